This is an optimization exercise on Yosys and OpenROAD, whose aim is small area, not a production implementation. Only simulation tests tie the RTL to the original design; equivalence was not proved. Runs are listed by start time; runs that overlapped did not see each other's results, and the first one shown may already differ from the original design. The series may have gaps, and a smaller design here may also do less where the tests do not look. The flow treats the clock pin as an ideal source, which a real chip does not have.

### flow/config.mk
export PLATFORM = sky130hd
export DESIGN_NAME = imageWrite
export DESIGN_NICKNAME = imageWrite
export VERILOG_FILES = /design/flow/design.v
export SDC_FILE = /design/flow/constraint.sdc
export NUM_CORES = 4
export LEC_CHECK = 0
export CAP_MARGIN = 20
export CELL_PAD_IN_SITES_DETAIL_PLACEMENT = 2
export CELL_PAD_IN_SITES_GLOBAL_PLACEMENT = 2
export CORE_MARGIN = 2
export CORE_UTILIZATION = 30
export PLACE_DENSITY = 0.35
export SLEW_MARGIN = 20
### flow/constraint.sdc
create_clock -name core_clock -period 10.0 [get_ports {HCLK}]
set_input_delay 2.0000 -clock core_clock [delete_from_list [all_inputs] [get_ports {HCLK}]]
set_output_delay 2.0000 -clock core_clock [all_outputs]
set_load 0.01 [all_outputs]
### flow/design.v
`timescale 1ns/1ps
module pixelCapture
(
    input  logic                                   HCLK,
    input  logic                                   HRESETn,
    input  logic                                   hsync,
    input  logic [2*24-1:0]         beat,
    input  logic                                   busy,
    input  logic [$clog2(((16 * 3) * 4))-1:0]        rdAddr,
    output logic [7:0]                             rdByte,
    output logic                                   frameDone
);
    localparam int COL_W  = $clog2((16 / 2)+1);
    localparam int ROW_W  = $clog2(4+1);
    localparam int ADDR_W = $clog2(((16 * 3) * 4));
    localparam logic [COL_W-1:0] COL_LAST = COL_W'((16 / 2) - 1);
    localparam logic [ROW_W-1:0] ROW_LAST = ROW_W'(4 - 1);
    logic [7:0]        frameMem [0:((16 * 3) * 4)-1];      
    logic [COL_W-1:0]  col;
    logic [ROW_W-1:0]  row;
    logic              takeBeat;
    logic              lastBeat;
    logic [ADDR_W-1:0] beatBase;
    assign takeBeat = hsync && !busy && !frameDone;
    assign lastBeat = (col == COL_LAST) && (row == ROW_LAST);
    assign beatBase = ADDR_W'((int'(ROW_LAST) - int'(row)) * (16 * 3)
                              + int'(col) * (2 * 3));
    always_ff @(posedge HCLK or negedge HRESETn) begin
        if (!HRESETn) begin
            col <= '0;
            row <= '0;
        end else if (takeBeat) begin
            if (col == COL_LAST) begin
                col <= '0;
                if (row == ROW_LAST) begin
                    row <= '0;                           
                end else begin
                    row <= row + 1'b1;
                end
            end else begin
                col <= col + 1'b1;
            end
        end
    end
    always_ff @(posedge HCLK or negedge HRESETn) begin
        if (!HRESETn) begin
            frameDone <= 1'b0;
        end else begin
            frameDone <= takeBeat && lastBeat;
        end
    end
    always_ff @(posedge HCLK) begin
        if (takeBeat) begin
            for (int p = 0; p < 2; p++) begin
                frameMem[beatBase + ADDR_W'(3 * p)]     <= beat[24*p +: 8];
                frameMem[beatBase + ADDR_W'(3 * p + 1)] <= beat[24*p + 8 +: 8];
                frameMem[beatBase + ADDR_W'(3 * p + 2)] <= beat[24*p + 16 +: 8];
            end
        end
    end
    assign rdByte = frameMem[rdAddr];                    
endmodule
`timescale 1ns/1ps
module bmpHeaderGen
(
    input  logic [$clog2((54 + ((16 * 3) * 4)))-1:0] headerIdx,
    output logic [7:0]                       headerByte
);
    localparam logic [31:0] IMAGE_SIZE  = 32'(((16 * 3) * 4));
    localparam logic [31:0] FILE_SIZE   = 32'((54 + ((16 * 3) * 4)));
    localparam logic [31:0] PIX_OFFSET  = 32'(54);
    localparam logic [31:0] DIB_SIZE    = 32'd40;
    localparam logic [31:0] IMG_W       = 32'(16);
    localparam logic [31:0] IMG_H       = 32'(4);    
    localparam logic [15:0] PLANES      = 16'd1;
    localparam logic [15:0] BIT_DEPTH   = 16'd24;
    localparam logic [31:0] COMPRESSION = 32'd0;
    localparam logic [8*54-1:0] HEADER = {
        128'd0,                                          
        IMAGE_SIZE,                                      
        COMPRESSION,                                     
        BIT_DEPTH,                                       
        PLANES,                                          
        IMG_H,                                           
        IMG_W,                                           
        DIB_SIZE,                                        
        PIX_OFFSET,                                      
        32'd0,                                           
        FILE_SIZE,                                       
        8'h4D,                                           
        8'h42                                            
    };
    always_comb begin
        if (int'(headerIdx) < 54) begin
            headerByte = HEADER[8*int'(headerIdx) +: 8];
        end else begin
            headerByte = '0;
        end
    end
endmodule
`timescale 1ns/1ps
module bmpByteSerializer
(
    input  logic                              HCLK,
    input  logic                              HRESETn,
    input  logic                              frameDone,
    input  logic [7:0]                        headerByte,
    input  logic [7:0]                        rdByte,
    input  logic                              bmpAck,
    output logic [$clog2((54 + ((16 * 3) * 4)))-1:0]  headerIdx,
    output logic [$clog2(((16 * 3) * 4))-1:0]   rdAddr,
    output logic [8:0]                        bmpOut,      
    output logic                              busy
);
    localparam int IDX_W  = $clog2((54 + ((16 * 3) * 4)));
    localparam int ADDR_W = $clog2(((16 * 3) * 4));
    localparam logic [IDX_W-1:0] HDR_LAST    = IDX_W'(54 - 1);
    localparam logic [IDX_W-1:0] STREAM_LAST = IDX_W'((54 + ((16 * 3) * 4)) - 1);
    localparam logic [IDX_W-1:0] HDR_LEN     = IDX_W'(54);
    localparam logic [2:0] IDLE       = 3'd0;
    localparam logic [2:0] HEADER_REQ = 3'd1;
    localparam logic [2:0] HEADER_REL = 3'd2;
    localparam logic [2:0] PIXEL_REQ  = 3'd3;
    localparam logic [2:0] PIXEL_REL  = 3'd4;
    logic [2:0]       state;
    logic [IDX_W-1:0] streamCnt;                         
    logic             inPixel;
    always_ff @(posedge HCLK or negedge HRESETn) begin
        if (!HRESETn) begin
            state     <= IDLE;
            streamCnt <= '0;
        end else begin
            case (state)
                IDLE: begin
                    if (frameDone) begin
                        streamCnt <= '0;
                        state     <= HEADER_REQ;
                    end
                end
                HEADER_REQ: begin
                    if (bmpAck) begin
                        state <= HEADER_REL;
                    end
                end
                HEADER_REL: begin
                    if (!bmpAck) begin
                        streamCnt <= streamCnt + 1'b1;
                        if (streamCnt == HDR_LAST) begin
                            state <= PIXEL_REQ;
                        end else begin
                            state <= HEADER_REQ;
                        end
                    end
                end
                PIXEL_REQ: begin
                    if (bmpAck) begin
                        state <= PIXEL_REL;
                    end
                end
                PIXEL_REL: begin
                    if (!bmpAck) begin
                        if (streamCnt == STREAM_LAST) begin
                            streamCnt <= '0;
                            state     <= IDLE;               
                        end else begin
                            streamCnt <= streamCnt + 1'b1;
                            state     <= PIXEL_REQ;
                        end
                    end
                end
                default: begin
                    state <= IDLE;
                end
            endcase
        end
    end
    assign inPixel = (state == PIXEL_REQ) || (state == PIXEL_REL);
    assign headerIdx = streamCnt;
    assign rdAddr    = inPixel ? ADDR_W'(streamCnt - HDR_LEN) : '0;
    assign bmpOut[8]   = (state == HEADER_REQ) || (state == PIXEL_REQ);
    assign bmpOut[7:0] = inPixel ? rdByte : headerByte;
    assign busy = (state != IDLE);
endmodule
`timescale 1ns/1ps
module imageWrite
(
    input  logic                           HCLK,
    input  logic                           HRESETn,
    input  logic                           hsync,
    input  logic [2*24-1:0] beat,         
    input  logic                           bmpAck,
    output logic [8:0]                     bmpOut,       
    output logic                           writeDone
);
    logic                              busy;
    logic [$clog2(((16 * 3) * 4))-1:0]   rdAddr;
    logic [7:0]                        rdByte;
    logic [$clog2((54 + ((16 * 3) * 4)))-1:0]  headerIdx;
    logic [7:0]                        headerByte;
    pixelCapture uCapture (
        .HCLK      (HCLK),
        .HRESETn   (HRESETn),
        .hsync     (hsync),
        .beat      (beat),
        .busy      (busy),
        .rdAddr    (rdAddr),
        .rdByte    (rdByte),
        .frameDone (writeDone)                           
    );
    bmpHeaderGen uHeader (
        .headerIdx  (headerIdx),
        .headerByte (headerByte)
    );
    bmpByteSerializer uSerializer (
        .HCLK       (HCLK),
        .HRESETn    (HRESETn),
        .frameDone  (writeDone),
        .headerByte (headerByte),
        .rdByte     (rdByte),
        .bmpAck     (bmpAck),
        .headerIdx  (headerIdx),
        .rdAddr     (rdAddr),
        .bmpOut     (bmpOut),
        .busy       (busy)
    );
endmodule
### flow/run.sh
#!/bin/bash
# synth_recipe.tcl (not shown) runs the flow's synth.tcl, then flattens the netlist and writes it again
# the make line also repeats each setting of config.mk as NAME=value (left out here)
make -C /OpenROAD-flow-scripts/flow DESIGN_CONFIG=/design/flow/config.mk WORK_HOME=/design/flow/orfs CLKGATE_MAP_FILE= SYNTH_SCRIPT=/design/flow/synth_recipe.tcl finish
==> results.py, run 1 <==
metrics = {
    "run_status": {
        "status": "timing/DRC/antenna clean",
    },
    "critical_path": {
        "crit_fanout": 28,
        "reg2reg_from": "uCapture.col[0]",
        "timing.rr.end": "uCapture.frameMem[100][4]",
        "cp_data_arrival_time_ps": 7330,
        "ff2ff_setup_slack_ps": 2920,
        "worst_setup_path_end_kind": "primary output",
        "worst_ep_required_time_ps": 8000,
        "setup.worst_path.start_class": "flip-flop",
        "criticalPathCategory": "flip-flop to primary output",
        "rr_worst_depth": 14,
    },
    "clock_network": {
        "clock-root-buffer": "clkbuf_16",
        "h-tree-depth": 4,
        "post_cts_hold_buffer_count": 0,
        "clock_path_buffers": 4,
        "cts_tree": "built",
        "cts.sink_count": 1555,
        "cts.repair_timing.setup_buffer_count": 0,
        "cts-resized-gates": 0,
        "clock_slew_seen_by_the_registers_of_the_worst_setup_and_hold_paths_ps": 60,
        "cts_inserted_buffers": 209,
        "worstSkewPairLatency_ps": 960,
    },
    "die": {
        "die_width_um": 576,
        "rows": 210,
        "design.core.area_sq_um": 327000,
        "io_pins": 62,
        "initial_core_util": 0.301,
        "fp.dieH_um": 576,
        "fp.dieArea_sq_um": 332000,
    },
    "cells_and_area": {
        "area_growth_pct": 11.5,
        "post-route-util": 0.335,
        "most-common-layout-cells": "mux2i_1 (1758), edfxtp_1 (1536), nand2_1 (1428)",
        "layout.cells.non_filler": 13746,
        "final_layout_size_suffix_gt1_frac": 0.123,
        "layout_commonest_cell": "mux2i_1",
        "final_layout_net_count": 9289,
    },
    "sta": {
        "hold_viol_final": 0,
        "final.min_clock_period_ps": 9330,
        "timing.final.crit_share": 0.933,
        "totalNegativeSetupSlack_ps": 0,
        "final-setup-viol-count": 0,
        "worst_slew_pin_slew_ps": 1350,
        "relSlewSlack": 0.0879,
        "max_freq_ghz": 0.107,
        "timing.final.max_slew_violations": 0,
        "worst_clock_skew_ps": 44.5,
        "rsz0062_at_grt": "no",
    },
    "synthesis": {
        "postSynthCellCount": 9812,
        "ys_types": 100,
        "post_synth_instance_area_sq_um": 98200,
        "netlist.top_cell.by_area": "edfxtp_1",
        "ys_async_sr_fraction": 0.0122,
        "synth_flop_cell": "edfxtp_1",
        "yosys_register_bits": 1555,
        "mappedNetlistNets": 9881,
        "seq_area_frac_synth": 0.474,
        "synth_edf_count": 1536,
        "yosys_warnings": 3,
        "syn-mean-instance-area_sq_um": 10.0,
        "synth_top_area_frac": 0.469,
        "top_post_synthesis_cells_by_area": "edfxtp_1 (47%), mux2i_1 (18%), o21ai_0 (6.0%)",
    },
    "global_routing": {
        "vias_in_the_first_global_route": 87144,
        "grt_max_degree": 86,
        "grt_util_all_layers": 0.362,
        "initial_antenna_violation_count": 60,
        "grt-ovfl-total": 0,
        "grt_pass1_wl_mm": 822,
    },
    "drt": {
        "route.detailed.vias_per_inst": 6.34,
        "drc": 0,
        "route.vias.total": 87086,
        "final_wirelength_mm": 617,
        "drt.antenna.violating_nets": 0,
        "drt_first_iter_violations": 10754,
        "wire_per_inst_um": 44.9,
        "drt_pass1_iterations": 8,
    },
    "min_path": {
        "hold_end": "uSerializer.streamCnt[4]",
        "hold_class": "flip-flop to flip-flop",
        "min-delay-start": "uSerializer.streamCnt[4]",
        "holdPathStages": 1,
    },
    "place": {
        "placed_cells": 13345,
        "place_hpwl_mm": 372,
        "port_buffers": 61,
        "globalplace.congestion": 0.937,
    },
    "run": {
        "maxCapViolations": 0,
    },
}
[critical path, cell delays in order (launching register included)]
cell,delay [ps]
dfrtp_1,1070
and3b_1,870
nor2_4,200
buf_4,350
nor2_1,680
nand2_1,480
o311ai_1,1110
a22oi_1,570
a221o_1,510
clkdlybuf4s50_1,530
[layout make-up]
| cell class | instances | area, sq um |
|---|---|---|
| Timing Repair Buffer | 430 | 3830 |
| Fill cell | 34924 | 217000 |
| Antenna cell | 18 | 45.0 |
| Clock inverter | 104 | 783 |
| Clock buffer | 269 | 5540 |
| Tap cell | 4346 | 5440 |
| Sequential cell | 1555 | 46600 |
| Multi-Input combinational cell | 6993 | 47200 |
| Inverter | 31 | 123 |
[sequential cells by signal, summed over array words and instances, names as in the netlist]
name / cells
uCapture.frameMem: 1536
uSerializer.streamCnt: 8
uCapture.frameDone: 1
uCapture.row: 3
uSerializer.state: 3
uCapture.col: 4
[Yosys cell counts, types with 84 or more instances]
master and instances:
mux2i_1 1760, edfxtp_1 1536, nand2_1 1438, o21ai_0 1179
clkbuf_1 850, nor2_1 697, a21oi_1 631, buf_2 178
buf_4 115, o221ai_1 115, mux2_2 90, a211oi_1 86
mux4_2 85, nand3_1 84
[cell families after synthesis]
kind of cell | after synthesis | share of synthesized area
flops | 1555 | 0.474
fa+ha+maj | 17 | 0.00239
buf+inv | 1264 | 0.0564
simple gates | 2527 | 0.108
mux | 1935 | 0.209
xor+xnor | 20 | 0.00211
compound gates | 2494 | 0.147
[through the flow]
stage	setup slack (ps)	hold WS, ps	instance area [sq um]
2_1_floorplan	5030	502	98200
3_3_place_gp	2130	467	103000
3_5_place_dp	1970	485	103000
4_1_cts	970	492	109000
5_1_grt	924	507	110000
6_report	666	497	110000
[routing by layer]
layer	wire, um	vias up	track usage
met5	46	-	0
met2	273000	3837	0.558
met1	278000	47648	0.518
met3	43800	860	0.0505
met4	22300	8	0.121
li1	-	34733	-
[worst max path at each step]
stage                             start  depth (start not counted)  slack (ps)        end
3_3_place_gp       uSerializer.state[1]                         11        2130  bmpOut[1]
6_report           uSerializer.state[1]                          9         670  bmpOut[4]
5_1_grt            uSerializer.state[1]                          9         920  bmpOut[4]
2_1_floorplan  uSerializer.streamCnt[1]                         11        5030  bmpOut[3]
3_5_place_dp       uSerializer.state[1]                         11        1970  bmpOut[1]
4_1_cts            uSerializer.state[1]                         11         970  bmpOut[1]
Power of run 1 is not shown: the default activity estimate is doubtful for this run.
==> inputs of run 2 (changes only) <==
==> flow/design.v (replaced) <==
`timescale 1ns/1ps
module pixelCapture
(
    input  logic                           HCLK,
    input  logic [2*24-1:0] beat,
    input  logic [4-1:0]         rowShift,    
    input  logic [1:0]                     rdRow,
    input  logic [2:0]                     rdByteSel,   
    output logic [7:0]                     rdByte
);
    localparam int BW = 2 * 24;
    localparam int NB = (16 / 2);
    logic [BW-1:0] rows [0:4-1][0:NB-1];       
    always_ff @(posedge HCLK) begin
        for (int r = 0; r < 4; r++) begin
            if (rowShift[r]) begin
                rows[r][0] <= beat;
                for (int b = 1; b < NB; b++) begin
                    rows[r][b] <= rows[r][b-1];
                end
            end
        end
    end
    logic [BW-1:0] outBeat;
    assign outBeat = rows[rdRow][NB-1];
    assign rdByte  = outBeat[8*rdByteSel +: 8];
endmodule
`timescale 1ns/1ps
module bmpHeaderGen
(
    input  logic [5:0] headerIdx,
    output logic [7:0] headerByte
);
    localparam logic [31:0] IMAGE_SIZE  = 32'(((16 * 3) * 4));
    localparam logic [31:0] FILE_SIZE   = 32'((54 + ((16 * 3) * 4)));
    localparam logic [31:0] PIX_OFFSET  = 32'(54);
    localparam logic [31:0] DIB_SIZE    = 32'd40;
    localparam logic [31:0] IMG_W       = 32'(16);
    localparam logic [31:0] IMG_H       = 32'(4);
    localparam logic [15:0] PLANES      = 16'd1;
    localparam logic [15:0] BIT_DEPTH   = 16'd24;
    localparam logic [31:0] COMPRESSION = 32'd0;
    localparam logic [8*64-1:0] HEADER = {
        80'd0,                                           
        128'd0,                                          
        IMAGE_SIZE,                                      
        COMPRESSION,                                     
        BIT_DEPTH,                                       
        PLANES,                                          
        IMG_H,                                           
        IMG_W,                                           
        DIB_SIZE,                                        
        PIX_OFFSET,                                      
        32'd0,                                           
        FILE_SIZE,                                       
        8'h4D,                                           
        8'h42                                            
    };
    assign headerByte = HEADER[8*headerIdx +: 8];
endmodule
`timescale 1ns/1ps
`timescale 1ns/1ps
module imageWrite
(
    input  logic                           HCLK,
    input  logic                           HRESETn,
    input  logic                           hsync,
    input  logic [2*24-1:0] beat,         
    input  logic                           bmpAck,
    output logic [8:0]                     bmpOut,       
    output logic                           writeDone
);
    logic       busy;        
    logic       req;         
    logic       pix;         
    logic [5:0] hcnt;        
    logic [4:0] bcnt;        
    logic       takeBeat;
    logic       relDone;     
    logic       beatSent;    
    assign takeBeat = hsync && !busy && !writeDone;
    assign relDone  = busy && !req && !bmpAck;
    assign beatSent = relDone && pix && (hcnt[2:0] == 3'd5);
    always_ff @(posedge HCLK or negedge HRESETn) begin
        if (!HRESETn) begin
            busy      <= 1'b0;
            req       <= 1'b0;
            pix       <= 1'b0;
            hcnt      <= '0;
            bcnt      <= '0;
            writeDone <= 1'b0;
        end else begin
            writeDone <= takeBeat && (bcnt == 5'd31);
            if (takeBeat || beatSent) begin
                bcnt <= bcnt + 1'b1;
            end
            if (!busy) begin
                if (writeDone) begin
                    busy <= 1'b1;
                    req  <= 1'b1;
                    pix  <= 1'b0;
                    hcnt <= '0;
                end
            end else if (req) begin
                if (bmpAck) begin
                    req <= 1'b0;
                end
            end else if (!bmpAck) begin
                if (!pix) begin
                    req <= 1'b1;
                    if (hcnt == 6'd54 - 6'd1) begin
                        pix  <= 1'b1;
                        hcnt <= '0;
                    end else begin
                        hcnt <= hcnt + 1'b1;
                    end
                end else if (hcnt[2:0] == 3'd5) begin
                    hcnt <= '0;
                    if (bcnt == 5'd31) begin
                        busy <= 1'b0;
                        pix  <= 1'b0;
                    end else begin
                        req  <= 1'b1;
                    end
                end else begin
                    hcnt <= hcnt + 1'b1;
                    req  <= 1'b1;
                end
            end
        end
    end
    logic [1:0] capRow;
    logic [1:0] rdRow;
    logic [3:0] rowShift;
    assign capRow = bcnt[4:3];
    assign rdRow  = ~bcnt[4:3];
    always_comb begin
        for (int r = 0; r < 4; r++) begin
            rowShift[r] = (takeBeat && capRow == 2'(r)) || (beatSent && rdRow == 2'(r));
        end
    end
    logic [7:0] pixByte;
    logic [7:0] headerByte;
    pixelCapture uCapture (
        .HCLK      (HCLK),
        .beat      (beat),
        .rowShift  (rowShift),
        .rdRow     (rdRow),
        .rdByteSel (hcnt[2:0]),
        .rdByte    (pixByte)
    );
    bmpHeaderGen uHeader (
        .headerIdx  (hcnt),
        .headerByte (headerByte)
    );
    assign bmpOut[8]   = req;
    assign bmpOut[7:0] = pix ? pixByte : headerByte;
endmodule
--- a/flow/config.mk
+++ b/flow/config.mk
@@ -5,10 +5,11 @@
 export SDC_FILE = /design/flow/constraint.sdc
 export NUM_CORES = 4
 export LEC_CHECK = 0
+export ABC_AREA = 1
 export CAP_MARGIN = 20
 export CELL_PAD_IN_SITES_DETAIL_PLACEMENT = 2
 export CELL_PAD_IN_SITES_GLOBAL_PLACEMENT = 2
 export CORE_MARGIN = 2
-export CORE_UTILIZATION = 30
-export PLACE_DENSITY = 0.35
+export CORE_UTILIZATION = 55
+export PLACE_DENSITY = 0.65
 export SLEW_MARGIN = 20
==> run 2 against run 1 <==
Against the previous run: synthesized area down 50%; synthesized cell count down 78%; the run now fails in detailed placement (3_5_place_dp).
==> results.py, run 2 <==
metrics = {
    "run_status": {
        "status": "did not finish",
        "failed_stage": "detailed placement (3_5_place_dp)",
        "error_line": "[ERROR DPL-0033] detailed placement checks failed during check placement.",
    },
    "place": {
        "globalplace.congestion": 0.751,
        "place_hpwl_mm": 70.8,
        "port_buffers": 61,
    },
    "die": {
        "rows": 109,
        "io_pins": 62,
        "fp.dieH_um": 303,
        "initial_core_util": 0.556,
        "die_width_um": 303,
    },
    "synthesis": {
        "top_post_synthesis_cells_by_area": "edfxtp_1 (94%), nand2_1 (1.9%), nand3_1 (0.85%)",
        "synth_top_area_frac": 0.939,
        "yosys_register_bits": 1551,
        "synth_edf_count": 1536,
        "mappedNetlistNets": 2200,
        "post_synth_instance_area_sq_um": 49100,
        "synth_common_cells": "edfxtp_1 (1536), nand2_1 (242), nand3_1 (83)",
        "postSynthCellCount": 2141,
        "ys_async_sr_fraction": 0.00967,
        "seq_area_frac_synth": 0.947,
        "synth_flop_cell": "edfxtp_1",
        "synth.most_common_cell": "edfxtp_1",
        "netlist.top_cell.by_area": "edfxtp_1",
        "ys_types": 29,
        "yosys_warnings": 3,
        "syn-mean-instance-area_sq_um": 22.9,
    },
}
-- run 2: cell types whose count changed after synthesis, moves of 114 or more --
cell / before / now
o221ai_1: 115 / 1
mux2i_1: 1760 / 0
nand2_1: 1438 / 242
buf_2: 178 / 8
a21oi_1: 631 / 28
clkbuf_1: 850 / 14
nor2_1: 697 / 76
o21ai_0: 1179 / 4
-- run 2: stage by stage --
step | worst slack (ps) | hold slack (ps) | setup TNS [ps] | cells | instance area [sq um]
floorplan | -3120 | 400 | -4786270 | 2141 | 49100
global placement | 4190 | 400 | 0 | 3359 | 51300
-- run 2: worst max-delay path by stage --
stage	to	from	slack [ps]	cells after the start
after floorplan	uCapture.rows[0][0]	bmpAck	-3120	5
after global placement	bmpOut[4]	bcnt[4]	4190	15
-- run 2: cell families after synthesis --
family	synth area share
DFF	0.947
buffers and inverters	0.00892
muxes	0.000229
and+or+nand+nor	0.0357
xor gates and xnor gates	0.000892
adders and majority gates	0.00178
AOI/OAI and AO/OA	0.00545
==> inputs of run 3 (changes only) <==
--- a/flow/design.v
+++ b/flow/design.v
@@ -2,28 +2,38 @@
 module pixelCapture
 (
     input  logic                           HCLK,
+    input  logic                           HRESETn,
     input  logic [2*24-1:0] beat,
     input  logic [4-1:0]         rowShift,    
+    input  logic [4-1:0]         rowHold,     
     input  logic [1:0]                     rdRow,
     input  logic [2:0]                     rdByteSel,   
     output logic [7:0]                     rdByte
 );
     localparam int BW = 2 * 24;
     localparam int NB = (16 / 2);
+    logic          phase;
     logic [BW-1:0] rows [0:4-1][0:NB-1];       
+    logic [BW-1:0] beatIn;
+    always_ff @(posedge HCLK or negedge HRESETn) begin
+        if (!HRESETn) begin
+            phase <= 1'b0;
+        end else begin
+            phase <= ~phase;
+        end
+    end
+    assign beatIn = beat ^ {BW{phase}};
     always_ff @(posedge HCLK) begin
         for (int r = 0; r < 4; r++) begin
-            if (rowShift[r]) begin
-                rows[r][0] <= beat;
-                for (int b = 1; b < NB; b++) begin
-                    rows[r][b] <= rows[r][b-1];
-                end
+            rows[r][0] <= ~(({BW{rowShift[r]}} | rows[r][0]) & ({BW{rowHold[r]}} | beatIn));
+            for (int b = 1; b < NB; b++) begin
+                rows[r][b] <= ~(({BW{rowShift[r]}} | rows[r][b]) & ({BW{rowHold[r]}} | rows[r][b-1]));
             end
         end
     end
     logic [BW-1:0] outBeat;
     assign outBeat = rows[rdRow][NB-1];
-    assign rdByte  = outBeat[8*rdByteSel +: 8];
+    assign rdByte  = outBeat[8*rdByteSel +: 8] ^ {8{phase}};
 endmodule
 `timescale 1ns/1ps
 module bmpHeaderGen
@@ -132,19 +142,22 @@
     logic [1:0] capRow;
     logic [1:0] rdRow;
     logic [3:0] rowShift;
+    logic [3:0] rowHold;
     assign capRow = bcnt[4:3];
     assign rdRow  = ~bcnt[4:3];
-    always_comb begin
-        for (int r = 0; r < 4; r++) begin
-            rowShift[r] = (takeBeat && capRow == 2'(r)) || (beatSent && rdRow == 2'(r));
-        end
+    for (genvar r = 0; r < 4; r++) begin : gRow
+        assign rowShift[r] = (takeBeat && capRow == 2'(r)) || (beatSent && rdRow == 2'(r));
+        assign rowHold[r]  = !(takeBeat && capRow == 2'(r))
+                          && !(pix && !req && !bmpAck && hcnt[2:0] == 3'd5 && rdRow == 2'(r));
     end
     logic [7:0] pixByte;
     logic [7:0] headerByte;
     pixelCapture uCapture (
         .HCLK      (HCLK),
+        .HRESETn   (HRESETn),
         .beat      (beat),
         .rowShift  (rowShift),
+        .rowHold   (rowHold),
         .rdRow     (rdRow),
         .rdByteSel (hcnt[2:0]),
         .rdByte    (pixByte)
==> flow/flow/run.sh (new file) <==
#!/bin/bash
# Own layout flow: the standard ORFS flow, run from a copy of the ORFS scripts with
#  - an area-oriented ABC mapping script (combinational logic only; registers come from
#    the same dfflibmap step as the standard synthesis),
#  - CTS without dummy loads,
#  - port buffers of the smallest buffer cell.
# Each tool's output goes to a log file in the work folder (and ORFS's own logs under orfs/logs).
set -euo pipefail
W=$PWD
rm -rf "$W/scripts_mod"
cp -r "$FLOW_HOME/scripts" "$W/scripts_mod"
printf 'strash\ndch\n&get -n\n&nf -R 1000\n&put\ntopo\n' > "$W/scripts_mod/abc_area.script"
sed -i 's/  -repair_clock_nets\]/  -repair_clock_nets -dont_use_dummy_load]/' "$W/scripts_mod/cts.tcl"
grep -q -- '-dont_use_dummy_load' "$W/scripts_mod/cts.tcl"
sed -i 's/buffer_ports {\*}\[env_var_or_empty BUFFER_PORTS_ARGS\]/buffer_ports -buffer_cell sky130_fd_sc_hd__buf_1/' "$W/scripts_mod/global_place.tcl"
grep -q -- '-buffer_cell sky130_fd_sc_hd__buf_1' "$W/scripts_mod/global_place.tcl"
bash standard.sh synth "SCRIPTS_DIR=$W/scripts_mod" > "$W/synth.log" 2>&1
bash standard.sh finish "SCRIPTS_DIR=$W/scripts_mod" > "$W/layout.log" 2>&1
test -f "$W/out/final.def"
==> flow/standard.sh (new file) <==
#!/bin/bash
# synth_recipe.tcl (not shown) runs the flow's synth.tcl, then flattens the netlist and writes it again
# the make line also repeats each setting of config.mk as NAME=value (left out here)
make -C /OpenROAD-flow-scripts/flow DESIGN_CONFIG=/design/flow/config.mk WORK_HOME=/design/flow/orfs CLKGATE_MAP_FILE= SYNTH_SCRIPT=/design/flow/synth_recipe.tcl "${@:-finish}"
--- a/flow/config.mk
+++ b/flow/config.mk
@@ -7,9 +7,12 @@
 export LEC_CHECK = 0
 export ABC_AREA = 1
 export CAP_MARGIN = 20
-export CELL_PAD_IN_SITES_DETAIL_PLACEMENT = 2
-export CELL_PAD_IN_SITES_GLOBAL_PLACEMENT = 2
+export CELL_PAD_IN_SITES_DETAIL_PLACEMENT = 1
+export CELL_PAD_IN_SITES_GLOBAL_PLACEMENT = 1
 export CORE_MARGIN = 2
 export CORE_UTILIZATION = 55
-export PLACE_DENSITY = 0.65
+export CTS_BUF_LIST = sky130_fd_sc_hd__clkbuf_16
+export CTS_CLUSTER_DIAMETER = 60
+export CTS_CLUSTER_SIZE = 25
+export PLACE_DENSITY = 0.7
 export SLEW_MARGIN = 20
removed: flow/run.sh
==> run 3 against run 2 <==
Against the previous run: synthesized area fell by 12%; the run now finishes clean; synthesized cell count grew 59%.
==> results.py, run 3 <==
metrics = {
    "place": {
        "place_hpwl_mm": 62.6,
        "globalplace.congestion": 0.801,
        "port_buffers": 61,
    },
    "sta": {
        "max_freq_ghz": 0.165,
        "hold_viol_final": 0,
        "final.min_clock_period_ps": 6060,
        "rsz0062_at_grt": "no",
        "relSlewSlack": 0.267,
        "totalNegativeSetupSlack_ps": 0,
        "timing.final.crit_share": 0.606,
        "worst_clock_skew_ps": 73.1,
        "final-setup-viol-count": 0,
        "timing.final.max_slew_violations": 0,
        "worst_slew_pin_slew_ps": 1100,
    },
    "die": {
        "initial_core_util": 0.555,
        "io_pins": 62,
        "design.core.area_sq_um": 77500,
        "die_width_um": 284,
        "rows": 102,
        "fp.dieArea_sq_um": 80500,
        "fp.dieH_um": 284,
    },
    "synthesis": {
        "seq_area_frac_synth": 0.724,
        "yosys_register_bits": 1552,
        "synth.most_common_cell": "o22ai_1",
        "mappedNetlistNets": 3466,
        "ys_async_sr_fraction": 0.0103,
        "netlist.top_cell.by_area": "dfxtp_1",
        "post_synth_instance_area_sq_um": 43000,
        "syn-mean-instance-area_sq_um": 12.6,
        "synth_common_cells": "o22ai_1 (1537), dfxtp_1 (1536), a21oi_1 (61)",
        "ys_types": 38,
        "synth_flop_cell": "dfxtp_1",
        "synth_top_area_frac": 0.715,
        "yosys_warnings": 3,
        "top_post_synthesis_cells_by_area": "dfxtp_1 (71%), o22ai_1 (22%), a222oi_1 (1.1%)",
        "postSynthCellCount": 3407,
        "synth_edf_count": 0,
    },
    "critical_path": {
        "criticalPathCategory": "flip-flop to primary output",
        "rr_worst_depth": 9,
        "worst_setup_path_end_kind": "primary output",
        "ff2ff_setup_slack_ps": 5140,
        "reg2reg_from": "hcnt[1]",
        "setup.worst_path.start_class": "flip-flop",
        "worst_ep_required_time_ps": 8000,
        "timing.rr.end": "uCapture.rows[7][0]",
        "crit_fanout": 26,
        "cp_data_arrival_time_ps": 4060,
    },
    "drt": {
        "drt.antenna.violating_nets": 0,
        "route.detailed.vias_per_inst": 6.66,
        "route.vias.total": 30844,
        "wire_per_inst_um": 22.9,
        "final_wirelength_mm": 106,
        "drt_pass1_iterations": 8,
        "drt_first_iter_violations": 2032,
        "drc": 0,
    },
    "clock_network": {
        "cts_inserted_buffers": 83,
        "clock_slew_seen_by_the_registers_of_the_worst_setup_and_hold_paths_ps": 90,
        "clock_path_buffers": 3,
        "h-tree-depth": 3,
        "cts.repair_timing.setup_buffer_count": 0,
        "post_cts_hold_buffer_count": 0,
        "clock-root-buffer": "clkbuf_16",
        "cts_tree": "built",
        "cts-resized-gates": 0,
        "worstSkewPairLatency_ps": 670,
        "cts.sink_count": 1552,
    },
    "global_routing": {
        "grt_pass1_wl_mm": 171,
        "grt_max_degree": 239,
        "vias_in_the_first_global_route": 30584,
        "grt_util_all_layers": 0.257,
        "initial_antenna_violation_count": 2,
        "grt-ovfl-total": 0,
    },
    "min_path": {
        "holdPathStages": 1,
        "hold_class": "flip-flop to flip-flop",
        "hold_end": "uCapture.rows[5][2]",
        "min-delay-start": "uCapture.rows[4][2]",
    },
    "cells_and_area": {
        "final_layout_size_suffix_gt1_frac": 0.0387,
        "top_register": "uCapture.rows",
        "largest_register_ff_count": 1536,
        "area_growth_pct": 9.70,
        "largest_registers": "uCapture.rows (1536), hcnt (6), bcnt (5)",
        "final_layout_net_count": 3653,
        "most-common-layout-cells": "o22ai_1 (1537), dfxtp_1 (1536), clkbuf_16 (83)",
        "layout_commonest_cell": "o22ai_1",
    },
    "run": {
        "maxCapViolations": 0,
    },
    "run_status": {
        "status": "timing/DRC/antenna clean",
    },
}
==> run 3: changes by cell type after synthesis, moves of 33 or more <==
cell      previous run  this run
a21oi_1             28        61
nand3_1             83        11
nor2_1              76        14
inv_1               72         0
a222oi_1             0        48
xor2_1               4        50
dfxtp_1              0      1536
nand2_1            242        28
edfxtp_1          1536         0
o22ai_1              9      1537
==> run 3: worst max path at each step <==
stage / end / slack, ps / from
finish: bmpOut[5] / 3940 / bcnt[4]
global route: bmpOut[0] / 3890 / bcnt[3]
CTS: bmpOut[5] / 4080 / bcnt[3]
detailed placement: uCapture.rows[1][28] / 4540 / bmpAck
global placement: uCapture.rows[4][29] / 4640 / bmpAck
floorplan: uCapture.rows[24][0] / -13380 / hsync
==> run 3: through the flow <==
step	util	instances	hold slack, ps	setup WS, ps	instance area (sq um)
6_report	0.609	4634	416	3940	47200
5_1_grt	0.609	4634	433	3890	47200
4_1_cts	0.608	4629	419	4080	47100
3_5_place_dp	0.581	4546	428	4540	45000
3_3_place_gp	0.581	4546	417	4640	45000
2_1_floorplan	-	3407	411	-13380	43000
==> run 3: per-layer routing <==
| layer | vias up | GRT usage | wire length [um] |
|---|---|---|---|
| met4 | 0 | 0.0743 | 2710 |
| met2 | 549 | 0.422 | 50800 |
| li1 | 14420 | - | - |
| met3 | 158 | 0.0323 | 3910 |
| met5 | - | 0 | 0 |
| met1 | 15717 | 0.357 | 48900 |
==> run 3: cells by family (layout without fill, tap and decap cells) <==
logic type	count (synthesis)	count (layout)	synth area share
buffers and inverters	5	190	0.000524
adder cells (fa/ha/maj)	7	7	0.00204
AO/OA/AOI/OAI	1707	1707	0.253
other	0	2	0
multiplexers	2	2	0.000524
flip-flops	1552	1552	0.724
XOR/XNOR	54	54	0.0110
AND/OR/NAND/NOR	80	80	0.00878
==> run 3: area by class of cell <==
class | count | area (sq um)
Clock buffer | 83 | 2080
Sequential cell | 1552 | 31200
Antenna cell | 2 | 5.00
Tap cell | 1040 | 1300
Inverter | 4 | 15.0
Fill cell | 7710 | 30300
Timing Repair Buffer | 103 | 687
Multi-Input combinational cell | 1850 | 12000
==> run 3: critical path, stage by stage (launching register included) <==
cell and delay, ps:
dfrtp_1 530, and2_2 390, buf_4 440, buf_4 320, a222oi_1 150, a221o_1 390, a21oi_1 500, nor2_1 110
o21ai_0 350, buf_1 210
Power of run 3 is not shown: the default activity estimate is doubtful for this run.
==> inputs of run 4 (changes only) <==
==> flow/config.mk (replaced) <==
export PLATFORM = sky130hd
export DESIGN_NAME = imageWrite
export DESIGN_NICKNAME = imageWrite
export VERILOG_FILES = /design/flow/design.v
export SDC_FILE = /design/flow/constraint.sdc
export NUM_CORES = 4
export LEC_CHECK = 0
export ABC_AREA = 1
export CAP_MARGIN = 0
export CELL_PAD_IN_SITES_DETAIL_PLACEMENT = 1
export CELL_PAD_IN_SITES_GLOBAL_PLACEMENT = 1
export CORE_MARGIN = 2
export CORE_UTILIZATION = 55
export CTS_BUF_LIST = sky130_fd_sc_hd__clkbuf_16
export CTS_CLUSTER_DIAMETER = 80
export CTS_CLUSTER_SIZE = 30
export PLACE_DENSITY = 0.7
export SLEW_MARGIN = 0
==> run 4 against run 3 <==
Against the previous run: fmax grew 0.55%; die area unchanged; utilization fell by 0.93 points; final area shrank 1.5%; count of clock-buffer cells in the layout decreased by 25; wire length decreased by 0.49%; global-route usage fell by 0.30 points; highest routed layer unchanged.
==> results.py, run 4 <==
metrics = {
    "place": {
        "placement.setup.worst_slack_ps": 4490,
        "place_hpwl_mm": 62.7,
        "port_buffers": 61,
        "globalplace.congestion": 0.801,
    },
    "clock_network": {
        "post_cts_hold_buffer_count": 0,
        "worstSkewPairLatency_ps": 670,
        "cts.sink_count": 1552,
        "cts-resized-gates": 0,
        "h-tree-depth": 2,
        "clock-root-buffer": "clkbuf_16",
        "cts_inserted_buffers": 58,
        "cts_tree": "built",
        "clock_slew_seen_by_the_registers_of_the_worst_setup_and_hold_paths_ps": 110,
        "clock_path_buffers": 3,
        "cts.repair_timing.setup_buffer_count": 0,
    },
    "sta": {
        "totalNegativeSetupSlack_ps": 0,
        "hold_viol_final": 0,
        "worst_slew_pin_slew_ps": 1430,
        "layout_setup_ws_ps": 3980,
        "final-setup-viol-count": 0,
        "relSlewSlack": 0.0461,
        "hold_slack_ps": 437,
        "worst_clock_skew_ps": 45.2,
        "max_freq_ghz": 0.166,
        "final.min_clock_period_ps": 6020,
        "timing.final.crit_share": 0.602,
        "timing.final.max_slew_violations": 0,
        "rsz0062_at_grt": "no",
    },
    "die": {
        "rows": 102,
        "fp.dieH_um": 284,
        "die_width_um": 284,
        "design.core.area_sq_um": 77500,
        "fp.dieArea_sq_um": 80500,
        "initial_core_util": 0.555,
        "io_pins": 62,
    },
    "run": {
        "maxCapViolations": 0,
    },
    "synthesis": {
        "netlist.top_cell.by_area": "dfxtp_1",
        "synth_edf_count": 0,
        "top_post_synthesis_cells_by_area": "dfxtp_1 (71%), o22ai_1 (22%), a222oi_1 (1.1%)",
        "synth.most_common_cell": "o22ai_1",
        "mappedNetlistNets": 3466,
        "ys_async_sr_fraction": 0.0103,
        "yosys_warnings": 3,
        "postSynthCellCount": 3407,
        "ys_types": 38,
        "syn-mean-instance-area_sq_um": 12.6,
        "synth_flop_cell": "dfxtp_1",
        "yosys_register_bits": 1552,
        "synth_top_area_frac": 0.715,
        "synth_common_cells": "o22ai_1 (1537), dfxtp_1 (1536), a21oi_1 (61)",
        "post_synth_instance_area_sq_um": 43000,
        "seq_area_frac_synth": 0.724,
    },
    "cells_and_area": {
        "layout_commonest_cell": "o22ai_1",
        "area_growth_pct": 8.03,
        "largest_register_ff_count": 1536,
        "top_register": "uCapture.rows",
        "final_layout_size_suffix_gt1_frac": 0.0311,
        "most-common-layout-cells": "o22ai_1 (1537), dfxtp_1 (1536), buf_1 (61)",
        "nFillCells": 7788,
        "final_layout_net_count": 3625,
        "largest_registers": "uCapture.rows (1536), hcnt (6), bcnt (5)",
    },
    "drt": {
        "wire_per_inst_um": 23.0,
        "route.vias.total": 30656,
        "route.detailed.vias_per_inst": 6.66,
        "drt.antenna.violating_nets": 0,
        "drt_first_iter_violations": 2104,
        "drt_pass1_iterations": 8,
        "drc": 0,
        "final_wirelength_mm": 106,
    },
    "critical_path": {
        "criticalPathCategory": "flip-flop to primary output",
        "reg2reg_from": "hcnt[1]",
        "crit_fanout": 26,
        "cp_data_arrival_time_ps": 4020,
        "worst_ep_required_time_ps": 8000,
        "ff2ff_setup_slack_ps": 4810,
        "timing.rr.end": "uCapture.rows[6][17]",
        "setup.worst_path.start_class": "flip-flop",
        "rr_worst_depth": 9,
        "worst_setup_path_end_kind": "primary output",
    },
    "global_routing": {
        "grt_max_degree": 239,
        "grt-ovfl-total": 0,
        "grt_pass1_wl_mm": 170,
        "initial_antenna_violation_count": 1,
        "grt_util_all_layers": 0.254,
        "vias_in_the_first_global_route": 30579,
    },
    "min_path": {
        "min-delay-start": "uCapture.rows[18][44]",
        "hold_end": "uCapture.rows[19][44]",
        "hold_class": "flip-flop to flip-flop",
        "holdPathStages": 1,
    },
    "run_status": {
        "status": "timing/DRC/antenna clean",
    },
}
==> run 4: how the worst max path moves through the flow <==
stage / start / endpoint / slack (ps) / cells after the start
global placement: bmpAck / uCapture.rows[4][29] / 4640 / 6
detailed placement: bmpAck / uCapture.rows[1][28] / 4490 / 6
global route: bcnt[4] / bmpOut[5] / 3880 / 10
CTS: bcnt[4] / bmpOut[5] / 4120 / 10
finish: bcnt[4] / bmpOut[5] / 3980 / 9
floorplan: hsync / uCapture.rows[24][0] / -13380 / 3
==> run 4: metal layers <==
| metal | share of wire | vias to the layer above | global-route usage |
|---|---|---|---|
| met3 | 0.037 | 117 | 0.0298 |
| met4 | 0.022 | 0 | 0.0652 |
| met2 | 0.48 | 498 | 0.422 |
| li1 | - | 14354 | - |
| met5 | 0 | - | 0 |
| met1 | 0.46 | 15687 | 0.353 |
==> run 4: worst max-delay path, stage by stage, from the launching register on <==
cell	delay, ps
dfrtp_1	530
and2_2	390
buf_4	430
buf_4	310
a222oi_1	150
a221o_1	400
a21oi_1	500
nor2_1	100
o21ai_0	370
buf_1	210
==> run 4: metrics by stage <==
stage               utilization  instances  area (sq um)
detailed placement        0.581       4546         45000
floorplan                     -       3407         43000
CTS                       0.600       4604         46500
global route              0.600       4605         46500
global placement          0.581       4546         45000
finish                    0.600       4605         46500
==> run 4: area by class of cell <==
| cell class | instances | area (sq um) | area share |
|---|---|---|---|
| repair buffers | 100 | 597 | 0.0128 |
| well taps | 1040 | 1300 | 0.0280 |
| multi-input cells | 1850 | 12000 | 0.257 |
| diodes | 1 | 2.50 | 0.0000538 |
| flip-flops and latches | 1552 | 31200 | 0.670 |
| clock buffers | 58 | 1450 | 0.0312 |
| inverters | 4 | 15.0 | 0.000323 |
==> run 4: cell families (layout without fill, tap and decap cells) <==
kind of cell / after synthesis / after routing / synth area share
DFF: 1552 / 1552 / 0.724
xor gates and xnor gates: 54 / 54 / 0.0110
other: 0 / 1 / 0
muxes: 2 / 2 / 0.000524
AOI/OAI and AO/OA: 1707 / 1707 / 0.253
and+or+nand+nor: 80 / 80 / 0.00878
adders and majority gates: 7 / 7 / 0.00204
buffers and inverters: 5 / 162 / 0.000524
Power of run 4 is not shown: the default activity estimate is doubtful for this run.
==> inputs of run 5 (changes only) <==
--- a/flow/design.v
+++ b/flow/design.v
@@ -96,7 +96,6 @@
             busy      <= 1'b0;
             req       <= 1'b0;
             pix       <= 1'b0;
-            hcnt      <= '0;
             bcnt      <= '0;
             writeDone <= 1'b0;
         end else begin
@@ -109,7 +108,6 @@
                     busy <= 1'b1;
                     req  <= 1'b1;
                     pix  <= 1'b0;
-                    hcnt <= '0;
                 end
             end else if (req) begin
                 if (bmpAck) begin
@@ -120,12 +118,8 @@
                     req <= 1'b1;
                     if (hcnt == 6'd54 - 6'd1) begin
                         pix  <= 1'b1;
-                        hcnt <= '0;
-                    end else begin
-                        hcnt <= hcnt + 1'b1;
                     end
                 end else if (hcnt[2:0] == 3'd5) begin
-                    hcnt <= '0;
                     if (bcnt == 5'd31) begin
                         busy <= 1'b0;
                         pix  <= 1'b0;
@@ -133,9 +127,19 @@
                         req  <= 1'b1;
                     end
                 end else begin
-                    hcnt <= hcnt + 1'b1;
                     req  <= 1'b1;
                 end
+            end
+        end
+    end
+    always_ff @(posedge HCLK) begin
+        if (!busy) begin
+            hcnt <= '0;
+        end else if (relDone) begin
+            if (pix ? (hcnt[2:0] == 3'd5) : (hcnt == 6'd54 - 6'd1)) begin
+                hcnt <= '0;
+            end else begin
+                hcnt <= hcnt + 1'b1;
             end
         end
     end
==> run 5 against run 4 <==
Against the previous run: still clean on timing, DRC and antenna; die area shrank 0.17%; worst setup slack gained 2.7 ps; final area decreased by 0.23%; synthesized area fell by 0.17%; critical path depth shrank 1; synthesized cell count shrank 0.35%; utilization about the same; cell count decreased by 0.26%; critical endpoint is now bmpOut[1]; highest routed layer unchanged.
==> results.py, run 5 <==
metrics = {
    "synthesis": {
        "synth.area.mux_share": 0.000524,
        "seq_area_frac_synth": 0.725,
        "postSynthCellCount": 3395,
        "synth_top_area_frac": 0.719,
        "ys_types": 39,
        "synth_xor_xnor_area_share": 0.0112,
        "ys_async_sr_fraction": 0.00644,
        "yosys_warnings": 3,
        "synth_common_cells": "dfxtp_1 (1542), o22ai_1 (1537), a21oi_1 (59)",
        "synth.most_common_cell": "dfxtp_1",
        "post_synth_instance_area_sq_um": 42900,
        "synth_edf_count": 0,
        "synth_comb_area_leader": "compound AO/OA/AOI/OAI gates",
        "top_post_synthesis_cells_by_area": "dfxtp_1 (72%), o22ai_1 (22%), a222oi_1 (1.1%)",
        "mappedNetlistNets": 3454,
        "synth_compound_gate_area_share": 0.253,
        "syn-mean-instance-area_sq_um": 12.6,
        "synth_flop_cell": "dfxtp_1",
        "netlist.top_cell.by_area": "dfxtp_1",
        "synth_fa_ha_area_frac": 0.00204,
        "synthSimpleGateAreaFrac": 0.00787,
        "yosys_register_bits": 1552,
    },
    "cells_and_area": {
        "most-common-layout-cells": "dfxtp_1 (1542), o22ai_1 (1537), buf_1 (61)",
        "multi_input_area_sq_um": 11900,
        "area_growth_pct": 7.97,
        "nFillCells": 7641,
        "final_layout_net_count": 3613,
        "layout_commonest_cell": "dfxtp_1",
        "final-seq-area_sq_um": 31100,
        "top_register": "uCapture.rows",
        "post-route-util": 0.600,
        "final_layout_size_suffix_gt1_frac": 0.0310,
        "largest_register_ff_count": 1536,
        "largest_registers": "uCapture.rows (1536), hcnt (6), bcnt (5)",
    },
    "drt": {
        "route.vias.total": 30449,
        "final_wirelength_mm": 107,
        "drt_pass1_iterations": 6,
        "drt_first_iter_violations": 2050,
        "drc": 0,
        "route.detailed.vias_per_inst": 6.63,
        "wire_per_inst_um": 23.3,
        "drt.antenna.violating_nets": 0,
    },
    "critical_path": {
        "ff2ff_setup_slack_ps": 5610,
        "crit_fanout": 28,
        "cp_data_arrival_time_ps": 4020,
        "worstSetupStartpoint": "bcnt[4]",
        "worst_setup_path_end_kind": "primary output",
        "endpoint": "bmpOut[1]",
        "worst_ep_required_time_ps": 8000,
        "setup.worst_path.start_class": "flip-flop",
        "rr_worst_depth": 7,
        "timing.rr.end": "uCapture.rows[3][8]",
        "reg2reg_from": "bcnt[4]",
        "criticalPathCategory": "flip-flop to primary output",
    },
    "place": {
        "place_hpwl_mm": 64.1,
        "globalplace.congestion": 0.807,
        "placement.setup.worst_slack_ps": 4710,
        "port_buffers": 61,
    },
    "clock_network": {
        "cts_tree": "built",
        "h-tree-depth": 2,
        "cts.sink_count": 1552,
        "post_cts_hold_buffer_count": 0,
        "clock_slew_seen_by_the_registers_of_the_worst_setup_and_hold_paths_ps": 110,
        "cts.repair_timing.setup_buffer_count": 0,
        "worstSkewPairLatency_ps": 670,
        "cts-resized-gates": 0,
        "clock_path_buffers": 3,
        "cts_inserted_buffers": 58,
        "clock-root-buffer": "clkbuf_16",
    },
    "global_routing": {
        "grt_pass1_wl_mm": 172,
        "grt_max_degree": 225,
        "grt_util_all_layers": 0.258,
        "vias_in_the_first_global_route": 30399,
        "initial_antenna_violation_count": 0,
        "grt-ovfl-total": 0,
    },
    "sta": {
        "hold_slack_ps": 419,
        "worst_clock_skew_ps": 34.4,
        "final.min_clock_period_ps": 6020,
        "relSlewSlack": 0.195,
        "worst_slew_pin_slew_ps": 1210,
        "hold_viol_final": 0,
        "layout_setup_ws_ps": 3980,
        "totalNegativeSetupSlack_ps": 0,
        "timing.final.max_slew_violations": 0,
        "max_freq_ghz": 0.166,
        "rsz0062_at_grt": "no",
        "timing.final.crit_share": 0.602,
        "final-setup-viol-count": 0,
    },
    "die": {
        "initial_core_util": 0.555,
        "die_width_um": 283,
        "io_pins": 62,
        "design.core.area_sq_um": 77300,
        "fp.dieH_um": 283,
        "fp.dieArea_sq_um": 80300,
        "rows": 102,
    },
    "run_status": {
        "status": "timing/DRC/antenna clean",
    },
    "run": {
        "maxCapViolations": 0,
    },
    "min_path": {
        "hold_class": "flip-flop to flip-flop",
    },
}
[run 5: cells by family after synthesis]
| logic type | after synthesis |
|---|---|
| AOI/OAI and AO/OA | 1703 |
| xor gates and xnor gates | 55 |
| adders and majority gates | 7 |
| buffers and inverters | 9 |
| DFF | 1552 |
| muxes | 2 |
| and+or+nand+nor | 67 |
[run 5: worst min-delay path by stage]
stage	start	endpoint	cells after the start
global placement	uCapture.rows[15][14]	uCapture.rows[15][14]	1
detailed placement	uCapture.rows[23][30]	uCapture.rows[23][30]	1
global route	uCapture.rows[0][11]	uCapture.rows[1][11]	1
floorplan	uCapture.rows[15][12]	uCapture.rows[15][12]	1
CTS	uCapture.rows[30][6]	uCapture.rows[31][6]	1
finish	uCapture.rows[0][11]	uCapture.rows[1][11]	1
[run 5: metrics by stage]
step | instance area, sq um | std cells
3_3_place_gp | 44900 | 4534
6_report | 46400 | 4593
2_1_floorplan | 42900 | 3395
4_1_cts | 46400 | 4592
3_5_place_dp | 44900 | 4534
5_1_grt | 46400 | 4592
[run 5: layout make-up]
cell class                 instances  share of cell area
clock buffer                      58              0.0313
antenna                            1           0.0000540
sequential                      1552               0.671
timing repair buffer             100              0.0121
inverter                           8            0.000648
multi-input combinational       1834               0.257
tap                             1040              0.0281
[run 5: layer usage]
| layer | track usage | wire (um) |
|---|---|---|
| met4 | 0.0626 | 2450 |
| met5 | 0 | 0 |
| met2 | 0.432 | 51000 |
| met3 | 0.0300 | 4080 |
| met1 | 0.359 | 49600 |
[run 5: worst max-delay path, stage by stage, from the launching register on]
cell and delay, ps:
dfrtp_1 520, nor2b_4 730, buf_4 440, a222oi_1 180, a221oi_1 550, nor3_1 100, or3_1 330, a32o_1 340
buf_1 160
Power of run 5 is not shown: the default activity estimate is doubtful for this run.
==> inputs of run 6 (changes only) <==
--- a/flow/design.v
+++ b/flow/design.v
@@ -4,16 +4,18 @@
     input  logic                           HCLK,
     input  logic                           HRESETn,
     input  logic [2*24-1:0] beat,
-    input  logic [4-1:0]         rowShift,    
-    input  logic [4-1:0]         rowHold,     
-    input  logic [1:0]                     rdRow,
+    input  logic [4-1:0]         capRowSel,   
+    input  logic [4-1:0]         capRowHold,  
+    input  logic                           readShift,   
+    input  logic                           readHold,    
     input  logic [2:0]                     rdByteSel,   
     output logic [7:0]                     rdByte
 );
     localparam int BW = 2 * 24;
     localparam int NB = (16 / 2);
+    localparam int NR = 4;
     logic          phase;
-    logic [BW-1:0] rows [0:4-1][0:NB-1];       
+    logic [BW-1:0] rows [0:NR-1][0:NB-1];                
     logic [BW-1:0] beatIn;
     always_ff @(posedge HCLK or negedge HRESETn) begin
         if (!HRESETn) begin
@@ -23,16 +25,25 @@
         end
     end
     assign beatIn = beat ^ {BW{phase}};
+    logic [NR-1:0] shift;
+    logic [NR-1:0] hold;
+    assign shift = capRowSel | {NR{readShift}};
+    assign hold  = capRowHold & {NR{readHold}};
     always_ff @(posedge HCLK) begin
-        for (int r = 0; r < 4; r++) begin
-            rows[r][0] <= ~(({BW{rowShift[r]}} | rows[r][0]) & ({BW{rowHold[r]}} | beatIn));
+        rows[0][0] <= ~(({BW{shift[0]}} | rows[0][0]) & ({BW{hold[0]}} | beatIn));
+        for (int r = 1; r < NR; r++) begin
+            rows[r][0] <= ~(({BW{hold[r]}} & rows[r][0])
+                          | ({BW{capRowSel[r]}} & beatIn)
+                          | ({BW{readShift}} & rows[r-1][NB-1]));
+        end
+        for (int r = 0; r < NR; r++) begin
             for (int b = 1; b < NB; b++) begin
-                rows[r][b] <= ~(({BW{rowShift[r]}} | rows[r][b]) & ({BW{rowHold[r]}} | rows[r][b-1]));
+                rows[r][b] <= ~(({BW{shift[r]}} | rows[r][b]) & ({BW{hold[r]}} | rows[r][b-1]));
             end
         end
     end
     logic [BW-1:0] outBeat;
-    assign outBeat = rows[rdRow][NB-1];
+    assign outBeat = rows[NR-1][NB-1];
     assign rdByte  = outBeat[8*rdByteSel +: 8] ^ {8{phase}};
 endmodule
 `timescale 1ns/1ps
@@ -143,26 +154,26 @@
             end
         end
     end
-    logic [1:0] capRow;
-    logic [1:0] rdRow;
-    logic [3:0] rowShift;
-    logic [3:0] rowHold;
-    assign capRow = bcnt[4:3];
-    assign rdRow  = ~bcnt[4:3];
+    logic [3:0] capRowSel;
+    logic [3:0] capRowHold;
+    logic       readShift;
+    logic       readHold;
     for (genvar r = 0; r < 4; r++) begin : gRow
-        assign rowShift[r] = (takeBeat && capRow == 2'(r)) || (beatSent && rdRow == 2'(r));
-        assign rowHold[r]  = !(takeBeat && capRow == 2'(r))
-                          && !(pix && !req && !bmpAck && hcnt[2:0] == 3'd5 && rdRow == 2'(r));
+        assign capRowSel[r]  = takeBeat && bcnt[4:3] == 2'(r);
+        assign capRowHold[r] = !(takeBeat && bcnt[4:3] == 2'(r));
     end
+    assign readShift = beatSent;
+    assign readHold  = !(pix && !req && !bmpAck && hcnt[2:0] == 3'd5);
     logic [7:0] pixByte;
     logic [7:0] headerByte;
     pixelCapture uCapture (
         .HCLK      (HCLK),
         .HRESETn   (HRESETn),
         .beat      (beat),
-        .rowShift  (rowShift),
-        .rowHold   (rowHold),
-        .rdRow     (rdRow),
+        .capRowSel (capRowSel),
+        .capRowHold(capRowHold),
+        .readShift (readShift),
+        .readHold  (readHold),
         .rdByteSel (hcnt[2:0]),
         .rdByte    (pixByte)
     );
==> run 6 against run 5 <==
Against the previous run: still clean; worst setup slack gained 840 ps; critical path depth decreased by 3; count of clock-buffer cells in the layout decreased by 1; fmax up 16%; register-to-register slack got worse by 130 ps; critical endpoint is now bmpOut[0]; largest cell class unchanged.
==> results.py, run 6 <==
metrics = {
    "cells_and_area": {
        "top_register": "uCapture.rows",
        "nFillCells": 7571,
        "most-common-layout-cells": "dfxtp_1 (1542), o22ai_1 (1393), a222oi_1 (144)",
        "final_layout_net_count": 3502,
        "antenna_cells_inserted": 0,
        "layout.cells.non_filler": 4481,
        "layout_commonest_cell": "dfxtp_1",
        "area_growth_pct": 7.86,
        "largest_register_ff_count": 1536,
        "final_layout_size_suffix_gt1_frac": 0.0317,
        "largest_registers": "uCapture.rows (1536), hcnt (6), bcnt (5)",
    },
    "synthesis": {
        "synth.most_common_cell": "dfxtp_1",
        "synth_top_area_frac": 0.722,
        "ys_types": 35,
        "yosys_warnings": 3,
        "top_post_synthesis_cells_by_area": "dfxtp_1 (72%), o22ai_1 (20%), a222oi_1 (3.4%)",
        "synth_edf_count": 0,
        "seq_area_frac_synth": 0.728,
        "post_synth_instance_area_sq_um": 42700,
        "syn-mean-instance-area_sq_um": 13.0,
        "mappedNetlistNets": 3353,
        "yosys_register_bits": 1552,
        "synth_common_cells": "dfxtp_1 (1542), o22ai_1 (1393), a222oi_1 (144)",
        "synth_flop_cell": "dfxtp_1",
        "netlist.top_cell.by_area": "dfxtp_1",
        "ys_async_sr_fraction": 0.00644,
        "postSynthCellCount": 3294,
    },
    "critical_path": {
        "worst_setup_path_end_kind": "primary output",
        "critical_path_buf_inv_count": 1,
        "criticalPathCategory": "flip-flop to primary output",
        "worst_ep_required_time_ps": 8000,
        "crit_fanout": 13,
        "cp_data_arrival_time_ps": 3180,
        "critical_path.top_delay_family": "compound AO/OA/AOI/OAI gates",
        "cp_cell_sequence": "ha_1 -> nor2b_1 -> a21boi_0 -> o32ai_1 -> buf_1",
        "setup.worst_path.start_class": "flip-flop",
        "slowest_delay_ps": 790,
        "ff2ff_setup_slack_ps": 5480,
        "cp_slowest_cell": "dfxtp_1",
    },
    "place": {
        "port_buffers": 61,
        "place_hpwl_mm": 53.7,
        "placed_cells": 4424,
        "globalplace.congestion": 0.754,
    },
    "drt": {
        "route.vias.total": 28758,
        "route.detailed.vias_per_inst": 6.42,
        "drt_first_iter_violations": 2100,
        "wire_per_inst_um": 21.0,
        "drt_pass1_iterations": 9,
        "final_wirelength_mm": 93.9,
        "drc": 0,
        "drt.antenna.violating_nets": 0,
    },
    "global_routing": {
        "grt_util_all_layers": 0.228,
        "vias_in_the_first_global_route": 28755,
        "initial_antenna_violation_count": 2,
        "grt_max_degree": 243,
        "grt_pass1_wl_mm": 151,
        "grt-ovfl-total": 0,
    },
    "sta": {
        "worst_clock_skew_ps": 36.2,
        "timing.final.crit_share": 0.518,
        "hold_slack_ps": 441,
        "final.min_clock_period_ps": 5180,
        "rsz0062_at_grt": "no",
        "final-setup-viol-count": 0,
        "relSlewSlack": 0.0821,
        "timing.final.max_slew_violations": 0,
        "max_freq_ghz": 0.193,
        "worst_slew_pin_slew_ps": 1380,
        "hold_viol_final": 0,
    },
    "clock_network": {
        "worstSkewPairLatency_ps": 660,
        "cts-resized-gates": 0,
        "h-tree-depth": 2,
        "cts.sink_count": 1552,
        "cts_inserted_buffers": 57,
        "cts_tree": "built",
        "clock-root-buffer": "clkbuf_16",
        "cts.repair_timing.setup_buffer_count": 0,
        "clock_slew_seen_by_the_registers_of_the_worst_setup_and_hold_paths_ps": 110,
        "clock_path_buffers": 3,
        "post_cts_hold_buffer_count": 0,
    },
    "die": {
        "initial_core_util": 0.554,
        "io_pins": 62,
        "rows": 102,
        "die_width_um": 283,
        "fp.dieH_um": 283,
        "design.core.area_sq_um": 77200,
        "fp.dieArea_sq_um": 80000,
    },
    "min_path": {
        "hold_class": "flip-flop to flip-flop",
    },
    "run": {
        "maxCapViolations": 0,
    },
    "run_status": {
        "status": "timing/DRC/antenna clean",
    },
}
==> run 6: cell count changes after synthesis, moves of 7 or more <==
cell,previous run,this run
nand2_1,13,20
a21oi_1,59,7
mux4_2,0,8
o22ai_1,1537,1393
a222oi_1,48,144
nor2_1,17,33
a221oi_1,20,3
o31ai_1,1,9
==> run 6: final timing paths <==
kind,startpoint,endpoint,cells after the start
max in group asynchronous,HRESETn,uCapture.phase,1
worst max-delay path,hcnt[1],bmpOut[0],5
worst min-delay path,uCapture.rows[13][22],uCapture.rows[13][22],1
worst max register to register,hcnt[1],uCapture.rows[17][1],9
min in group asynchronous,HRESETn,uCapture.phase,1
worst min register to register,uCapture.rows[13][22],uCapture.rows[13][22],1
==> run 6: kinds of logic after synthesis <==
logic type / share of synthesized area
AOI/OAI and AO/OA: 0.244
adders and majority gates: 0.00205
DFF: 0.728
and+or+nand+nor: 0.00910
muxes: 0.00474
buffers and inverters: 0.000615
xor gates and xnor gates: 0.0115
==> run 6: stage by stage <==
step	util	TNS, ps	setup slack [ps]	instance area [sq um]
finish	0.597	0	4820	46100
global route	0.597	0	4580	46100
CTS	0.597	0	4820	46100
detailed placement	0.579	0	4280	44700
global placement	0.579	0	4480	44700
floorplan	-	-52520	-315	42800
==> run 6: worst register-to-register path, delay by kind of cell, from the launching register on <==
kind	cells	cell delay, ps
buffers and inverters	4	2080
AND/OR/NAND/NOR	3	1130
flip-flops	1	550
AO/OA/AOI/OAI	1	350
adder cells (fa/ha/maj)	1	220
==> run 6: final cells by class <==
cell class              count  area, sq um  area share
inverters                   5         18.8    0.000407
repair buffers             91          554      0.0120
multi-input cells        1736        11700       0.253
flip-flops and latches   1552        31100       0.675
well taps                1040         1300      0.0282
clock buffers              57         1430      0.0309
==> run 6: per-layer routing <==
layer / part of all wire / vias up / track usage / routed length (um)
li1: - / 13948 / - / -
met1: 0.47 / 14368 / 0.315 / 44400
met2: 0.48 / 355 / 0.388 / 45200
met3: 0.032 / 83 / 0.0271 / 2960
met4: 0.014 / 4 / 0.0438 / 1290
met5: 0.00031 / - / 0 / 29
Power of run 6 is not shown: the default activity estimate is doubtful for this run.
==> inputs of run 7 (changes only) <==
--- a/flow/design.v
+++ b/flow/design.v
@@ -8,15 +8,16 @@
     input  logic [4-1:0]         capRowHold,  
     input  logic                           readShift,   
     input  logic                           readHold,    
-    input  logic [2:0]                     rdByteSel,   
+    input  logic                           byteShift,   
+    input  logic                           byteHold,    
     output logic [7:0]                     rdByte
 );
     localparam int BW = 2 * 24;
     localparam int NB = (16 / 2);
     localparam int NR = 4;
     logic          phase;
-    logic [BW-1:0] rows [0:NR-1][0:NB-1];                
-    logic [BW-1:0] beatIn;
+    logic [NR*NB*BW-1:0] st;                             
+    logic [BW-1:0]       beatIn;
     always_ff @(posedge HCLK or negedge HRESETn) begin
         if (!HRESETn) begin
             phase <= 1'b0;
@@ -29,22 +30,33 @@
     logic [NR-1:0] hold;
     assign shift = capRowSel | {NR{readShift}};
     assign hold  = capRowHold & {NR{readHold}};
-    always_ff @(posedge HCLK) begin
-        rows[0][0] <= ~(({BW{shift[0]}} | rows[0][0]) & ({BW{hold[0]}} | beatIn));
-        for (int r = 1; r < NR; r++) begin
-            rows[r][0] <= ~(({BW{hold[r]}} & rows[r][0])
-                          | ({BW{capRowSel[r]}} & beatIn)
-                          | ({BW{readShift}} & rows[r-1][NB-1]));
-        end
-        for (int r = 0; r < NR; r++) begin
-            for (int b = 1; b < NB; b++) begin
-                rows[r][b] <= ~(({BW{shift[r]}} | rows[r][b]) & ({BW{hold[r]}} | rows[r][b-1]));
-            end
-        end
-    end
-    logic [BW-1:0] outBeat;
-    assign outBeat = rows[NR-1][NB-1];
-    assign rdByte  = outBeat[8*rdByteSel +: 8] ^ {8{phase}};
+    for (genvar r = 0; r < NR; r++) begin : gRow
+        for (genvar b = 0; b < NB; b++) begin : gBeat
+            localparam int AT = BW * (NB * r + b);
+            logic [BW-1:0] q;
+            logic [BW-1:0] d;
+            if (r == NR-1 && b == NB-1) begin : gEnd
+                localparam int LB = BW - 8;
+                assign d[LB-1:0] = ~(({LB{hold[r] & byteHold}} & q[LB-1:0])
+                                   | ({LB{byteShift}} & q[BW-1:8])
+                                   | ({LB{shift[r]}} & st[AT-BW +: LB]));
+                assign d[BW-1:LB] = ~(({8{shift[r]}} | q[BW-1:LB]) & ({8{hold[r]}} | st[AT-8 +: 8]));
+            end else if (b > 0) begin : gBody
+                assign d = ~(({BW{shift[r]}} | q) & ({BW{hold[r]}} | st[AT-BW +: BW]));
+            end else if (r == 0) begin : gHead0
+                assign d = ~(({BW{shift[r]}} | q) & ({BW{hold[r]}} | beatIn));
+            end else begin : gHead
+                assign d = ~(({BW{hold[r]}} & q)
+                           | ({BW{capRowSel[r]}} & beatIn)
+                           | ({BW{readShift}} & st[AT-BW +: BW]));
+            end
+            always_ff @(posedge HCLK) begin
+                q <= d;
+            end
+            assign st[AT +: BW] = q;
+        end
+    end
+    assign rdByte = st[BW*(NB*NR-1) +: 8] ^ {8{phase}};
 endmodule
 `timescale 1ns/1ps
 module bmpHeaderGen
@@ -163,6 +175,10 @@
         assign capRowHold[r] = !(takeBeat && bcnt[4:3] == 2'(r));
     end
     assign readShift = beatSent;
+    logic byteShift;
+    logic byteHold;
+    assign byteShift = relDone && pix && (hcnt[2:0] != 3'd5);
+    assign byteHold  = !(pix && !req && !bmpAck && hcnt[2:0] != 3'd5);
     assign readHold  = !(pix && !req && !bmpAck && hcnt[2:0] == 3'd5);
     logic [7:0] pixByte;
     logic [7:0] headerByte;
@@ -174,7 +190,8 @@
         .capRowHold(capRowHold),
         .readShift (readShift),
         .readHold  (readHold),
-        .rdByteSel (hcnt[2:0]),
+        .byteShift (byteShift),
+        .byteHold  (byteHold),
         .rdByte    (pixByte)
     );
     bmpHeaderGen uHeader (
==> run 7 against run 6 <==
Against the previous run: still clean on timing, DRC and antenna; worst setup slack got worse by 66 ps; cell count down 0.67%; die area down 0.39%; register-to-register slack worse by 100 ps; count of clock-buffer cells in the layout up 1; highest routed layer is now met4.
==> results.py, run 7 <==
metrics = {
    "run_status": {
        "status": "timing/DRC/antenna clean",
    },
    "critical_path": {
        "timing.rr.end": "uCapture.gRow[1].gBeat[3].q[21]",
        "cp_slowest_cell": "nor2_4",
        "ff2ff_setup_slack_ps": 5380,
        "worst_ep_required_time_ps": 10470,
        "setup.worst_path.start_class": "input port",
        "cp_cell_sequence": "buf_1 -> and2_0 -> nand2_1 -> nor2_4 -> buf_4 -> or2_4 -> buf_4 -> o22ai_1",
        "cp_data_arrival_time_ps": 5710,
        "worstSetupStartpoint": "hsync",
        "endpoint": "uCapture.gRow[1].gBeat[3].q[21]",
        "worst_setup_path_end_kind": "flip-flop",
        "rr_worst_depth": 7,
        "critical_path_buf_inv_count": 3,
        "crit_cells": 8,
        "slowest_delay_ps": 830,
        "critical_path.top_delay_family": "simple AND/OR/NAND/NOR gates",
        "criticalPathCategory": "input port to flip-flop",
        "reg2reg_from": "hcnt[0]",
        "crit_fanout": 91,
        "path_common_cell": "buf_4",
    },
    "sta": {
        "timing.final.crit_share": 0.524,
        "worst_clock_skew_ps": 31.3,
        "worst_slew_pin_slew_ps": 1330,
        "max_freq_ghz": 0.191,
        "final.min_clock_period_ps": 5240,
        "rsz0062_at_grt": "no",
        "hold_slack_ps": 433,
        "totalNegativeSetupSlack_ps": 0,
        "relSlewSlack": 0.115,
        "timing.final.max_slew_violations": 0,
        "hold_viol_final": 0,
        "final-setup-viol-count": 0,
    },
    "clock_network": {
        "h-tree-depth": 2,
        "cts.repair_timing.setup_buffer_count": 0,
        "cts.sink_count": 1552,
        "clock_slew_seen_by_the_registers_of_the_worst_setup_and_hold_paths_ps": 110,
        "cts-resized-gates": 0,
        "post_cts_hold_buffer_count": 0,
        "cts_tree": "built",
        "clock-root-buffer": "clkbuf_16",
        "clock_path_buffers": 3,
        "worstSkewPairLatency_ps": 650,
        "cts_inserted_buffers": 58,
    },
    "global_routing": {
        "global_route_met1_usage": 0.297,
        "globalRoute.busiestLayer": "met2",
        "grt_pass1_wl_mm": 147,
        "vias_in_the_first_global_route": 28614,
        "use_met2": 0.378,
        "initial_antenna_violation_count": 0,
        "grt_util_all_layers": 0.219,
        "global_route.usage.met3": 0.0254,
        "grt_max_degree": 209,
        "grt-ovfl-total": 0,
    },
    "synthesis": {
        "ys_async_sr_fraction": 0.00644,
        "post_synth_instance_area_sq_um": 42600,
        "synth.most_common_cell": "dfxtp_1",
        "synth_flop_cell": "dfxtp_1",
        "netlist.top_cell.by_area": "dfxtp_1",
        "yosys_warnings": 2,
        "synth_top_area_frac": 0.725,
        "mappedNetlistNets": 3325,
        "seq_area_frac_synth": 0.731,
        "synth_common_cells": "dfxtp_1 (1542), o22ai_1 (1354), a222oi_1 (184)",
        "top_post_synthesis_cells_by_area": "dfxtp_1 (72%), o22ai_1 (20%), a222oi_1 (4.3%)",
        "syn-mean-instance-area_sq_um": 13.0,
        "postSynthCellCount": 3266,
        "yosys_register_bits": 1552,
        "synth_edf_count": 0,
        "ys_types": 34,
    },
    "cells_and_area": {
        "layout_commonest_cell": "dfxtp_1",
        "most-common-layout-cells": "dfxtp_1 (1542), o22ai_1 (1354), a222oi_1 (184)",
        "antenna_cells_inserted": 0,
        "largest_register_ff_count": 1536,
        "nFillCells": 7653,
        "post-route-util": 0.596,
        "finish.instance_area_sq_um": 46000,
        "final_layout_size_suffix_gt1_frac": 0.0293,
        "area_growth_pct": 7.97,
        "final_layout_net_count": 3472,
        "top_register": "uCapture.gRow.gBeat.q",
        "largest_registers": "uCapture.gRow.gBeat.q (1536), hcnt (6), bcnt (5)",
    },
    "die": {
        "io_pins": 62,
        "die_width_um": 282,
        "fp.dieH_um": 282,
        "design.core.area_sq_um": 77100,
        "rows": 102,
        "fp.dieArea_sq_um": 79700,
        "initial_core_util": 0.552,
    },
    "drt": {
        "route.vias.total": 28887,
        "final_wirelength_mm": 90.9,
        "drt.antenna.violating_nets": 0,
        "drt_first_iter_violations": 2318,
        "route.detailed.vias_per_inst": 6.49,
        "wire_per_inst_um": 20.4,
        "drt_pass1_iterations": 9,
        "drc": 0,
    },
    "place": {
        "place_hpwl_mm": 51.5,
        "globalplace.congestion": 0.745,
        "port_buffers": 61,
        "placement.cell_area_sq_um": 44500,
    },
    "min_path": {
        "min-delay-start": "uCapture.gRow[1].gBeat[5].q[17]",
        "hold_class": "flip-flop to flip-flop",
    },
    "run": {
        "maxCapViolations": 0,
    },
}
-- run 7: cell families (layout without fill, tap and decap cells) --
| logic type | Yosys count | after routing | share of synthesized area |
|---|---|---|---|
| xor+xnor | 56 | 56 | 0.0115 |
| simple gates | 68 | 68 | 0.00761 |
| buf+inv | 9 | 154 | 0.000882 |
| compound gates | 1574 | 1574 | 0.247 |
| flops | 1552 | 1552 | 0.731 |
| fa+ha+maj | 7 | 7 | 0.00206 |
-- run 7: cell type report --
type                            instances  area [sq um]  area share
Timing Repair Buffer                   88           557      0.0121
Multi-Input combinational cell       1705         11500       0.250
Sequential cell                      1552         31100       0.677
Clock buffer                           58          1450      0.0316
Inverter                                8          30.0    0.000653
Tap cell                             1040          1300      0.0283
-- run 7: worst reg2reg max path, stage by stage, from the launching register on --
cell     delay (ps)
dfxtp_1         490
ha_1            270
nand2_1         130
nor4b_2         950
and2_4          680
or2_4           760
buf_4           830
o22ai_1         330
-- run 7: layer usage --
layer	wire, um	part of all wire
met5	0	0
met4	1400	0.015
met3	2870	0.032
met2	44200	0.49
met1	42400	0.47
-- run 7: how the worst min path moves through the flow --
stage | cells past startpoint | end | slack [ps]
after floorplan | 1 | uCapture.gRow[0].gBeat[7].q[0] | 410
after global placement | 1 | uCapture.gRow[2].gBeat[7].q[23] | 420
after detailed placement | 1 | uCapture.gRow[0].gBeat[7].q[24] | 430
after CTS | 1 | uCapture.gRow[1].gBeat[6].q[17] | 430
after global routing | 1 | uCapture.gRow[1].gBeat[6].q[17] | 440
final | 1 | uCapture.gRow[1].gBeat[6].q[17] | 430
-- run 7: through the flow --
step / worst slack [ps] / std cells
after global routing: 4560 / 4451
after detailed placement: 4090 / 4393
final: 4760 / 4451
after global placement: 4250 / 4393
after floorplan: -379 / 3266
after CTS: 4810 / 4451
Power of run 7 is not shown: the default activity estimate is doubtful for this run.

## afterwards: timing with drivers on the ports
No port has a modelled driver above. Below, the same layouts with a new extraction and two added sets of constraints.
Step 1: set_driving_cell puts a clkbuf_16 on HCLK and a buf_2 on each other input, an assumption about the parent block.
Step 2 times the ports against the registers' clock, not the clock port: input delays grow and output delays shrink by t, the midpoint of the rising clock arrivals with the driver on.
Three values: no drivers, after step 1, after step 2; two values: the first two.
run	t, ns	setup slack, ns	worst setup path at the end	pins driven straight from the clock port
run 1	1.035	0.666 / 0.576 / 1.611	register to output	1
run 3	0.705	3.945 / 3.874 / 4.495	input to register	1
run 4	0.720	3.978 / 3.905 / 4.407	input to register	1
run 5	0.726	3.980 / 3.912 / 4.638	register to output	1
run 6	0.716	4.822 / 4.752 / 4.197	input to register	1
run 7	0.709	4.756 / 4.792 / 4.083	input to register	1
After both steps every run listed still meets setup and hold. For run 7, which loses most, drivers alone change the setup slack by +0.036 ns; drivers and shift together by -0.673 ns.
